Source: an optimization exercise on an open RTL-to-GDS flow (aim: a short achievable clock period and few clock cycles). Production flows keep margins and buffers that such runs may drop.
Where RTL was checked, it was by simulation tests only, not by an equivalence proof against the original.
Order is by start time. A run may have started before the one above it ended, and the first run may already hold edits.
Not every run is shown, and edits may drop behaviour that the tests do not exercise.
Only the layout flow was run in runs 3, 4, 8 to 10 and 12; the RTL was not checked for function there.
Power is estimated from default activity; no workload was simulated.

[design.v]
`timescale 1ns/100ps
package cache_pkg;
    localparam int cache_lines   = 8;
    localparam int line_words    = 8;
    localparam int byte_off_bits = 2;
    localparam int word_sel_bits = 3;
    localparam int index_bits    = 3;
    localparam int tag_bits      = 32 - index_bits - word_sel_bits - byte_off_bits;
    typedef logic [31:0]            word_t;
    typedef logic [31:0]            addr_t;
    typedef logic [tag_bits-1:0]    tag_t;
    typedef logic [index_bits-1:0]  index_t;
    typedef logic [word_sel_bits-1:0] word_sel_t;
    typedef struct packed {
        logic  write;
        addr_t addr;
        word_t wdata;
    } bus_req_t;
    typedef struct packed {
        logic      write;
        tag_t      tag;
        index_t    index;
        word_sel_t word;
        word_t     wdata;
        addr_t     addr;
    } cache_req_t;
    typedef enum logic [2:0] {
        idle,
        lookup,
        fill_req,
        fill_wait,
        write_req,
        write_wait,
        respond
    } ctrl_state_t;
endpackage
`timescale 1ns/100ps
`timescale 1ns/100ps
`timescale 1ns/100ps
`timescale 1ns/100ps
module cache_l1 (
    input  logic        clk,
    input  logic        rst_n,
    input  logic        cpu_req,
    input  logic        cpu_write,
    input  logic [31:0] cpu_addr,
    input  logic [31:0] cpu_wdata,
    output logic        cpu_ack,
    output logic [31:0] cpu_rdata,
    output logic        mem_req,
    output logic        mem_write,
    output logic [31:0] mem_addr,
    output logic [31:0] mem_wdata,
    input  logic        mem_ack,
    input  logic [31:0] mem_rdata
);
    logic [31:0] data_arr [0:63];    
    logic [23:0] tag_arr  [0:7];
    logic [7:0]  valid;
    logic        idle;      
    logic        fill;      
    logic        wr;        
    logic [2:0]  cnt;       
    logic        dw_en;     
    logic [5:0]  dw_sel;
    logic [31:0] dw_data;
    logic [2:0]  a_idx;
    logic [5:0]  a_wsel;
    logic        hit;
    logic        accept;
    logic        beat;
    assign a_idx  = cpu_addr[7:5];
    assign a_wsel = cpu_addr[7:2];
    assign hit    = valid[a_idx] && (tag_arr[a_idx] == cpu_addr[31:8]);
    assign accept = idle && cpu_req;
    assign beat   = mem_req && mem_ack;
    always_ff @(posedge clk or negedge rst_n) begin
        if (!rst_n) begin
            idle    <= 1'b1;
            fill    <= 1'b0;
            wr      <= 1'b0;
            cpu_ack <= 1'b0;
            mem_req <= 1'b0;
            dw_en   <= 1'b0;
            valid   <= '0;
        end else begin
            dw_en <= 1'b0;
            if (accept) begin
                idle <= 1'b0;
                if (cpu_write) begin
                    wr      <= 1'b1;
                    mem_req <= !mem_ack;
                    dw_en   <= hit;
                end else if (hit) begin
                    cpu_ack <= 1'b1;
                end else begin
                    fill    <= 1'b1;
                    mem_req <= !mem_ack;
                end
            end
            if (wr || fill) begin
                if (beat) begin
                    mem_req <= 1'b0;
                end else if (!mem_req && !mem_ack) begin
                    mem_req <= 1'b1;
                end
            end
            if (wr && beat) begin
                wr      <= 1'b0;
                cpu_ack <= 1'b1;
            end
            if (fill && beat) begin
                dw_en <= 1'b1;
                if (cnt == 3'd7) begin
                    fill               <= 1'b0;
                    cpu_ack            <= 1'b1;
                    valid[mem_addr[7:5]] <= 1'b1;
                end
            end
            if (cpu_ack && !cpu_req) begin
                cpu_ack <= 1'b0;
                idle    <= 1'b1;
            end
        end
    end
    always_ff @(posedge clk) begin
        if (idle) begin
            mem_write <= cpu_write;
            mem_addr  <= {cpu_addr[31:2], cpu_write ? cpu_addr[1:0] : 2'b00};
            mem_wdata <= cpu_wdata;
            cpu_rdata <= data_arr[a_wsel];
            cnt       <= 3'd0;
        end
        if (fill && beat) begin
            mem_addr[4:2] <= mem_addr[4:2] + 3'd1;
            cnt           <= cnt + 3'd1;
            if (cnt == 3'd0) begin
                cpu_rdata <= mem_rdata;
            end
            if (cnt == 3'd7) begin
                tag_arr[mem_addr[7:5]] <= mem_addr[31:8];
            end
        end
        dw_sel  <= idle ? a_wsel : mem_addr[7:2];
        dw_data <= idle ? cpu_wdata : mem_rdata;
        if (dw_en) begin
            data_arr[dw_sel] <= dw_data;
        end
    end
endmodule
[run.sh]
#!/bin/bash
# synth_recipe.tcl (not shown) runs the flow's synth.tcl, then flattens the netlist and writes it again
# the make line also repeats each setting of config.mk as NAME=value (left out here)
make -C /OpenROAD-flow-scripts/flow DESIGN_CONFIG=/design/flow/config.mk WORK_HOME=/design/flow/orfs CLKGATE_MAP_FILE= SYNTH_SCRIPT=/design/flow/synth_recipe.tcl finish
[config.mk]
export PLATFORM = sky130hd
export DESIGN_NAME = cache_l1
export DESIGN_NICKNAME = cache_l1
export VERILOG_FILES = /design/flow/design.v
export SDC_FILE = /design/flow/constraint.sdc
export NUM_CORES = 4
export LEC_CHECK = 0
export CAP_MARGIN = 20
export CORE_MARGIN = 2
export CORE_UTILIZATION = 40
export SLEW_MARGIN = 20
[constraint.sdc]
create_clock -name core_clock -period 5.0 [get_ports {clk}]
set_input_delay 1.0000 -clock core_clock [delete_from_list [all_inputs] [get_ports {clk}]]
set_output_delay 1.0000 -clock core_clock [all_outputs]
set_load 0.01 [all_outputs]
==> results of run 1 <==
-- cells in the final DEF, fill, tap and decap left out, drive strengths merged, types with 8 or more instances in the layout --
cell | synthesis | layout
ha | 8 | 8
bufinv | 0 | 12
mux4 | 694 | 694
mux2 | 45 | 45
clkinv | 0 | 81
nand2 | 39 | 39
a21oi | 22 | 22
xor2 | 21 | 21
o22ai | 14 | 14
clkinvlp | 0 | 9
o21ai | 30 | 30
nand3 | 15 | 15
mux2i | 87 | 87
nor3 | 11 | 11
clkbuf | 75 | 332
clkdlybuf4s50 | 0 | 193
a21o | 8 | 8
dfrtp | 13 | 13
dfxtp | 70 | 70
inv | 20 | 25
edfxtp | 2308 | 2308
o22a | 13 | 13
buf | 118 | 196
nor2 | 96 | 96
-- where the power goes --
| part | internal [mW] | switching, mW | total, mW |
|---|---|---|---|
| clock | 9.62 | 7.52 | 17.1 |
| combinational | 1.33 | 1.39 | 2.73 |
| sequential | 22.8 | 0.862 | 23.6 |
| total | 33.7 | 9.78 | 43.5 |
-- worst max-delay path, delay by kind of cell, from the launching register on --
kind                   cells  cell delay, ns
and+or+nand+nor            3            1.62
DFF                        1            0.62
buffers and inverters      1            0.53
-- flip-flops by register name (all words and copies together), names as in the netlist --
signal / count
mem_req: 1
mem_write: 1
dw_data: 32
valid: 8
mem_addr: 32
idle: 1
cnt: 3
tag_arr: 192
data_arr: 2048
cpu_ack: 1
mem_wdata: 32
fill: 1
wr: 1
cpu_rdata: 32
dw_en: 1
dw_sel: 6
-- worst max-delay path by stage --
stage | cells after the start | endpoint | from
floorplan | 4 | tag_arr[0][0] | mem_ack
finish | 4 | data_arr[19][5] | dw_sel[1]
global route | 4 | data_arr[3][13] | dw_sel[1]
detailed placement | 9 | cpu_rdata[16] | cpu_addr[2]
CTS | 1 | mem_addr[4] | mem_addr[4]
global placement | 9 | cpu_rdata[19] | cpu_addr[2]
-- area by class of cell --
class / instances / area share
Sequential cell: 2392 / 0.670
Multi-Input combinational cell: 1159 / 0.182
Clock buffer: 331 / 0.0607
Timing Repair Buffer: 390 / 0.0403
Tap cell: 2992 / 0.0353
Clock inverter: 107 / 0.0101
Inverter: 20 / 0.000707
Antenna cell: 1 / 0.0000236
-- through the flow --
step                 util  power [mW]  setup WS, ns
floorplan               -        25.2         0.635
global placement    0.436        26.8          1.01
detailed placement  0.437        26.8          1.01
CTS                 0.470        43.8          1.72
global route        0.471        44.7          1.69
finish              0.471        43.5          1.79
-- logic make-up (layout without fill, tap and decap cells) --
| logic type | Yosys count | count (layout) | share of synthesized area |
|---|---|---|---|
| AO/OA/AOI/OAI | 99 | 99 | 0.00676 |
| XOR/XNOR | 24 | 24 | 0.00231 |
| adder cells (fa/ha/maj) | 8 | 8 | 0.00110 |
| buffers and inverters | 213 | 848 | 0.0105 |
| flip-flops | 2392 | 2392 | 0.782 |
| multiplexers | 826 | 826 | 0.187 |
| other | 0 | 1 | 0 |
| AND/OR/NAND/NOR | 202 | 202 | 0.0101 |
-- per-layer routing --
| layer | track usage | routed length (um) | vias to the layer above |
|---|---|---|---|
| met5 | 0 | 0 | - |
| met4 | 0.0617 | 6670 | 0 |
| met3 | 0.0309 | 16900 | 330 |
| met2 | 0.342 | 120000 | 1831 |
| met1 | 0.291 | 98000 | 23791 |
| li1 | - | - | 17016 |
==> flow_summary.ini, run 1 <==
[setup_path]
cp.arrival_ns = 3.72
crit_chain = nor2b_1, nand3_1, nor2_4, buf_4
cp_data_required_time_ns = 5.50
ff2ff_path_depth = 4
timing.rr.end = data_arr[19][5]
path_class = reg -> reg
crit_path_start_kind = flip-flop
crit_path_end_kind = flip-flop
r2r_setup_slack_ns = 1.79
cpPeakStageDelay_ns = 0.84
r2r_start = dw_sel[1]
worstPathMaxFanout = 18
critPathSlowestCell = nor2_4

[clock_tree]
cts_buffer_depth = 3
path_clk_slew_ns = 0.06
ctsHtreeMaxLevel = 4
post_cts_buffers = 0
clock-sinks = 2392
cts_made_buffers = 230
root_buffer = clkbuf_16
clock_latency_ns = 0.89
cts_hold_buffers = 0
cts-resized-gates = 0
cts_tree = built

[place]
gp_congestion = 0.777
port_buffers = 199
placedCellCount = 6949
dpl-instance-area_mm2 = 0.0985
dp_hpwl_um = 139000

[sta]
hold_ws_ns = 0.454
hold_viol_final = 0
fin_tns_setup_ns = 0
rsz0062_at_grt = no
timing.fmax_mhz = 311
maxSlewHeadroom = 0.206
post-route-min-period_ns = 3.21
setup_viol = 0
tightest_slew_ns = 1.19
fin_skew_ns = 0.0367
slew_violations = 0
period_share = 0.643

[min_path]
holdPathEnd = valid[7]
holdPathStages = 1
hp-start = valid[7]
hp-class = reg -> reg

[power_and_ir_drop]
total_leakage_power_nw = 33.0
peakVddDrop_mv = 0.416
powerDensity_mw_per_mm2 = 410

[die]
start_util = 0.403
core.rowCount = 174
die_height_um = 481
io-pin-count = 200
core_mm2 = 0.225
die_w_um = 481
die-area_mm2 = 0.231

[yosys]
synth-edff-count = 2308
ys_seq_area_frac = 0.782
ys_seq_elements = 2392
yosysUniqueCellTypes = 47
syn_area_per_cell_um2 = 24.1
syn_inst = 3764
ys_warn_count = 1
syn_area_mm2 = 0.0909
synth_top_area_share = 0.763
netlist.top_cell.by_area = edfxtp_1
ys.flop_type = edfxtp_1
async_flop_share = 0.00585
yosysMostFrequentCell = edfxtp_1
synth_common_cells = 2,308 x edfxtp_1, 694 x mux4_2, 96 x nor2_1, 87 x mux2i_1, 75 x clkbuf_1
synthTopCellsByArea = edfxtp_1 76%, mux4_2 17%, dfxtp_1 1.5%
syn_nets = 3873

[cells_and_area]
layoutNonFillerInstCount = 7392
multi_input_area_mm2 = 0.0194
areaGrowthSynthToFinish_pct = 16.8
fillCellCount = 18165
drive_above_1_share = 0.315
ff_latch_area_mm2 = 0.0711
final_nets = 4302
fin_area_mm2 = 0.106

[grt]
grt_pass1_vias = 43177
grt_pass1_wl_um = 337000
antenna_found_initial = 6
grt_usage = 0.208
grt_overflow = 0
grt_start_max_net_pins = 69

[run_status]
outcome = complete, no violations

[drt]
drtPass1Iterations = 5
route.detailed.drc = 0
wl_um = 242000
vias_per_cell = 5.81
ant_nets = 0
num_vias = 42968
drt-initial-drc-count = 5123
wl_per_cell_um = 32.7

[job]
drv_cap = 0
Testbench counts, summed over its fixed seeds: cycles 91,480.
==> run 2: changes to the inputs <==
--- a/config.mk
+++ b/config.mk
@@ -7,5 +7,9 @@
 export LEC_CHECK = 0
+export ABC_CLOCK_PERIOD_IN_PS = 2000
 export CAP_MARGIN = 20
 export CORE_MARGIN = 2
-export CORE_UTILIZATION = 40
+export CORE_UTILIZATION = 60
+export CTS_CLUSTER_DIAMETER = 60
+export CTS_CLUSTER_SIZE = 30
+export SETUP_SLACK_MARGIN = 2.7
 export SLEW_MARGIN = 20
==> flow_summary.ini, run 2 <==
[run_status]
outcome = complete, no violations

[cells_and_area]
drive_above_1_share = 0.394
multi_input_area_mm2 = 0.0200
largest_register_ffs = 2048
top_register = data_arr
fillCellCount = 8628
layout_commonest_cell = edfxtp_1
final_nets = 4484
final_cell_mix = 2,308 x edfxtp_1, 694 x mux4_2, 247 x buf_4
ff_latch_area_mm2 = 0.0713
areaGrowthSynthToFinish_pct = 17.7

[drt]
num_vias = 44702
drtPass1Iterations = 7
vias_per_cell = 6.86
ant_nets = 0
route.detailed.drc = 0
drt-initial-drc-count = 5900
wl_per_cell_um = 37.8
wl_um = 246000

[yosys]
synth_xor_xnor_area_share = 0.00231
synth_comb_area_leader = multiplexers
yosysUniqueCellTypes = 47
synth-edff-count = 2308
syn_area_per_cell_um2 = 24.1
synthMuxAreaShare = 0.187
syn_nets = 3873
ys_seq_elements = 2392
async_flop_share = 0.00585
yosysMostFrequentCell = edfxtp_1
netlist.top_cell.by_area = edfxtp_1
synth_common_cells = 2,308 x edfxtp_1, 694 x mux4_2, 96 x nor2_1, 87 x mux2i_1, 75 x clkbuf_1
synth_adder_area_share = 0.00110
synth_top_area_share = 0.763
syn_area_mm2 = 0.0909
syn_inst = 3764
synth-simple-area-share = 0.0101
synthTopCellsByArea = edfxtp_1 76%, mux4_2 17%, dfxtp_1 1.5%
ys_warn_count = 1
ys_seq_area_frac = 0.782
synth-compound-area-share = 0.00676
ys.flop_type = edfxtp_1

[min_path]
holdPathStages = 1
hp-start = valid[3]
holdPathEnd = valid[3]
hp-class = reg -> reg

[power_and_ir_drop]
total_leakage_power_nw = 34.1
switching_share = 0.237
pwr-share-seq = 0.589
power.clock.fraction = 0.329
powerDensity_mw_per_mm2 = 377
comb_power_share = 0.082
p_int_mw = 30.7
totalPowerFinal_mw = 40.3
peakVddDrop_mv = 0.378
p_switching_mw = 9.55

[job]
drv_cap = 0

[die]
die-area_mm2 = 0.155
io-pin-count = 200
die_w_um = 393
start_util = 0.605
core.rowCount = 142
die_height_um = 393
core_mm2 = 0.150

[clock_tree]
path_clk_slew_ns = 0.08
root_buffer = clkbuf_16
cts_tree = built
cts_made_buffers = 146
clock-sinks = 2392
cts_buffer_depth = 3
clock_latency_ns = 0.82
cts_hold_buffers = 0
ctsHtreeMaxLevel = 4

[setup_path]
crit_path_start_kind = primary input
path_class = in -> reg
critPathSlowestCell = mux4_2
ff2ff_path_depth = 5
cp_data_required_time_ns = 5.66
timing.rr.end = cpu_rdata[20]
cp.arrival_ns = 3.54
crit_chain = buf_16, buf_6, buf_16, buf_12, mux4_2, mux4_2, mux4_2, mux2i_1, a21oi_1
r2r_start = data_arr[54][20]
cp_common_cell = mux4_2
r2r_setup_slack_ns = 2.48
worstPathMaxFanout = 8
cpPeakStageDelay_ns = 0.62
crit_path_end_kind = flip-flop

[place]
pre_cts_slack_ns = 0.684
port_buffers = 199
dp_hpwl_um = 133000
gp_congestion = 0.797

[sta]
hold_viol_final = 0
post-route-min-period_ns = 2.88
worst_slack_ns = 2.12
slew_violations = 0
period_share = 0.575
hold_ws_ns = 0.470
fin_skew_ns = 0.0383
fin_tns_setup_ns = 0
tightest_slew_ns = 1.06
rsz0062_at_grt = yes
maxSlewHeadroom = 0.296
timing.fmax_mhz = 348
setup_viol = 0

[grt]
grt_pass1_vias = 43836
antenna_found_initial = 8
grt_usage = 0.323
grt_pass1_wl_um = 339000
grt_overflow = 0
grt_start_max_net_pins = 80
-- run 2: cell counts after synthesis --
No cell type changed its count.
-- run 2: kinds of logic after synthesis --
kind of cell	count (synthesis)
buf+inv	213
flops	2392
mux	826
simple gates	202
fa+ha+maj	8
compound gates	99
xor+xnor	24
-- run 2: power groups by stage --
stage	logic, mW	registers (mW)	clock network, mW
6_report	3.31	23.7	13.2
5_1_grt	3.47	23.8	14.1
4_1_cts	3.19	23.7	13.4
3_5_place_dp	2.75	24.1	0
3_3_place_gp	2.72	24.0	0
2_1_floorplan	1.51	23.8	0
-- run 2: repair_timing --
| item | CTS | global route |
|---|---|---|
| setup endpoints to repair | 2115 | 753 |
| setup buffers | 197 | 44 |
| pin swaps | 80 | 25 |
| cloned | 42 | 14 |
| resized for setup | 763 | 82 |
-- run 2: final cells by class --
| class | count | area share |
|---|---|---|
| multi-input combinational | 1163 | 0.187 |
| timing repair buffer | 652 | 0.0749 |
| clock buffer | 162 | 0.0368 |
| antenna | 5 | 0.000117 |
| tap | 2016 | 0.0236 |
| inverter | 20 | 0.000702 |
| clock inverter | 103 | 0.0103 |
| sequential | 2392 | 0.666 |
-- run 2: worst max path at each step --
stage                     start            end  cells after the start
global route        cpu_addr[2]  cpu_rdata[21]                      9
global placement    cpu_addr[2]   cpu_rdata[7]                      8
finish              cpu_addr[2]   cpu_rdata[6]                      9
CTS                 cpu_addr[2]   cpu_rdata[6]                      9
detailed placement  cpu_addr[2]   cpu_rdata[7]                      8
floorplan           cpu_addr[2]   cpu_rdata[4]                      8
-- run 2: routing by layer --
layer / up-vias / wire length (um) / part of all wire / track usage
met1: 24321 / 95400 / 0.39 / 0.486
li1: 17384 / - / - / -
met2: 2655 / 117000 / 0.48 / 0.496
met3: 340 / 27900 / 0.11 / 0.0711
met5: - / 185 / 0.00075 / 0
met4: 2 / 5630 / 0.023 / 0.0764
-- run 2: through the flow --
stage | cells | util | instance area, um2
4_1_cts | 6450 | 0.705 | 106000
2_1_floorplan | 3764 | - | 91700
3_3_place_gp | 5942 | 0.645 | 96800
5_1_grt | 6508 | 0.712 | 107000
6_report | 6513 | 0.712 | 107000
3_5_place_dp | 5946 | 0.645 | 96900
-- run 2: critical path: cells and delay by family --
| kind | cells | cell delay [ns] |
|---|---|---|
| mux | 4 | 1.87 |
| buf+inv | 4 | 0.56 |
| compound gates | 1 | 0.09 |
==> run 3: changes to the inputs <==
--- a/design.v
+++ b/design.v
@@ -56,5 +56,5 @@
 );
-    logic [31:0] data_arr [0:63];    
-    logic [23:0] tag_arr  [0:7];
-    logic [7:0]  valid;
+    logic [63:0][31:0] data_q;    
+    logic [7:0][23:0]  tag_q;
+    logic [7:0]        valid;
     logic        idle;      
@@ -63,2 +63,7 @@
     logic [2:0]  cnt;       
+    logic [2:0]  bw;        
+    logic [26:0] h_line;    
+    logic [1:0]  h_off;     
+    logic        h_write;
+    logic [31:0] h_wdata;
     logic        dw_en;     
@@ -68,2 +73,3 @@
     logic [5:0]  a_wsel;
+    logic [7:0]  line_hit;
     logic        hit;
@@ -71,7 +77,21 @@
     logic        beat;
+    logic        acked;
+    logic [31:0] rd_word;
     assign a_idx  = cpu_addr[7:5];
     assign a_wsel = cpu_addr[7:2];
-    assign hit    = valid[a_idx] && (tag_arr[a_idx] == cpu_addr[31:8]);
     assign accept = idle && cpu_req;
     assign beat   = mem_req && mem_ack;
+    assign acked  = !idle && !fill && !wr;
+    always_comb begin
+        for (int i = 0; i < 8; i++) begin
+            line_hit[i] = valid[i] && (tag_q[i] == cpu_addr[31:8]);
+        end
+    end
+    assign hit = line_hit[a_idx];
+    always_comb begin
+        rd_word = '0;
+        for (int k = 0; k < 64; k++) begin
+            rd_word = rd_word | (data_q[k] & {32{a_wsel == 6'(k)}});
+        end
+    end
     always_ff @(posedge clk or negedge rst_n) begin
@@ -114,8 +134,12 @@
                 if (cnt == 3'd7) begin
-                    fill               <= 1'b0;
-                    cpu_ack            <= 1'b1;
-                    valid[mem_addr[7:5]] <= 1'b1;
+                    fill    <= 1'b0;
+                    cpu_ack <= 1'b1;
+                    for (int i = 0; i < 8; i++) begin
+                        if (h_line[2:0] == 3'(i)) begin
+                            valid[i] <= 1'b1;
+                        end
+                    end
                 end
             end
-            if (cpu_ack && !cpu_req) begin
+            if (acked && !cpu_req) begin
                 cpu_ack <= 1'b0;
@@ -126,23 +150,38 @@
     always_ff @(posedge clk) begin
+        if (accept) begin
+            h_line  <= cpu_addr[31:5];
+            h_off   <= cpu_write ? cpu_addr[1:0] : 2'b00;
+            h_write <= cpu_write;
+            h_wdata <= cpu_wdata;
+            bw      <= cpu_addr[4:2];
+            cnt     <= 3'd0;
+        end else if (fill && beat) begin
+            bw  <= bw + 3'd1;
+            cnt <= cnt + 3'd1;
+        end
         if (idle) begin
+            mem_addr  <= {cpu_addr[31:2], cpu_write ? cpu_addr[1:0] : 2'b00};
             mem_write <= cpu_write;
-            mem_addr  <= {cpu_addr[31:2], cpu_write ? cpu_addr[1:0] : 2'b00};
             mem_wdata <= cpu_wdata;
-            cpu_rdata <= data_arr[a_wsel];
-            cnt       <= 3'd0;
+        end else begin
+            mem_addr  <= {h_line, (fill && beat) ? bw + 3'd1 : bw, h_off};
+            mem_write <= h_write;
+            mem_wdata <= h_wdata;
         end
-        if (fill && beat) begin
-            mem_addr[4:2] <= mem_addr[4:2] + 3'd1;
-            cnt           <= cnt + 3'd1;
-            if (cnt == 3'd0) begin
-                cpu_rdata <= mem_rdata;
-            end
-            if (cnt == 3'd7) begin
-                tag_arr[mem_addr[7:5]] <= mem_addr[31:8];
+        if (idle) begin
+            cpu_rdata <= rd_word;
+        end else if (fill && beat && cnt == 3'd0) begin
+            cpu_rdata <= mem_rdata;
+        end
+        for (int i = 0; i < 8; i++) begin
+            if (fill && beat && cnt == 3'd7 && h_line[2:0] == 3'(i)) begin
+                tag_q[i] <= h_line[26:3];
             end
         end
-        dw_sel  <= idle ? a_wsel : mem_addr[7:2];
+        dw_sel  <= idle ? a_wsel : {h_line[2:0], bw};
         dw_data <= idle ? cpu_wdata : mem_rdata;
-        if (dw_en) begin
-            data_arr[dw_sel] <= dw_data;
+        for (int k = 0; k < 64; k++) begin
+            if (dw_en && dw_sel == 6'(k)) begin
+                data_q[k] <= dw_data;
+            end
         end
==> flow/run.sh (new file) <==
#!/bin/bash
# Standard layout, except that the port buffers are plain buffers and the
# resizer may pick any cell of the right function (not only the same
# footprint), so that the port buffers can be sized for speed.
set -o pipefail
bash standard.sh MATCH_CELL_FOOTPRINT=0 "BUFFER_PORTS_ARGS=-buffer_cell sky130_fd_sc_hd__buf_4" finish > standard.log 2>&1
==> standard.sh (new file) <==
#!/bin/bash
# synth_recipe.tcl (not shown) runs the flow's synth.tcl, then flattens the netlist and writes it again
# the make line also repeats each setting of config.mk as NAME=value (left out here)
make -C /OpenROAD-flow-scripts/flow DESIGN_CONFIG=/design/flow/config.mk WORK_HOME=/design/flow/orfs CLKGATE_MAP_FILE= SYNTH_SCRIPT=/design/flow/synth_recipe.tcl "${@:-finish}"
--- a/config.mk
+++ b/config.mk
@@ -10,6 +10,4 @@
 export CORE_MARGIN = 2
-export CORE_UTILIZATION = 60
-export CTS_CLUSTER_DIAMETER = 60
-export CTS_CLUSTER_SIZE = 30
-export SETUP_SLACK_MARGIN = 2.7
+export CORE_UTILIZATION = 40
+export SETUP_SLACK_MARGIN = 2.8
 export SLEW_MARGIN = 20
removed: run.sh
==> flow_summary.ini, run 3 <==
[place]
port_buffers = 199
placedCellCount = 8048
dpl-instance-area_mm2 = 0.0971
gp_congestion = 0.947
dp_hpwl_um = 213000

[yosys]
syn_nets = 4970
yosysUniqueCellTypes = 50
async_flop_share = 0.00570
synth_common_cells = 2,334 x edfxtp_1, 808 x a22oi_1, 178 x nand4_1, 135 x xor2_1, 127 x buf_2
ys_warn_count = 1
syn_area_per_cell_um2 = 18.3
syn_inst = 4865
synth-edff-count = 2334
synthTopCellsByArea = edfxtp_1 79%, a22oi_1 6.8%, dfxtp_1 2.4%
ys.flop_type = edfxtp_1
yosysMostFrequentCell = edfxtp_1
ys_seq_area_frac = 0.817
netlist.top_cell.by_area = edfxtp_1
ys_seq_elements = 2454
synth_top_area_share = 0.789
syn_area_mm2 = 0.0888

[power_and_ir_drop]
total_leakage_power_nw = 38.0
powerDensity_mw_per_mm2 = 420
peakVddDrop_mv = 0.441
totalPowerFinal_mw = 48.2

[setup_path]
path_class = in -> reg
cpPeakStageDelay_ns = 0.64
cpLargestDelayFamily = simple AND/OR/NAND/NOR gates
crit_path_end_kind = flip-flop
worstPathMaxFanout = 13
crit_chain = buf_12, buf_12, nand2b_4, buf_12, buf_12, buf_12, nor3_4, buf_12, a22oi_2, nand4_1, nor4_4, a31oi_1
critPathSlowestCell = nor4_4
cp_data_required_time_ns = 5.60
cp.arrival_ns = 3.57
crit_path_start_kind = primary input
crit_buf_inv = 6
cp_common_cell = buf_12

[sta]
period_share = 0.595
tightest_slew_ns = 1.13
fin_skew_ns = 0.0702
post-route-min-period_ns = 2.97
setup_viol = 0
timing.fmax_mhz = 336
rsz0062_at_grt = yes
slew_violations = 0
fin_tns_setup_ns = 0
hold_viol_final = 0
maxSlewHeadroom = 0.250

[clock_tree]
clock-sinks = 2454
cts_made_buffers = 226
cts_tree = built
cts_buffer_depth = 3
clock_latency_ns = 0.94
root_buffer = clkbuf_16
ctsHtreeMaxLevel = 4
path_clk_slew_ns = 0.07

[drt]
vias_per_cell = 7.04
wl_um = 422000
drtPass1Iterations = 9
wl_per_cell_um = 46.6
num_vias = 63768
route.detailed.drc = 0
ant_nets = 0
drt-initial-drc-count = 14711

[cells_and_area]
layoutNonFillerInstCount = 9060
final_util = 0.519
areaGrowthSynthToFinish_pct = 29.3
fin_area_mm2 = 0.115
multi_input_area_mm2 = 0.0181
top_register = data_q
final_cell_mix = 2,334 x edfxtp_1, 683 x a22oi_1, 477 x buf_4
fillCellCount = 17096
drive_above_1_share = 0.327
layout_commonest_cell = edfxtp_1
ff_latch_area_mm2 = 0.0727
final_nets = 5953
largest_register_ffs = 2048

[grt]
antenna_found_initial = 30
grt_pass1_wl_um = 519000
grt_pass1_vias = 55128
grt_overflow = 0
grt_usage = 0.350
grt_start_max_net_pins = 96

[die]
core_mm2 = 0.221
die_height_um = 475
core.rowCount = 173
die_w_um = 475
start_util = 0.401
die-area_mm2 = 0.226
io-pin-count = 200

[run_status]
outcome = complete, no violations

[min_path]
hp-class = in -> reg

[job]
drv_cap = 0
run 3: cell types whose count changed after synthesis, moves of 66 or more:
cell,before,now
a22o_1,1,112
xor2_1,21,135
nand4_1,6,178
nand3_1,15,81
a22oi_1,3,808
nor4_1,1,82
mux2i_1,87,2
a221oi_1,0,104
mux4_2,694,0
run 3: repair_timing:
action / CTS / global route
hold buffers: 1 / 0
setup buffers: 382 / 104
pin swaps: 250 / 160
resized for setup: 689 / 269
hold endpoints to repair: 13 / 0
endpoints found under the setup margin: 2298 / 1265
cloned: 26 / 33
run 3: layer usage:
layer,up-vias,track usage,wire (um)
met5,-,0.00938,1480
met4,41,0.259,44200
met3,2265,0.172,81400
met2,7820,0.485,166000
met1,31546,0.417,128000
li1,22096,-,-
run 3: cell type report:
cell class,instances,share of cell area
Antenna cell,37,0.000806
Timing Repair inverter,1,0.0000436
Timing Repair Buffer,1015,0.109
Multi-Input combinational cell,2079,0.158
Inverter,71,0.00235
Sequential cell,2454,0.633
Clock inverter,143,0.0112
Clock buffer,285,0.0531
Tap cell,2975,0.0324
run 3: cell families after synthesis:
logic type      count (synthesis)  share of synthesized area
flops                        2454                      0.817
compound gates               1139                     0.0970
simple gates                  696                     0.0435
buf+inv                       339                     0.0181
xor+xnor                      195                     0.0192
mux                            38                    0.00479
fa+ha+maj                       4                   0.000563
run 3: path summary, 6_finish.rpt:
| kind | to | start | slack [ns] | cells after the start |
|---|---|---|---|---|
| max in group asynchronous | idle | rst_n | 4.19 | 2 |
| min in group asynchronous | valid[6] | rst_n | 0.53 | 2 |
| max | cpu_rdata[20] | cpu_addr[6] | 2.03 | 12 |
| max reg2reg | data_q[1647] | dw_sel[3] | 2.57 | 5 |
| min | h_wdata[17] | cpu_wdata[17] | 0.26 | 1 |
| min reg2reg | valid[6] | valid[6] | 0.47 | 1 |
run 3: worst register-to-register path, cell delays in order, from the launching register on:
cell and delay (ns):
dfxtp_4 0.34, buf_4 0.16, nor2_1 0.35, nand3_2 0.32, nor2_4 0.41, buf_8 0.41
run 3: power by group:
part	switching [mW]	internal, mW
combinational	2.79	1.50
sequential	1.72	24.8
clock	7.97	9.44
total	12.5	35.8
run 3: metrics by stage:
step / worst slack (ns) / hold slack, ns
after global placement: 0.527 / 0.445
after detailed placement: 0.465 / 0.449
final: 2.03 / 0.258
after CTS: 2.26 / 0.249
after global routing: 2.19 / 0.259
after floorplan: 2.35 / 0.430
==> run 4: changes to the inputs <==
--- a/design.v
+++ b/design.v
@@ -56,3 +56,3 @@
 );
-    logic [63:0][31:0] data_q;    
+    logic [31:0]       data_q [0:63];    
     logic [7:0][23:0]  tag_q;
@@ -79,2 +79,3 @@
     logic [31:0] rd_word;
+    logic [31:0] rd_hold;    
     assign a_idx  = cpu_addr[7:5];
@@ -90,8 +91,3 @@
     assign hit = line_hit[a_idx];
-    always_comb begin
-        rd_word = '0;
-        for (int k = 0; k < 64; k++) begin
-            rd_word = rd_word | (data_q[k] & {32{a_wsel == 6'(k)}});
-        end
-    end
+    assign rd_word = data_q[a_wsel];
     always_ff @(posedge clk or negedge rst_n) begin
@@ -171,6 +167,7 @@
         if (idle) begin
-            cpu_rdata <= rd_word;
+            rd_hold <= rd_word;
         end else if (fill && beat && cnt == 3'd0) begin
-            cpu_rdata <= mem_rdata;
+            rd_hold <= mem_rdata;
         end
+        cpu_rdata <= idle ? rd_word : rd_hold;
         for (int i = 0; i < 8; i++) begin
@@ -182,6 +179,4 @@
         dw_data <= idle ? cpu_wdata : mem_rdata;
-        for (int k = 0; k < 64; k++) begin
-            if (dw_en && dw_sel == 6'(k)) begin
-                data_q[k] <= dw_data;
-            end
+        if (dw_en) begin
+            data_q[dw_sel] <= dw_data;
         end
==> flow/run.sh (replaced) <==
#!/bin/bash
# Standard layout, except that the port buffers are plain buffers, the
# resizer may pick any cell of the right function (not only the same
# footprint), so that the port buffers can be sized for speed, and the clock
# tree uses larger sink clusters (fewer, shorter buffer stages).
set -o pipefail
bash standard.sh MATCH_CELL_FOOTPRINT=0 \
  "BUFFER_PORTS_ARGS=-buffer_cell sky130_fd_sc_hd__buf_4" \
  "CTS_ARGS=-sink_clustering_enable -repair_clock_nets -sink_clustering_size 30 -sink_clustering_max_diameter 100" \
  finish > standard.log 2>&1
--- a/config.mk
+++ b/config.mk
@@ -10,3 +10,3 @@
 export CORE_MARGIN = 2
-export CORE_UTILIZATION = 40
+export CORE_UTILIZATION = 50
 export SETUP_SLACK_MARGIN = 2.8
==> flow_summary.ini, run 4 <==
[yosys]
ys_warn_count = 1
syn_area_per_cell_um2 = 22.6
async_flop_share = 0.00563
synth_xor_xnor_area_share = 0.0182
synth_adder_area_share = 0.000532
ys_seq_area_frac = 0.779
synth-simple-area-share = 0.0193
synth_comb_area_leader = multiplexers
ys_seq_elements = 2486
synth-compound-area-share = 0.00544
synth_common_cells = 2,334 x edfxtp_1, 661 x mux4_2, 146 x nand2_1, 138 x dfxtp_1, 101 x xor2_1
syn_nets = 4268
synth_top_area_share = 0.746
yosysUniqueCellTypes = 43
synthTopCellsByArea = edfxtp_1 75%, mux4_2 16%, dfxtp_1 2.9%
netlist.top_cell.by_area = edfxtp_1
ys.flop_type = edfxtp_1
synth-edff-count = 2334
syn_area_mm2 = 0.0940
yosysMostFrequentCell = edfxtp_1
syn_inst = 4163
synthMuxAreaShare = 0.165

[cells_and_area]
drive_above_1_share = 0.360
areaGrowthSynthToFinish_pct = 14.5
final_cell_mix = 2,334 x edfxtp_1, 661 x mux4_2, 266 x buf_4
final_nets = 4734
multi_input_area_mm2 = 0.0208
layout_commonest_cell = edfxtp_1
ff_latch_area_mm2 = 0.0734
fillCellCount = 13566
top_register = data_q
largest_register_ffs = 2048

[grt]
use_met2 = 0.445
top_usage_layer = met2
grt_overflow = 0
grtUsageMet3 = 0.0341
grt_usage = 0.269
use_met1 = 0.385
antenna_found_initial = 4
grt_pass1_wl_um = 356000
grt_start_max_net_pins = 82
grt_pass1_vias = 44315

[setup_path]
cpLargestDelayFamily = multiplexers
crit_path_end_kind = flip-flop
crit_path_start_kind = primary input
timing.rr.end = rd_hold[6]
ff2ff_path_depth = 5
critPathSlowestCell = mux4_2
path_class = in -> reg
worstPathMaxFanout = 7
crit_buf_inv = 6
r2r_start = data_q[31][6]
r2r_setup_slack_ns = 2.56
cp_data_required_time_ns = 5.53
crit_chain = buf_16, buf_16, buf_12, buf_16, buf_12, buf_4, mux4_2, mux4_2, mux2i_1, nand2_2, o211ai_1, nand2_1
cp_common_cell = buf_16
cp.arrival_ns = 3.43
cpPeakStageDelay_ns = 0.47

[power_and_ir_drop]
pwr-share-seq = 0.647
power.clock.fraction = 0.234
p_switching_mw = 10.3
p_int_mw = 31.0
switching_share = 0.250
comb_power_share = 0.119
powerDensity_mw_per_mm2 = 384
total_leakage_power_nw = 34.1
peakVddDrop_mv = 0.347

[sta]
post-route-min-period_ns = 2.90
fin_tns_setup_ns = 0
fin_skew_ns = 0.0477
rsz0062_at_grt = yes
tightest_slew_ns = 1.05
setup_viol = 0
hold_viol_final = 0
slew_violations = 0
period_share = 0.580
hold_ws_ns = 0.0978
maxSlewHeadroom = 0.298
timing.fmax_mhz = 345

[clock_tree]
cts_tree = built
cts_hold_buffers = 0
root_buffer = clkbuf_16
cts_made_buffers = 93
cts_buffer_depth = 3
clock_latency_ns = 0.77
path_clk_slew_ns = 0.11
clock-sinks = 2486
ctsHtreeMaxLevel = 3

[job]
drv_cap = 0

[min_path]
hp-class = in -> async

[place]
dp_hpwl_um = 146000
gp_congestion = 0.793
port_buffers = 199

[drt]
ant_nets = 0
drt-initial-drc-count = 5841
vias_per_cell = 6.28
wl_per_cell_um = 36.0
wl_um = 259000
route.detailed.drc = 0
drtPass1Iterations = 7
num_vias = 45173

[die]
core_mm2 = 0.187
start_util = 0.502
die-area_mm2 = 0.192
die_height_um = 438
io-pin-count = 200
core.rowCount = 159
die_w_um = 438

[run_status]
outcome = complete, no violations
run 4: through the flow:
stage / instance area, um2 / total power [mW] / setup WS [ns] / cells / util
6_report: 108000 / 41.3 / 2.10 / 7192 / 0.575
5_1_grt: 108000 / 42.7 / 2.09 / 7191 / 0.575
4_1_cts: 107000 / 41.4 / 2.20 / 7157 / 0.571
3_5_place_dp: 101000 / 31.4 / 0.808 / 6834 / 0.538
3_3_place_gp: 101000 / 31.3 / 0.832 / 6834 / 0.538
2_1_floorplan: 95500 / 28.9 / 1.81 / 4163 / -
run 4: area by class of cell:
class | instances | share of cell area
Timing Repair Buffer | 578 | 0.0675
Sequential cell | 2486 | 0.683
Clock inverter | 3 | 0.000442
Antenna cell | 1 | 0.0000233
Inverter | 71 | 0.00251
Multi-Input combinational cell | 1399 | 0.194
Tap cell | 2495 | 0.0290
Clock buffer | 159 | 0.0243
run 4: kinds of logic after synthesis:
| family | count (synthesis) |
|---|---|
| AO/OA/AOI/OAI | 92 |
| multiplexers | 721 |
| adder cells (fa/ha/maj) | 4 |
| flip-flops | 2486 |
| AND/OR/NAND/NOR | 384 |
| buffers and inverters | 281 |
| XOR/XNOR | 195 |
run 4: routing by layer:
layer	part of all wire	vias to the layer above	wire length, um
met1	0.40	24962	103000
met3	0.076	256	19800
met4	0.025	4	6440
met5	0.000077	-	20
met2	0.50	1912	129000
li1	-	18039	-
run 4: what timing repair did:
| item | in CTS | in global routing |
|---|---|---|
| gates cloned | 34 | 13 |
| gates resized for setup | 328 | 78 |
| pin swaps | 59 | 17 |
| setup buffers | 127 | 19 |
| endpoints found under the setup margin | 2349 | 500 |
run 4: power by group through the flow:
stage                     Sequential, mW  Clock [mW]  Combinational, mW
after floorplan                     26.7           0               2.17
after global placement              27.1           0               4.12
after detailed placement            27.2           0               4.15
after CTS                           26.8        9.86               4.74
after global routing                27.0        10.5               5.18
final                               26.8        9.67               4.91
run 4: how the worst max path moves through the flow:
| stage | start | endpoint | slack (ns) | cells past startpoint |
|---|---|---|---|---|
| floorplan | cpu_addr[2] | rd_hold[10] | 1.81 | 8 |
| global route | cpu_addr[2] | rd_hold[18] | 2.09 | 11 |
| finish | cpu_addr[2] | rd_hold[0] | 2.10 | 12 |
| detailed placement | cpu_addr[2] | rd_hold[4] | 0.81 | 8 |
| global placement | cpu_addr[2] | rd_hold[4] | 0.83 | 8 |
| CTS | cpu_addr[2] | rd_hold[23] | 2.20 | 9 |
run 4: worst register-to-register path: cells and delay by family, from the launching register on:
kind | cells | cell delay, ns
mux | 3 | 1.69
flops | 1 | 0.37
simple gates | 2 | 0.16
==> run 5: changes to the inputs <==
==> design.v: back to that of run 1 <==
==> run.sh (new file) <==
#!/bin/bash
# synth_recipe.tcl (not shown) runs the flow's synth.tcl, then flattens the netlist and writes it again
# the make line also repeats each setting of config.mk as NAME=value (left out here)
make -C /OpenROAD-flow-scripts/flow DESIGN_CONFIG=/design/flow/config.mk WORK_HOME=/design/flow/orfs CLKGATE_MAP_FILE= SYNTH_SCRIPT=/design/flow/synth_recipe.tcl finish
--- a/config.mk
+++ b/config.mk
@@ -10,4 +10,4 @@
 export CORE_MARGIN = 2
-export CORE_UTILIZATION = 50
-export SETUP_SLACK_MARGIN = 2.8
+export CORE_UTILIZATION = 40
+export SETUP_SLACK_MARGIN = 2.7
 export SLEW_MARGIN = 20
removed: flow/run.sh
removed: standard.sh
==> flow_summary.ini, run 5 <==
[yosys]
synth_common_cells = 2,308 x edfxtp_1, 694 x mux4_2, 96 x nor2_1, 87 x mux2i_1, 75 x clkbuf_1
synth_top_area_share = 0.763
yosysMostFrequentCell = edfxtp_1
synthTopCellsByArea = edfxtp_1 76%, mux4_2 17%, dfxtp_1 1.5%
async_flop_share = 0.00585
synth-edff-count = 2308
syn_inst = 3764
yosysUniqueCellTypes = 47
syn_area_mm2 = 0.0909
syn_nets = 3873
netlist.top_cell.by_area = edfxtp_1
ys.flop_type = edfxtp_1
ys_seq_area_frac = 0.782
ys_seq_elements = 2392
syn_area_per_cell_um2 = 24.1
ys_warn_count = 1

[die]
start_util = 0.403
die_w_um = 481
io-pin-count = 200
die-area_mm2 = 0.231
core.rowCount = 174
die_height_um = 481
core_mm2 = 0.225

[setup_path]
cp_data_required_time_ns = 5.72
critPathSlowestCell = mux4_2
cpLargestDelayFamily = multiplexers
crit_path_end_kind = flip-flop
crit_path_start_kind = primary input
cp.arrival_ns = 3.38
path_class = in -> reg
crit_buf_inv = 4
worstPathMaxFanout = 7
cpPeakStageDelay_ns = 0.55
r2r_start = data_arr[56][21]
worstSetupStartpoint = cpu_addr[2]
crit_chain = buf_16, buf_16, buf_12, buf_16, mux4_2, mux4_2, mux4_2, mux2i_1, a21oi_1

[sta]
setup_viol = 0
fin_tns_setup_ns = 0
fin_skew_ns = 0.0384
timing.fmax_mhz = 376
hold_viol_final = 0
worst_slack_ns = 2.34
period_share = 0.532
post-route-min-period_ns = 2.66
rsz0062_at_grt = yes
tightest_slew_ns = 0.900
maxSlewHeadroom = 0.400
slew_violations = 0

[drt]
vias_per_cell = 5.86
ant_nets = 0
drtPass1Iterations = 5
drt-initial-drc-count = 5353
route.detailed.drc = 0
num_vias = 44811
wl_per_cell_um = 33.3
wl_um = 254000

[grt]
grt_usage = 0.218
grt_pass1_vias = 44201
grt_start_max_net_pins = 65
grt_overflow = 0
antenna_found_initial = 6
grt_pass1_wl_um = 351000

[clock_tree]
cts_made_buffers = 231
root_buffer = clkbuf_16
path_clk_slew_ns = 0.07
clock_latency_ns = 0.88
ctsHtreeMaxLevel = 4
cts_buffer_depth = 3
clock-sinks = 2392
cts_tree = built

[min_path]
hp-start = valid[3]
hp-class = reg -> reg

[place]
gp_congestion = 0.774
port_buffers = 199
dp_hpwl_um = 130000
pre_cts_slack_ns = 0.824
placedCellCount = 6909

[cells_and_area]
final_cell_mix = 2,308 x edfxtp_1, 694 x mux4_2, 244 x clkbuf_16
layoutNonFillerInstCount = 7646
drive_above_1_share = 0.401
layout_commonest_cell = edfxtp_1
areaGrowthSynthToFinish_pct = 22.3
final_util = 0.493
final_nets = 4567
top_register = data_arr
largest_register_ffs = 2048

[run_status]
outcome = complete, no violations

[power_and_ir_drop]
peakVddDrop_mv = 0.295
totalPowerFinal_mw = 44.5
powerDensity_mw_per_mm2 = 400
total_leakage_power_nw = 35.6

[job]
drv_cap = 0
==> run 5: routing by layer <==
layer / wire (um) / GRT usage
met5: 52 / 0
met4: 7950 / 0.0692
met3: 17700 / 0.0329
met2: 128000 / 0.365
met1: 101000 / 0.295
==> run 5: report_power, final <==
part | total [mW] | switching [mW] | internal [mW]
Clock | 17.4 | 7.49 | 9.93
Combinational | 3.41 | 1.72 | 1.69
Sequential | 23.7 | 0.847 | 22.8
==> run 5: final timing paths <==
check | to | slack, ns | cells after the start
min reg2reg | valid[3] | 0.45 | 1
max in group asynchronous | dw_en | 3.91 | 1
max | cpu_rdata[20] | 2.34 | 9
min | valid[3] | 0.45 | 1
min in group asynchronous | fill | 0.58 | 1
max reg2reg | cpu_rdata[21] | 2.62 | 5
==> run 5: cell families (layout without fill, tap and decap cells) <==
family | count (synthesis) | in the layout | synth area share
other cells | 0 | 1 | 0
simple gates | 202 | 205 | 0.0101
flops | 2392 | 2392 | 0.782
fa+ha+maj | 8 | 8 | 0.00110
mux | 826 | 826 | 0.187
xor+xnor | 24 | 24 | 0.00231
compound gates | 99 | 99 | 0.00676
buf+inv | 213 | 1099 | 0.0105
==> run 5: final cells by class <==
cell class | instances | area (um2)
repair buffers | 651 | 8430
inverters | 20 | 75.1
well taps | 2992 | 3740
fillers | 17683 | 114000
clock buffers | 299 | 6240
flip-flops and latches | 2392 | 71300
diodes | 1 | 2.50
clock inverters | 129 | 1310
multi-input cells | 1162 | 20100
==> run 5: through the flow <==
step	hold slack [ns]	area, um2
floorplan	0.423	91700
global placement	0.432	98000
detailed placement	0.441	98000
CTS	0.453	110000
global route	0.433	111000
finish	0.455	111000
==> run 5: timing repair <==
action                     in CTS  in global routing
hold buffers                    0                  0
cloned                         59                  8
setup endpoints to repair    2238                784
setup buffers                 184                 56
gates resized for setup       780                 82
pin swaps                      64                 42
Testbench counts for the RTL of run 5, summed over its fixed seeds: cycles 91,480.
==> run 6: changes to the inputs <==
--- a/design.v
+++ b/design.v
@@ -56,5 +56,5 @@
 );
-    logic [31:0] data_arr [0:63];    
-    logic [23:0] tag_arr  [0:7];
-    logic [7:0]  valid;
+    logic [31:0]       data_q [0:63];    
+    logic [7:0][23:0]  tag_q;
+    logic [7:0]        valid;
     logic        idle;      
@@ -63,2 +63,7 @@
     logic [2:0]  cnt;       
+    logic [2:0]  bw;        
+    logic [26:0] h_line;    
+    logic [1:0]  h_off;     
+    logic        h_write;
+    logic [31:0] h_wdata;
     logic        dw_en;     
@@ -68,2 +73,3 @@
     logic [5:0]  a_wsel;
+    logic [7:0]  line_hit;
     logic        hit;
@@ -71,7 +77,16 @@
     logic        beat;
+    logic        acked;
+    logic [31:0] rd_word;
     assign a_idx  = cpu_addr[7:5];
     assign a_wsel = cpu_addr[7:2];
-    assign hit    = valid[a_idx] && (tag_arr[a_idx] == cpu_addr[31:8]);
     assign accept = idle && cpu_req;
     assign beat   = mem_req && mem_ack;
+    assign acked  = !idle && !fill && !wr;
+    always_comb begin
+        for (int i = 0; i < 8; i++) begin
+            line_hit[i] = valid[i] && (tag_q[i] == cpu_addr[31:8]);
+        end
+    end
+    assign hit = line_hit[a_idx];
+    assign rd_word = data_q[a_wsel];
     always_ff @(posedge clk or negedge rst_n) begin
@@ -114,8 +129,12 @@
                 if (cnt == 3'd7) begin
-                    fill               <= 1'b0;
-                    cpu_ack            <= 1'b1;
-                    valid[mem_addr[7:5]] <= 1'b1;
+                    fill    <= 1'b0;
+                    cpu_ack <= 1'b1;
+                    for (int i = 0; i < 8; i++) begin
+                        if (h_line[2:0] == 3'(i)) begin
+                            valid[i] <= 1'b1;
+                        end
+                    end
                 end
             end
-            if (cpu_ack && !cpu_req) begin
+            if (acked && !cpu_req) begin
                 cpu_ack <= 1'b0;
@@ -126,23 +145,34 @@
     always_ff @(posedge clk) begin
+        if (accept) begin
+            h_line  <= cpu_addr[31:5];
+            h_off   <= cpu_write ? cpu_addr[1:0] : 2'b00;
+            h_write <= cpu_write;
+            h_wdata <= cpu_wdata;
+            bw      <= cpu_addr[4:2];
+            cnt     <= 3'd0;
+        end else if (fill && beat) begin
+            bw  <= bw + 3'd1;
+            cnt <= cnt + 3'd1;
+        end
         if (idle) begin
+            mem_addr  <= {cpu_addr[31:2], cpu_write ? cpu_addr[1:0] : 2'b00};
             mem_write <= cpu_write;
-            mem_addr  <= {cpu_addr[31:2], cpu_write ? cpu_addr[1:0] : 2'b00};
             mem_wdata <= cpu_wdata;
-            cpu_rdata <= data_arr[a_wsel];
-            cnt       <= 3'd0;
+        end else begin
+            mem_addr  <= {h_line, (fill && beat) ? bw + 3'd1 : bw, h_off};
+            mem_write <= h_write;
+            mem_wdata <= h_wdata;
         end
-        if (fill && beat) begin
-            mem_addr[4:2] <= mem_addr[4:2] + 3'd1;
-            cnt           <= cnt + 3'd1;
-            if (cnt == 3'd0) begin
-                cpu_rdata <= mem_rdata;
-            end
-            if (cnt == 3'd7) begin
-                tag_arr[mem_addr[7:5]] <= mem_addr[31:8];
+        if (idle || fill) begin
+            cpu_rdata <= rd_word;
+        end
+        for (int i = 0; i < 8; i++) begin
+            if (fill && beat && cnt == 3'd7 && h_line[2:0] == 3'(i)) begin
+                tag_q[i] <= h_line[26:3];
             end
         end
-        dw_sel  <= idle ? a_wsel : mem_addr[7:2];
+        dw_sel  <= idle ? a_wsel : {h_line[2:0], bw};
         dw_data <= idle ? cpu_wdata : mem_rdata;
         if (dw_en) begin
-            data_arr[dw_sel] <= dw_data;
+            data_q[dw_sel] <= dw_data;
         end
==> flow/run.sh (new file) <==
#!/bin/bash
# Standard layout, except that:
# - the port buffers are plain buffers, and the resizer may pick any cell of
#   the right function (not only the same footprint), so that the port
#   buffers can be sized for speed;
# - the clock tree uses larger sink clusters (fewer, shorter buffer stages);
# - synthesis does not use the slow 4-input mux cells (added to the
#   platform's own don't-use list).
set -o pipefail
cfg="DESIGN_CONFIG=$PWD/config.mk WORK_HOME=$PWD/orfs_print"
dont_use=$(make -s -C "$FLOW_HOME" $cfg print-DONT_USE_CELLS 2>print_dont_use.log | sed -n 's/^DONT_USE_CELLS: //p')
rm -rf orfs_print
echo "DONT_USE_CELLS from the platform: $dont_use" > dont_use.log
bash standard.sh MATCH_CELL_FOOTPRINT=0 \
  "BUFFER_PORTS_ARGS=-buffer_cell sky130_fd_sc_hd__buf_4" \
  "CTS_ARGS=-sink_clustering_enable -repair_clock_nets -sink_clustering_size 30 -sink_clustering_max_diameter 100" \
  "DONT_USE_CELLS=$dont_use sky130_fd_sc_hd__mux4_1 sky130_fd_sc_hd__mux4_2 sky130_fd_sc_hd__mux4_4" \
  finish > standard.log 2>&1
==> standard.sh (new file) <==
#!/bin/bash
# synth_recipe.tcl (not shown) runs the flow's synth.tcl, then flattens the netlist and writes it again
# the make line also repeats each setting of config.mk as NAME=value (left out here)
make -C /OpenROAD-flow-scripts/flow DESIGN_CONFIG=/design/flow/config.mk WORK_HOME=/design/flow/orfs CLKGATE_MAP_FILE= SYNTH_SCRIPT=/design/flow/synth_recipe.tcl "${@:-finish}"
--- a/config.mk
+++ b/config.mk
@@ -10,4 +10,4 @@
 export CORE_MARGIN = 2
-export CORE_UTILIZATION = 40
-export SETUP_SLACK_MARGIN = 2.7
+export CORE_UTILIZATION = 50
+export SETUP_SLACK_MARGIN = 2.8
 export SLEW_MARGIN = 20
removed: run.sh
==> flow_summary.ini, run 6 <==
[yosys]
ys_seq_area_frac = 0.749
ys_seq_elements = 2454
synth-edff-count = 2334
ys.flop_type = edfxtp_1
syn_area_per_cell_um2 = 16.0
synth_xor_xnor_area_share = 0.0176
netlist.top_cell.by_area = edfxtp_1
synth_adder_area_share = 0.000387
synth_comb_area_leader = compound AO/OA/AOI/OAI gates
async_flop_share = 0.00570
synth-compound-area-share = 0.108
synth_common_cells = 2,334 x edfxtp_1, 993 x a211oi_1, 522 x a21oi_1, 516 x nor2b_1, 513 x mux2i_1
yosysMostFrequentCell = edfxtp_1
synthTopCellsByArea = edfxtp_1 72%, a211oi_1 7.7%, mux2i_1 5.3%
syn_area_mm2 = 0.0969
yosysUniqueCellTypes = 47
syn_nets = 6160
syn_inst = 6056
synth-simple-area-share = 0.0452
synthMuxAreaShare = 0.0571
synth_top_area_share = 0.723
ys_warn_count = 1

[clock_tree]
clock-sinks = 2454
root_buffer = clkbuf_16
cts_buffer_depth = 3
path_clk_slew_ns = 0.11
ctsHtreeMaxLevel = 3
cts_tree = built
cts_made_buffers = 93
cts_hold_buffers = 0
clock_latency_ns = 0.78

[cells_and_area]
layoutNonFillerInstCount = 9051
final_nets = 6583
top_register = data_q
largest_register_ffs = 2048
layout_commonest_cell = edfxtp_1
areaGrowthSynthToFinish_pct = 17.9
final_util = 0.593
final_cell_mix = 2,334 x edfxtp_1, 653 x a211oi_1, 505 x nor2b_1
drive_above_1_share = 0.248

[setup_path]
ff2ff_path_depth = 7
crit_path_start_kind = flip-flop
cp.arrival_ns = 1.61
crit_chain = buf_6
cpLargestDelayFamily = flip-flops
r2r_setup_slack_ns = 2.47
crit_buf_inv = 1
worstPathMaxFanout = 1
worst-path-stages = 1
crit_path_end_kind = output pin
cpPeakStageDelay_ns = 0.60
critPathSlowestCell = edfxtp_1
path_class = reg -> out
cp_data_required_time_ns = 4.00

[sta]
tightest_slew_ns = 0.938
hold_ws_ns = 0.0682
fin_tns_setup_ns = 0
rsz0062_at_grt = yes
timing.fmax_mhz = 383
period_share = 0.522
worst_slack_ns = 2.39
setup_viol = 0
fin_skew_ns = 0.0407
hold_viol_final = 0
slew_violations = 0
maxSlewHeadroom = 0.375
post-route-min-period_ns = 2.61

[grt]
grt_pass1_vias = 52732
grt_usage = 0.276
grt_pass1_wl_um = 391000
grt_start_max_net_pins = 97
grt_overflow = 0
antenna_found_initial = 9

[power_and_ir_drop]
total_leakage_power_nw = 36.8
peakVddDrop_mv = 0.412
powerDensity_mw_per_mm2 = 370

[die]
start_util = 0.503
core.rowCount = 161
core_mm2 = 0.193
die_w_um = 444
io-pin-count = 200
die_height_um = 444
die-area_mm2 = 0.197

[place]
dp_hpwl_um = 146000
placedCellCount = 8579
gp_congestion = 0.797
pre_cts_slack_ns = 0.724
port_buffers = 199

[min_path]
hp-class = in -> async

[drt]
vias_per_cell = 6.25
wl_um = 287000
num_vias = 56582
drt-initial-drc-count = 6806
ant_nets = 0
drtPass1Iterations = 8
route.detailed.drc = 0
wl_per_cell_um = 31.7

[run_status]
outcome = complete, no violations

[job]
drv_cap = 0
## run 6: worst register-to-register path, cell delays in order, from the launching register on
cell	delay [ns]
edfxtp_1	0.40
xnor2_1	0.32
nand4_1	0.24
nor4_1	0.57
nand4_1	0.19
a22o_4	0.32
a2111oi_4	0.31
nor3b_2	0.08
## run 6: timing repair
item | in CTS | in global routing
pin swaps | 124 | 211
setup endpoints to repair | 2462 | 1335
setup buffers | 131 | 76
resized for setup | 546 | 486
gates cloned | 79 | 45
## run 6: kinds of logic after synthesis
group	after synthesis
AOI/OAI and AO/OA	1592
buffers and inverters	511
DFF	2454
xor gates and xnor gates	195
adders and majority gates	3
and+or+nand+nor	753
muxes	548
## run 6: layout make-up
cell class	count	area (um2)
clock buffer	124	2520
inverter	68	259
multi-input combinational	3107	25700
sequential	2454	72700
clock inverter	13	148
tap	2526	3160
timing repair buffer	755	9670
antenna	4	10.0
fill	14342	78400
## run 6: final timing paths
| path | startpoint | to |
|---|---|---|
| max | cpu_rdata[0] | cpu_rdata[0] |
| min | rst_n | valid[1] |
| max reg2reg | tag_q[91] | mem_req |
| min reg2reg | cnt[2] | cnt[2] |
| max in group asynchronous | rst_n | idle |
| min in group core_clock | cpu_wdata[17] | h_wdata[17] |
## run 6: power breakdown
group	internal [mW]	switching [mW]
combinational	2.11	4.64
clock	3.67	6.07
sequential	25.0	0.720
## run 6: per-stage QoR
step	power, mW	area (um2)
finish	42.2	114000
CTS	41.9	110000
global placement	31.4	103000
global route	43.4	114000
detailed placement	31.6	103000
floorplan	28.5	97400
## run 6: per-layer routing
metal,vias up,track usage,part of all wire
li1,24429,-,-
met1,29488,0.396,0.42
met2,2296,0.451,0.48
met3,367,0.0344,0.076
met4,2,0.0738,0.031
met5,-,0,0.000045
Testbench counts for the RTL of run 6, summed over its fixed seeds: cycles 91,480.
==> run 7: changes to the inputs <==
==> flow/run.sh (replaced) <==
#!/bin/bash
# Standard layout, except that the port buffers are plain buffers, the
# resizer may pick any cell of the right function (not only the same
# footprint), so that the port buffers can be sized for speed, and the clock
# tree uses larger sink clusters (fewer, shorter buffer stages).
set -o pipefail
bash standard.sh MATCH_CELL_FOOTPRINT=0 \
  "BUFFER_PORTS_ARGS=-buffer_cell sky130_fd_sc_hd__buf_4" \
  "CTS_ARGS=-sink_clustering_enable -repair_clock_nets -sink_clustering_size 30 -sink_clustering_max_diameter 100" \
  finish > standard.log 2>&1
==> flow_summary.ini, run 7 <==
[run_status]
outcome = complete, no violations

[drt]
drt-initial-drc-count = 6579
wl_um = 265000
route.detailed.drc = 0
drtPass1Iterations = 5
ant_nets = 0
wl_per_cell_um = 37.7
vias_per_cell = 6.41
num_vias = 45133

[cells_and_area]
fillCellCount = 13315
areaGrowthSynthToFinish_pct = 15.0
multi_input_area_mm2 = 0.0200
final_util = 0.577
final_nets = 4580
final_cell_mix = 2,334 x edfxtp_1, 663 x mux4_2, 263 x buf_4
layout_commonest_cell = edfxtp_1
largest_register_ffs = 2048
drive_above_1_share = 0.363
ff_latch_area_mm2 = 0.0727
top_register = data_q
layoutNonFillerInstCount = 7045

[yosys]
yosysUniqueCellTypes = 48
syn_area_per_cell_um2 = 23.3
syn_nets = 4090
yosysMostFrequentCell = edfxtp_1
ys_seq_area_frac = 0.783
synth_common_cells = 2,334 x edfxtp_1, 663 x mux4_2, 121 x clkbuf_1, 116 x xor2_1, 106 x dfxtp_1
netlist.top_cell.by_area = edfxtp_1
syn_inst = 3986
synth-edff-count = 2334
ys.flop_type = edfxtp_1
synthTopCellsByArea = edfxtp_1 76%, mux4_2 16%, dfxtp_1 2.3%
async_flop_share = 0.00570
ys_warn_count = 1
syn_area_mm2 = 0.0927
ys_seq_elements = 2454
synth_top_area_share = 0.756

[clock_tree]
root_buffer = clkbuf_16
cts_buffer_depth = 3
ctsHtreeMaxLevel = 3
path_clk_slew_ns = 0.12
clock-sinks = 2454
cts_made_buffers = 94
cts_hold_buffers = 0
cts_tree = built
clock_latency_ns = 0.77

[die]
die_height_um = 435
core_mm2 = 0.185
core.rowCount = 158
io-pin-count = 200
start_util = 0.501
die-area_mm2 = 0.189
die_w_um = 435

[setup_path]
crit_path_start_kind = primary input
cpPeakStageDelay_ns = 0.51
worstPathMaxFanout = 8
r2r_start = tag_q[170]
cp_common_cell = mux4_2
r2r_setup_slack_ns = 2.56
crit_chain = buf_16, buf_12, clkbuf_16, clkbuf_16, mux4_2, mux4_2, mux4_2
path_class = in -> reg
crit_path_end_kind = flip-flop
cp.arrival_ns = 3.12
ff2ff_path_depth = 7
critPathSlowestCell = mux4_2
cp_data_required_time_ns = 5.50
worstSetupStartpoint = cpu_addr[2]
timing.rr.end = mem_req

[job]
drv_cap = 0

[grt]
antenna_found_initial = 12
top_usage_layer = met2
use_met2 = 0.445
grt_usage = 0.282
grt_start_max_net_pins = 65
grtUsageMet3 = 0.0404
grt_pass1_wl_um = 360000
use_met1 = 0.417
grt_pass1_vias = 42837
grt_overflow = 0

[power_and_ir_drop]
powerDensity_mw_per_mm2 = 387
peakVddDrop_mv = 0.299
total_leakage_power_nw = 33.6

[sta]
worst_slack_ns = 2.39
slew_violations = 0
hold_viol_final = 0
setup_viol = 0
timing.fmax_mhz = 382
period_share = 0.523
fin_tns_setup_ns = 0
post-route-min-period_ns = 2.61
maxSlewHeadroom = 0.174
fin_skew_ns = 0.0504
tightest_slew_ns = 1.23
rsz0062_at_grt = yes

[min_path]
hp-class = in -> async

[place]
pre_cts_slack_ns = 1.12
placedCellCount = 6628
port_buffers = 199
gp_congestion = 0.806
dp_hpwl_um = 149000
[run 7: cell types whose count changed in the layout (fill, tap and decap cells not counted), moves of 113 or more]
cell,change
mux4_2,+663
a211oi_1,-653
nor2b_1,-505
mux2i_1,-485
a21oi_1,-391
a211oi_2,-303
a21oi_2,-113
[run 7: cells by family after synthesis]
kind of cell | Yosys count | share of synthesized area
AND/OR/NAND/NOR | 250 | 0.0130
adder cells (fa/ha/maj) | 3 | 0.000405
buffers and inverters | 270 | 0.0122
AO/OA/AOI/OAI | 97 | 0.00560
XOR/XNOR | 195 | 0.0184
flip-flops | 2454 | 0.783
multiplexers | 717 | 0.168
[run 7: metal layers]
layer  part of all wire  vias up
met2               0.48     2280
li1                   -    17552
met5           0.000049        -
met3              0.084      344
met4              0.035        2
met1               0.40    24955
[run 7: layout make-up]
cell class,count,share of cell area
Sequential cell,2454,0.682
Multi-Input combinational cell,1268,0.188
Timing Repair Buffer,589,0.0716
Tap cell,2480,0.0291
Clock buffer,154,0.0250
Inverter,68,0.00245
Clock inverter,12,0.00113
Antenna cell,19,0.000446
Timing Repair inverter,1,0.0000704
[run 7: critical path: cells and delay by family]
kind | cells | cell delay [ns]
buffers and inverters | 4 | 0.63
multiplexers | 3 | 1.46
[run 7: through the flow]
stage / hold WS [ns] / total power [mW] / area (um2)
2_1_floorplan: 0.430 / 28.5 / 93800
3_3_place_gp: 0.443 / 31.0 / 99100
3_5_place_dp: 0.451 / 31.1 / 99200
4_1_cts: 0.0471 / 41.3 / 106000
5_1_grt: 0.0719 / 42.5 / 107000
6_report: 0.109 / 41.2 / 107000
[run 7: what timing repair did]
item                                   in CTS  in global routing
endpoints found under the hold margin       0                  0
gates cloned                               63                  3
setup buffers                             150                 14
setup endpoints to repair                2457                545
pin swaps                                  71                  2
gates resized for setup                   328                 53
[run 7: where the power goes]
part	total (mW)	internal [mW]	switching [mW]	leakage, nW
Sequential	26.9	25.0	1.88	22.1
Clock	9.83	3.75	6.08	1.32
Combinational	4.48	1.99	2.49	10.1
Total	41.2	30.8	10.4	33.6
[run 7: worst max path at each step]
stage | end | slack [ns] | cells past startpoint
after global routing | cpu_rdata[4] | 2.38 | 1
after CTS | cpu_rdata[4] | 2.34 | 1
after floorplan | cpu_rdata[0] | 1.92 | 6
after detailed placement | cpu_rdata[12] | 1.12 | 8
after global placement | cpu_rdata[12] | 1.12 | 8
final | cpu_rdata[22] | 2.39 | 7
==> run 8: changes to the inputs <==
--- a/design.v
+++ b/design.v
@@ -79,2 +79,3 @@
     logic [31:0] rd_word;
+    logic [31:0] rd_keep;
     assign a_idx  = cpu_addr[7:5];
@@ -166,4 +167,5 @@
         if (idle || fill) begin
-            cpu_rdata <= rd_word;
+            rd_keep <= rd_word;
         end
+        cpu_rdata <= (idle || fill) ? rd_word : rd_keep;
         for (int i = 0; i < 8; i++) begin
==> flow/run.sh (replaced) <==
#!/bin/bash
# Standard layout, except that:
# - the port buffers are plain buffers, and the resizer may pick any cell of
#   the right function (not only the same footprint), so that the port
#   buffers can be sized for speed;
# - the clock tree uses larger sink clusters (fewer, shorter buffer stages);
# - synthesis does not use the slow 4-input mux cells (added to the
#   platform's own don't-use list).
set -o pipefail
cfg="DESIGN_CONFIG=$PWD/config.mk WORK_HOME=$PWD/orfs_print"
dont_use=$(make -s -C "$FLOW_HOME" $cfg print-DONT_USE_CELLS 2>print_dont_use.log | sed -n 's/^DONT_USE_CELLS: //p')
rm -rf orfs_print
echo "DONT_USE_CELLS from the platform: $dont_use" > dont_use.log
bash standard.sh MATCH_CELL_FOOTPRINT=0 \
  "BUFFER_PORTS_ARGS=-buffer_cell sky130_fd_sc_hd__buf_4" \
  "CTS_ARGS=-sink_clustering_enable -repair_clock_nets -sink_clustering_size 30 -sink_clustering_max_diameter 100" \
  "DONT_USE_CELLS=$dont_use sky130_fd_sc_hd__mux4_1 sky130_fd_sc_hd__mux4_2 sky130_fd_sc_hd__mux4_4" \
  finish > standard.log 2>&1
==> flow_summary.ini, run 8 <==
[sta]
tightest_slew_ns = 1.03
setup_viol = 0
fin_tns_setup_ns = 0
period_share = 0.518
timing.fmax_mhz = 386
rsz0062_at_grt = yes
fin_skew_ns = 0.0519
slew_violations = 0
maxSlewHeadroom = 0.303
hold_viol_final = 0
post-route-min-period_ns = 2.59

[die]
die_w_um = 444
core.rowCount = 161
die-area_mm2 = 0.197
core_mm2 = 0.193
die_height_um = 444
io-pin-count = 200
start_util = 0.503

[clock_tree]
path_clk_slew_ns = 0.12
cts_buffer_depth = 3
ctsHtreeMaxLevel = 3
root_buffer = clkbuf_16
clock-sinks = 2454
clock_latency_ns = 0.81
cts_made_buffers = 93
cts_tree = built
cts_hold_buffers = 0

[min_path]
hp-class = in -> async

[yosys]
synth_common_cells = 2,334 x edfxtp_1, 993 x a211oi_1, 522 x a21oi_1, 516 x nor2b_1, 513 x mux2i_1
netlist.top_cell.by_area = edfxtp_1
syn_nets = 6160
synth-edff-count = 2334
async_flop_share = 0.00570
syn_area_mm2 = 0.0969
syn_inst = 6056
ys.flop_type = edfxtp_1
ys_seq_elements = 2454
yosysUniqueCellTypes = 47
synth_top_area_share = 0.723
syn_area_per_cell_um2 = 16.0
synthTopCellsByArea = edfxtp_1 72%, a211oi_1 7.7%, mux2i_1 5.3%
ys_warn_count = 1
yosysMostFrequentCell = edfxtp_1
ys_seq_area_frac = 0.749

[grt]
grt_pass1_vias = 52146
grt_start_max_net_pins = 92
grt_usage = 0.276
grt_overflow = 0
grt_pass1_wl_um = 391000
antenna_found_initial = 9

[setup_path]
critPathSlowestCell = edfxtp_1
crit_chain = buf_6
cpLargestDelayFamily = flip-flops
r2r_setup_slack_ns = 2.56
r2r_start = tag_q[127]
crit_path_start_kind = flip-flop
cpPeakStageDelay_ns = 0.59
path_class = reg -> out
cp.arrival_ns = 1.59
crit_buf_inv = 1
ff2ff_path_depth = 7
timing.rr.end = mem_req
crit_path_end_kind = output pin
worstPathMaxFanout = 1
cp_data_required_time_ns = 4.00

[cells_and_area]
drive_above_1_share = 0.245
fillCellCount = 14305
top_register = data_q
areaGrowthSynthToFinish_pct = 17.6
largest_register_ffs = 2048
layout_commonest_cell = edfxtp_1
final_cell_mix = 2,334 x edfxtp_1, 701 x a211oi_1, 504 x nor2b_1
final_nets = 6597

[run_status]
outcome = complete, no violations

[drt]
ant_nets = 0
num_vias = 56841
vias_per_cell = 6.27
wl_per_cell_um = 31.8
drtPass1Iterations = 5
drt-initial-drc-count = 6630
route.detailed.drc = 0
wl_um = 288000

[power_and_ir_drop]
total_leakage_power_nw = 36.8
powerDensity_mw_per_mm2 = 371
totalPowerFinal_mw = 42.2
peakVddDrop_mv = 0.362

[place]
port_buffers = 199
dp_hpwl_um = 147000
gp_congestion = 0.808

[job]
drv_cap = 0
-- run 8: worst max path at each step --
stage                           start       endpoint  cells after the start
final                     rd_keep[18]  cpu_rdata[18]                      1
after CTS                 rd_keep[18]  cpu_rdata[18]                      1
after detailed placement  cpu_addr[3]    rd_keep[27]                     10
after global routing      rd_keep[31]  cpu_rdata[31]                      1
after global placement    cpu_addr[3]    rd_keep[18]                     10
after floorplan           cpu_addr[3]    rd_keep[12]                     10
-- run 8: power by group --
part	switching (mW)	leakage (nW)	internal (mW)
registers	0.789	22.1	25.0
clock network	6.10	1.28	3.66
logic	4.58	13.4	2.09
total	11.5	36.8	30.7
-- run 8: worst register-to-register path, stage by stage, from the launching register on --
cell and delay [ns]:
edfxtp_1 0.40, xnor2_1 0.33, nand4_1 0.24, or4_1 0.51, o22ai_1 0.16, o22ai_2 0.19, a2111oi_2 0.41, nor3b_1 0.08
-- run 8: per-stage QoR --
step | hold slack [ns] | instance area, um2 | setup slack, ns | utilization | cells
after global routing | 0.0401 | 114000 | 2.40 | 0.591 | 9059
after detailed placement | 0.445 | 103000 | 0.734 | 0.533 | 8589
after global placement | 0.446 | 103000 | 0.770 | 0.533 | 8587
final | 0.0400 | 114000 | 2.41 | 0.591 | 9059
after floorplan | 0.430 | 97400 | 2.24 | - | 6056
after CTS | 0.00508 | 110000 | 2.35 | 0.571 | 8939
-- run 8: what timing repair did --
item | in CTS | in global routing
endpoints found under the setup margin | 2437 | 918
cloned | 54 | 57
pin swaps | 113 | 207
gates resized for setup | 482 | 479
setup buffers | 162 | 62
-- run 8: cells by family after synthesis --
logic type                 share of synthesized area
DFF                                            0.749
AOI/OAI and AO/OA                              0.108
xor gates and xnor gates                      0.0176
buffers and inverters                         0.0224
muxes                                         0.0571
and+or+nand+nor                               0.0452
adders and majority gates                   0.000388
-- run 8: cell type report --
class                           count  area, um2  share of cell area
Antenna cell                        1       2.50           0.0000220
Inverter                           68        259             0.00227
Timing Repair Buffer              775       9750              0.0856
Tap cell                         2526       3160              0.0278
Clock inverter                     14        180             0.00158
Sequential cell                  2454      72700               0.638
Clock buffer                      120       2470              0.0217
Timing Repair inverter              1       7.51           0.0000659
Multi-Input combinational cell   3100      25300               0.223
-- run 8: per-layer routing --
layer  track usage  up-vias  wire [um]
met4        0.0754        6       8790
met1         0.402    29581     121000
li1              -    24475          -
met2         0.440     2420     136000
met3        0.0351      359      22100
met5             0        -         40
==> run 9: changes to the inputs <==
--- a/design.v
+++ b/design.v
@@ -92,2 +92,22 @@
     assign rd_word = data_q[a_wsel];
+    logic last;      
+    logic idle_d, fill_d, wr_d, cpu_ack_d, mem_req_d, dw_en_d;
+    assign last = fill && beat && (cnt == 3'd7);
+    always_comb begin
+        if (idle) begin
+            idle_d    = !cpu_req;
+            wr_d      = cpu_req && cpu_write;
+            fill_d    = cpu_req && !cpu_write && !hit;
+            cpu_ack_d = cpu_req && !cpu_write && hit;
+            mem_req_d = cpu_req && !mem_ack && (cpu_write || !hit);
+            dw_en_d   = cpu_req && cpu_write && hit;
+        end else begin
+            idle_d    = acked && !cpu_req;
+            wr_d      = wr && !beat;
+            fill_d    = fill && !last;
+            cpu_ack_d = (wr && beat) || last || (acked && cpu_req);
+            mem_req_d = (wr || fill) && !mem_ack;
+            dw_en_d   = fill && beat;
+        end
+    end
     always_ff @(posedge clk or negedge rst_n) begin
@@ -102,42 +122,12 @@
         end else begin
-            dw_en <= 1'b0;
-            if (accept) begin
-                idle <= 1'b0;
-                if (cpu_write) begin
-                    wr      <= 1'b1;
-                    mem_req <= !mem_ack;
-                    dw_en   <= hit;
-                end else if (hit) begin
-                    cpu_ack <= 1'b1;
-                end else begin
-                    fill    <= 1'b1;
-                    mem_req <= !mem_ack;
+            idle    <= idle_d;
+            fill    <= fill_d;
+            wr      <= wr_d;
+            cpu_ack <= cpu_ack_d;
+            mem_req <= mem_req_d;
+            dw_en   <= dw_en_d;
+            for (int i = 0; i < 8; i++) begin
+                if (last && h_line[2:0] == 3'(i)) begin
+                    valid[i] <= 1'b1;
                 end
-            end
-            if (wr || fill) begin
-                if (beat) begin
-                    mem_req <= 1'b0;
-                end else if (!mem_req && !mem_ack) begin
-                    mem_req <= 1'b1;
-                end
-            end
-            if (wr && beat) begin
-                wr      <= 1'b0;
-                cpu_ack <= 1'b1;
-            end
-            if (fill && beat) begin
-                dw_en <= 1'b1;
-                if (cnt == 3'd7) begin
-                    fill    <= 1'b0;
-                    cpu_ack <= 1'b1;
-                    for (int i = 0; i < 8; i++) begin
-                        if (h_line[2:0] == 3'(i)) begin
-                            valid[i] <= 1'b1;
-                        end
-                    end
-                end
-            end
-            if (acked && !cpu_req) begin
-                cpu_ack <= 1'b0;
-                idle    <= 1'b1;
             end
==> flow_summary.ini, run 9 <==
[place]
dpl-instance-area_mm2 = 0.103
dp_hpwl_um = 148000
pre_cts_slack_ns = 0.281
placedCellCount = 8579
gp_congestion = 0.822
port_buffers = 199

[die]
start_util = 0.503
die-area_mm2 = 0.197
core_mm2 = 0.193
die_w_um = 444
die_height_um = 444
core.rowCount = 161
io-pin-count = 200

[setup_path]
crit_chain = buf_6
path_class = reg -> out
crit_path_end_kind = output pin
cp.arrival_ns = 1.73
critPathSlowestCell = edfxtp_1
worstSetupStartpoint = rd_keep[1]
timing.rr.end = data_q[4][31]
crit_path_start_kind = flip-flop
ff2ff_path_depth = 5
cpPeakStageDelay_ns = 0.74
cpLargestDelayFamily = flip-flops
worstPathMaxFanout = 1
r2r_setup_slack_ns = 2.72
crit_buf_inv = 1
r2r_start = dw_sel[3]
cp_data_required_time_ns = 4.00

[grt]
grt_pass1_vias = 53780
grt_pass1_wl_um = 410000
grt_start_max_net_pins = 86
antenna_found_initial = 10
grt_usage = 0.293
grt_overflow = 0

[clock_tree]
clock_latency_ns = 0.80
cts_hold_buffers = 0
root_buffer = clkbuf_16
cts_tree = built
path_clk_slew_ns = 0.12
cts_buffer_depth = 3
clock-sinks = 2454
ctsHtreeMaxLevel = 3
cts_made_buffers = 93

[job]
drv_cap = 0

[yosys]
yosysUniqueCellTypes = 56
async_flop_share = 0.00570
synth-simple-area-share = 0.0488
syn_area_per_cell_um2 = 16.1
ys.flop_type = edfxtp_1
synth_xor_xnor_area_share = 0.0175
syn_area_mm2 = 0.0969
synth_common_cells = 2,334 x edfxtp_1, 763 x mux2i_1, 621 x a211oi_1, 546 x nand2_1, 268 x nor2b_1
synthTopCellsByArea = edfxtp_1 72%, mux2i_1 7.9%, a211oi_1 4.8%
ys_seq_elements = 2454
synth_top_area_share = 0.723
synth-edff-count = 2334
netlist.top_cell.by_area = edfxtp_1
syn_inst = 6031
synth_adder_area_share = 0.000387
synth_comb_area_leader = multiplexers
syn_nets = 6135
synth-compound-area-share = 0.0793
ys_seq_area_frac = 0.749
yosysMostFrequentCell = edfxtp_1
synthMuxAreaShare = 0.0828
ys_warn_count = 1

[cells_and_area]
layoutNonFillerInstCount = 9141
drive_above_1_share = 0.252
fillCellCount = 14149
final_cell_mix = 2,334 x edfxtp_1, 746 x mux2i_1, 539 x nand2_1
top_register = data_q
areaGrowthSynthToFinish_pct = 18.8
final_util = 0.598
layout_commonest_cell = edfxtp_1
final_nets = 6679
largest_register_ffs = 2048
fin_area_mm2 = 0.115

[power_and_ir_drop]
powerDensity_mw_per_mm2 = 325
totalPowerFinal_mw = 37.5
total_leakage_power_nw = 38.7
peakVddDrop_mv = 0.350

[sta]
hold_ws_ns = 0.0679
post-route-min-period_ns = 2.73
period_share = 0.545
slew_violations = 0
tightest_slew_ns = 0.992
fin_tns_setup_ns = 0
timing.fmax_mhz = 367
setup_viol = 0
maxSlewHeadroom = 0.339
worst_slack_ns = 2.27
rsz0062_at_grt = yes
hold_viol_final = 0
fin_skew_ns = 0.0411

[drt]
vias_per_cell = 6.26
route.detailed.drc = 0
drt-initial-drc-count = 7258
drtPass1Iterations = 5
wl_um = 296000
ant_nets = 0
wl_per_cell_um = 32.4
num_vias = 57256

[run_status]
outcome = complete, no violations

[min_path]
hp-class = in -> async
## run 9: cell count changes in the layout (fill, tap and decap cells not counted), moves of 91 or more
cell and delta:
nand2_1 +496, a21oi_1 -332, a211oi_1 -291, mux2i_1 +253
nor2b_1 -248, a211oi_2 -91
## run 9: worst max-delay path by stage
stage | endpoint | slack (ns) | depth (start not counted)
after floorplan | data_q[41][0] | 2.30 | 3
after global placement | rd_keep[8] | 0.31 | 11
after detailed placement | rd_keep[8] | 0.28 | 11
after CTS | cpu_rdata[1] | 2.20 | 1
after global routing | cpu_rdata[1] | 2.23 | 1
final | cpu_rdata[1] | 2.27 | 1
## run 9: final cells by class
type / instances / area [um2] / share of cell area
Sequential cell: 2454 / 72700 / 0.632
Antenna cell: 3 / 7.51 / 0.0000652
Clock buffer: 115 / 2470 / 0.0215
Timing Repair inverter: 3 / 27.5 / 0.000239
Timing Repair Buffer: 849 / 10500 / 0.0911
Multi-Input combinational cell: 3106 / 25800 / 0.224
Tap cell: 2526 / 3160 / 0.0275
Inverter: 68 / 285 / 0.00248
Clock inverter: 17 / 146 / 0.00127
## run 9: power breakdown
group	switching, mW	internal [mW]	total (mW)
sequential	0.299	23.2	23.5
combinational	2.78	1.49	4.27
clock	6.09	3.60	9.69
total	9.17	28.3	37.5
## run 9: cells by family after synthesis
group | count (synthesis)
adder cells (fa/ha/maj) | 3
flip-flops | 2454
buffers and inverters | 485
AND/OR/NAND/NOR | 1007
AO/OA/AOI/OAI | 1091
XOR/XNOR | 194
multiplexers | 797
## run 9: per-layer routing
metal | global-route usage | wire length (um)
met1 | 0.415 | 120000
met2 | 0.477 | 142000
met3 | 0.0343 | 22800
met4 | 0.0915 | 11400
met5 | 0 | 8
## run 9: repair_timing
action	CTS	global route
endpoints found under the hold margin	0	0
setup endpoints to repair	2310	989
pin swaps	259	151
cloned	109	11
resized for setup	746	267
setup buffers	228	79
==> run 10: changes to the inputs <==
--- a/config.mk
+++ b/config.mk
@@ -10,3 +10,4 @@
 export CORE_MARGIN = 2
-export CORE_UTILIZATION = 50
+export CORE_UTILIZATION = 65
+export PLACE_DENSITY = 0.75
 export SETUP_SLACK_MARGIN = 2.8
==> flow_summary.ini, run 10 <==
[die]
core.rowCount = 141
die-area_mm2 = 0.152
core_mm2 = 0.148
die_height_um = 390
start_util = 0.655
io-pin-count = 200
die_w_um = 390

[drt]
num_vias = 59351
wl_per_cell_um = 34.1
wl_um = 289000
drt-initial-drc-count = 9294
route.detailed.drc = 0
vias_per_cell = 6.99
drtPass1Iterations = 8
ant_nets = 0

[grt]
grt_pass1_vias = 55462
antenna_found_initial = 10
grt_overflow = 0
grt_usage = 0.363
grt_start_max_net_pins = 94
grt_pass1_wl_um = 393000

[power_and_ir_drop]
pwr-share-seq = 0.638
p_int_mw = 28.1
power.clock.fraction = 0.254
comb_power_share = 0.108
total_leakage_power_nw = 38.3
p_switching_mw = 8.82
powerDensity_mw_per_mm2 = 325
switching_share = 0.239
peakVddDrop_mv = 0.300

[clock_tree]
ctsHtreeMaxLevel = 3
root_buffer = clkbuf_16
cts_buffer_depth = 3
clock_latency_ns = 0.77
path_clk_slew_ns = 0.11
clock-sinks = 2454
cts_tree = built
cts_made_buffers = 92

[setup_path]
cp.arrival_ns = 1.76
worstPathMaxFanout = 1
cpPeakStageDelay_ns = 0.82
critPathSlowestCell = edfxtp_1
path_class = reg -> out
cp_data_required_time_ns = 4.00
crit_buf_inv = 1
crit_path_end_kind = output pin
cpLargestDelayFamily = flip-flops
crit_chain = buf_6
crit_path_start_kind = flip-flop

[sta]
timing.fmax_mhz = 362
maxSlewHeadroom = 0.401
setup_viol = 0
post-route-min-period_ns = 2.76
fin_tns_setup_ns = 0
period_share = 0.553
fin_skew_ns = 0.0389
rsz0062_at_grt = yes
slew_violations = 0
hold_viol_final = 0
tightest_slew_ns = 0.898

[cells_and_area]
layout_commonest_cell = edfxtp_1
fillCellCount = 7916
layoutNonFillerInstCount = 8485
final_nets = 6623
areaGrowthSynthToFinish_pct = 17.2
largest_register_ffs = 2048
final_cell_mix = 2,334 x edfxtp_1, 745 x mux2i_1, 539 x nand2_1
drive_above_1_share = 0.240
top_register = data_q

[yosys]
ys.flop_type = edfxtp_1
syn_area_mm2 = 0.0969
synthTopCellsByArea = edfxtp_1 72%, mux2i_1 7.9%, a211oi_1 4.8%
synth-edff-count = 2334
syn_nets = 6135
synth_common_cells = 2,334 x edfxtp_1, 763 x mux2i_1, 621 x a211oi_1, 546 x nand2_1, 268 x nor2b_1
ys_warn_count = 1
ys_seq_elements = 2454
syn_inst = 6031
async_flop_share = 0.00570
ys_seq_area_frac = 0.749
netlist.top_cell.by_area = edfxtp_1
syn_area_per_cell_um2 = 16.1
yosysMostFrequentCell = edfxtp_1
yosysUniqueCellTypes = 56
synth_top_area_share = 0.723

[place]
port_buffers = 199
dp_hpwl_um = 139000
gp_congestion = 0.844
placedCellCount = 7953

[min_path]
hp-class = in -> async

[job]
drv_cap = 0

[run_status]
outcome = complete, no violations
## run 10: cell count changes in the layout (fill, tap and decap cells not counted), sizes merged
| cell | change |
|---|---|
| buf | -55 |
| bufinv | -1 |
| clkinv | -4 |
| or3 | -1 |
| diode | -1 |
| nor2 | +9 |
| clkinvlp | -1 |
| inv | -6 |
## run 10: metal layers
| metal | global-route usage | vias to the layer above | share of wire |
|---|---|---|---|
| li1 | - | 24226 | - |
| met1 | 0.494 | 29674 | 0.34 |
| met2 | 0.559 | 4526 | 0.46 |
| met3 | 0.0863 | 917 | 0.14 |
| met4 | 0.173 | 8 | 0.065 |
| met5 | 0 | - | 0.00015 |
## run 10: repair_timing
item,CTS,global route
endpoints found under the hold margin,0,0
resized for setup,577,381
hold buffers,0,0
setup endpoints to repair,2343,896
setup buffers,205,74
gates cloned,96,27
pin swaps,175,216
## run 10: area by class of cell
| cell class | instances | area [um2] | area share |
|---|---|---|---|
| sequential | 2454 | 72700 | 0.640 |
| tap | 1930 | 2410 | 0.0213 |
| inverter | 68 | 285 | 0.00251 |
| timing repair inverter | 3 | 27.5 | 0.000242 |
| timing repair buffer | 786 | 9890 | 0.0871 |
| multi-input combinational | 3114 | 25700 | 0.226 |
| clock buffer | 123 | 2470 | 0.0218 |
| clock inverter | 5 | 55.1 | 0.000485 |
| antenna | 2 | 5.00 | 0.0000441 |
## run 10: final timing paths
kind                                    start              to  slack [ns]  cells past startpoint
worst max register to register          dw_en  data_q[34][26]        2.76                      5
worst min register to register         cnt[2]          cnt[2]        0.48                      2
worst min-delay path                    rst_n        valid[3]         0.1                      1
max in group asynchronous               rst_n            idle        4.64                      1
min in group core_clock         cpu_wdata[13]     h_wdata[13]        0.41                      1
worst max-delay path              rd_keep[15]   cpu_rdata[15]        2.24                      1
## run 10: logic make-up after synthesis
family,synth area share
fa+ha+maj,0.000387
buf+inv,0.0224
xor+xnor,0.0175
flops,0.749
simple gates,0.0488
compound gates,0.0793
mux,0.0828
## run 10: stage by stage
| stage | instance area (um2) | hold slack (ns) | power (mW) | setup slack (ns) | util |
|---|---|---|---|---|---|
| after floorplan | 97600 | 0.424 | 25.5 | 2.30 | - |
| after global placement | 102000 | 0.444 | 26.8 | 0.520 | 0.687 |
| after detailed placement | 102000 | 0.455 | 26.9 | 0.502 | 0.688 |
| after CTS | 111000 | 0.0614 | 36.5 | 2.32 | 0.747 |
| after global routing | 114000 | 0.0768 | 37.7 | 2.23 | 0.768 |
| final | 114000 | 0.0978 | 36.9 | 2.24 | 0.768 |
## run 10: power by group through the flow
stage	Clock (mW)	Sequential, mW	Combinational, mW
2_1_floorplan	0	24.1	1.41
3_3_place_gp	0	24.0	2.82
3_5_place_dp	0	24.0	2.90
4_1_cts	9.35	23.6	3.55
5_1_grt	10.0	23.6	4.09
6_report	9.39	23.6	3.97
## run 10: worst reg2reg max path, cell delays in order, from the launching register on
cell and delay, ns:
dfrtp_2 0.50, nor2b_4 0.36, nand2_4 0.28, nor2_4 0.29, buf_12 0.17, buf_4 0.29
==> run 11: changes to the inputs <==
--- a/design.v
+++ b/design.v
@@ -156,3 +156,3 @@
         end
-        if (idle || fill) begin
+        if (!wr && !acked) begin
             rd_keep <= rd_word;
--- a/config.mk
+++ b/config.mk
@@ -10,4 +10,3 @@
 export CORE_MARGIN = 2
-export CORE_UTILIZATION = 65
-export PLACE_DENSITY = 0.75
+export CORE_UTILIZATION = 50
 export SETUP_SLACK_MARGIN = 2.8
==> flow_summary.ini, run 11 <==
[setup_path]
critPathSlowestCell = mux2i_2
crit_buf_inv = 4
cp_data_required_time_ns = 5.69
cpLargestDelayFamily = multiplexers
cp_common_cell = mux2i_1
worstPathMaxFanout = 12
cpPeakStageDelay_ns = 0.41
crit_path_end_kind = flip-flop
crit_path_start_kind = primary input
crit_chain = clkbuf_16, buf_12, clkbuf_16, buf_4, mux2i_1, mux2i_1, mux2i_1, mux2i_1, mux2i_2, mux2i_1, mux2_2
cp.arrival_ns = 3.20
path_class = in -> reg

[clock_tree]
clock-sinks = 2486
cts_buffer_depth = 3
cts_tree = built
ctsHtreeMaxLevel = 3
root_buffer = clkbuf_16
cts_made_buffers = 96
clock_latency_ns = 0.79
path_clk_slew_ns = 0.12

[die]
die-area_mm2 = 0.202
core_mm2 = 0.197
start_util = 0.503
core.rowCount = 163
io-pin-count = 200
die_height_um = 450
die_w_um = 450

[sta]
hold_viol_final = 0
maxSlewHeadroom = 0.374
slew_violations = 0
setup_viol = 0
rsz0062_at_grt = yes
period_share = 0.501
fin_skew_ns = 0.0448
fin_tns_setup_ns = 0
post-route-min-period_ns = 2.51
timing.fmax_mhz = 399
tightest_slew_ns = 0.939

[yosys]
syn_inst = 5447
ys.flop_type = edfxtp_1
ys_seq_elements = 2486
syn_area_mm2 = 0.0994
ys_seq_area_frac = 0.736
synthTopCellsByArea = edfxtp_1 71%, mux2i_1 20%, dfxtp_1 2.8%
synth-edff-count = 2334
async_flop_share = 0.00563
syn_area_per_cell_um2 = 18.2
synth_top_area_share = 0.705
syn_nets = 5551
yosysMostFrequentCell = edfxtp_1
ys_warn_count = 1
synth_common_cells = 2,334 x edfxtp_1, 2,019 x mux2i_1, 138 x dfxtp_1, 118 x xor2_1, 117 x buf_2
netlist.top_cell.by_area = edfxtp_1
yosysUniqueCellTypes = 37

[min_path]
hp-class = in -> async

[cells_and_area]
final_cell_mix = 2,334 x edfxtp_1, 1,897 x mux2i_1, 333 x buf_4
layoutNonFillerInstCount = 8685
drive_above_1_share = 0.208
top_register = data_q
final_nets = 6071
largest_register_ffs = 2048
areaGrowthSynthToFinish_pct = 15.2
layout_commonest_cell = edfxtp_1

[place]
gp_congestion = 0.796
placedCellCount = 8219
port_buffers = 199
dp_hpwl_um = 141000

[drt]
num_vias = 50057
wl_per_cell_um = 30.1
wl_um = 261000
drtPass1Iterations = 5
vias_per_cell = 5.76
drt-initial-drc-count = 4820
route.detailed.drc = 0
ant_nets = 0

[job]
drv_cap = 0

[power_and_ir_drop]
peakVddDrop_mv = 0.259
powerDensity_mw_per_mm2 = 333
total_leakage_power_nw = 42.1

[grt]
grt_overflow = 0
antenna_found_initial = 9
grt_pass1_wl_um = 368000
grt_usage = 0.255
grt_start_max_net_pins = 110
grt_pass1_vias = 48892

[run_status]
outcome = complete, no violations
## run 11: per-stage QoR
step           setup WS [ns]  area (um2)  hold slack (ns)  total power [mW]  utilization
4_1_cts                 2.50      113000           0.0136              38.2        0.575
2_1_floorplan           2.30      101000            0.439              26.2            -
6_report                2.49      115000           0.0692              38.1        0.580
3_3_place_gp           0.827      105000            0.448              27.7        0.533
5_1_grt                 2.50      115000           0.0225              39.2        0.580
3_5_place_dp           0.806      105000            0.456              27.8        0.533
## run 11: path summary, 6_finish.rpt
| path | start | end | slack (ns) | cells past startpoint |
|---|---|---|---|---|
| setup / recovery | cpu_addr[3] | cpu_rdata[22] | 2.49 | 11 |
| hold / removal | rst_n | valid[3] | 0.07 | 1 |
| setup reg to reg | dw_sel[3] | data_q[63][9] | 2.82 | 4 |
| hold reg to reg | cnt[1] | cnt[1] | 0.47 | 2 |
| max in group asynchronous | rst_n | idle | 4.66 | 1 |
| min in group core_clock | cpu_wdata[12] | h_wdata[12] | 0.40 | 1 |
## run 11: cells by family after synthesis
kind of cell	share of synthesized area
buffers and inverters	0.0190
adder cells (fa/ha/maj)	0.000378
multiplexers	0.211
AO/OA/AOI/OAI	0.00436
flip-flops	0.736
XOR/XNOR	0.0172
AND/OR/NAND/NOR	0.0119
## run 11: what timing repair did
item / 4_1_cts / 5_1_grt
hold buffers: 0 / 0
pin swaps: 62 / 8
gates cloned: 74 / 11
gates resized for setup: 545 / 115
endpoints found under the setup margin: 2479 / 682
setup buffers: 158 / 47
## run 11: layout make-up
cell class	instances	area, um2
Fill cell	15009	82900
Sequential cell	2486	73400
Multi-Input combinational cell	2623	26100
Timing Repair Buffer	691	8470
Tap cell	2640	3300
Clock buffer	158	2740
Inverter	68	259
Clock inverter	13	179
Antenna cell	5	12.5
Timing Repair inverter	1	5.00
## run 11: metal layers
layer / vias to the layer above / GRT usage / part of all wire
met4: 2 / 0.0555 / 0.023
met2: 1333 / 0.422 / 0.49
met3: 208 / 0.0245 / 0.046
met1: 26479 / 0.367 / 0.44
met5: - / 0 / 0.000046
li1: 22035 / - / -
## run 11: power breakdown
group	internal (mW)	total (mW)	switching [mW]
combinational	1.61	4.13	2.52
clock	3.88	10.1	6.24
sequential	23.6	23.9	0.296
Testbench counts for the RTL of run 11, summed over its fixed seeds: cycles 91,480.
==> run 12: changes to the inputs <==
--- a/design.v
+++ b/design.v
@@ -91,3 +91,20 @@
     assign hit = line_hit[a_idx];
-    assign rd_word = data_q[a_wsel];
+    logic [7:0]        wsel_oh, lsel_oh;
+    logic [7:0][31:0]  line_word;
+    always_comb begin
+        for (int j = 0; j < 8; j++) begin
+            wsel_oh[j] = (cpu_addr[4:2] == 3'(j));
+            lsel_oh[j] = (cpu_addr[7:5] == 3'(j));
+        end
+        for (int i = 0; i < 8; i++) begin
+            line_word[i] = '0;
+            for (int j = 0; j < 8; j++) begin
+                line_word[i] = line_word[i] | (data_q[i * 8 + j] & {32{wsel_oh[j]}});
+            end
+        end
+        rd_word = '0;
+        for (int i = 0; i < 8; i++) begin
+            rd_word = rd_word | (line_word[i] & {32{lsel_oh[i]}});
+        end
+    end
     logic last;      
==> flow_summary.ini, run 12 <==
[run_status]
outcome = complete, no violations

[cells_and_area]
final_nets = 5705
final_cell_mix = 2,334 x edfxtp_1, 675 x a22oi_1, 434 x buf_4
drive_above_1_share = 0.323
fillCellCount = 12638
areaGrowthSynthToFinish_pct = 22.1
layout_commonest_cell = edfxtp_1
top_register = data_q
largest_register_ffs = 2048

[yosys]
yosysMostFrequentCell = edfxtp_1
synth_common_cells = 2,334 x edfxtp_1, 914 x a22oi_1, 168 x clkbuf_1, 144 x a41oi_1, 138 x dfxtp_1
ys_warn_count = 1
ys_seq_area_frac = 0.816
syn_area_per_cell_um2 = 18.3
synth_top_area_share = 0.781
ys_seq_elements = 2486
synth-edff-count = 2334
syn_area_mm2 = 0.0897
syn_inst = 4912
synthTopCellsByArea = edfxtp_1 78%, a22oi_1 7.7%, dfxtp_1 3.1%
syn_nets = 5016
ys.flop_type = edfxtp_1
async_flop_share = 0.00563
netlist.top_cell.by_area = edfxtp_1
yosysUniqueCellTypes = 49

[place]
dp_hpwl_um = 162000
port_buffers = 199
gp_congestion = 0.810

[clock_tree]
cts_made_buffers = 94
root_buffer = clkbuf_16
path_clk_slew_ns = 0.12
clock_latency_ns = 0.79
cts_buffer_depth = 3
clock-sinks = 2486
ctsHtreeMaxLevel = 3
cts_tree = built
cts_hold_buffers = 0

[die]
die-area_mm2 = 0.183
die_height_um = 428
core.rowCount = 155
start_util = 0.503
die_w_um = 428
io-pin-count = 200
core_mm2 = 0.178

[sta]
rsz0062_at_grt = yes
slew_violations = 0
maxSlewHeadroom = 0.160
period_share = 0.529
hold_viol_final = 0
tightest_slew_ns = 1.26
fin_skew_ns = 0.0465
post-route-min-period_ns = 2.64
fin_tns_setup_ns = 0
timing.fmax_mhz = 378
setup_viol = 0

[setup_path]
cp.arrival_ns = 3.34
crit_chain = buf_16, buf_12, buf_8, nor3b_4, buf_12, buf_8, buf_12, clkbuf_16, a22oi_1, a41oi_2, nor4_4, nand3_1, mux2_4
cpLargestDelayFamily = buffers and inverters
path_class = in -> reg
worstPathMaxFanout = 5
crit_path_start_kind = primary input
r2r_start = idle
critPathSlowestCell = nor4_4
r2r_setup_slack_ns = 2.72
cpPeakStageDelay_ns = 0.45
cp_common_cell = buf_12
cp_data_required_time_ns = 5.70
crit_buf_inv = 7
ff2ff_path_depth = 2
crit_path_end_kind = flip-flop
timing.rr.end = cpu_rdata[22]

[drt]
ant_nets = 0
drt-initial-drc-count = 8953
num_vias = 55550
drtPass1Iterations = 9
route.detailed.drc = 0
wl_um = 327000
vias_per_cell = 6.91
wl_per_cell_um = 40.7

[power_and_ir_drop]
total_leakage_power_nw = 34.0
totalPowerFinal_mw = 37.6
peakVddDrop_mv = 0.309
powerDensity_mw_per_mm2 = 343

[grt]
grt_pass1_vias = 51466
grt_overflow = 0
grt_usage = 0.349
grt_start_max_net_pins = 100
grt_pass1_wl_um = 435000
antenna_found_initial = 12

[min_path]
hp-class = in -> async

[job]
drv_cap = 0
run 12: metrics by stage:
step / utilization / setup slack (ns) / hold WS [ns] / cells / cell area, um2
3_3_place_gp: 0.539 / 1.12 / 0.443 / 7360 / 96300
3_5_place_dp: 0.540 / 1.09 / 0.454 / 7362 / 96300
2_1_floorplan: - / 2.24 / 0.430 / 4912 / 91400
6_report: 0.614 / 2.36 / 0.0642 / 8036 / 110000
4_1_cts: 0.600 / 2.45 / 0.0351 / 7921 / 107000
5_1_grt: 0.614 / 2.36 / 0.0696 / 8032 / 110000
run 12: worst max-delay path by stage:
stage / startpoint / end / cells after the start
global route: cpu_addr[4] / cpu_rdata[31] / 15
global placement: cpu_addr[5] / cpu_rdata[26] / 8
detailed placement: cpu_addr[2] / cpu_rdata[31] / 9
CTS: cpu_addr[2] / cpu_rdata[26] / 13
finish: cpu_addr[4] / cpu_rdata[26] / 13
floorplan: dw_sel[1] / data_q[26][0] / 4
run 12: where the power goes:
group / switching, mW / internal (mW)
Combinational: 1.83 / 1.31
Sequential: 0.852 / 23.6
Clock: 6.22 / 3.78
Total: 8.90 / 28.7
run 12: worst reg2reg max path, stage by stage, from the launching register on:
cell     delay [ns]
dfstp_4        0.88
or2_2          0.91
mux2_4         0.36
run 12: routing by layer:
| metal | part of all wire | global-route usage | up-vias |
|---|---|---|---|
| met5 | 0.00033 | 0 | - |
| met4 | 0.055 | 0.153 | 14 |
| met3 | 0.14 | 0.0860 | 819 |
| met2 | 0.45 | 0.527 | 4315 |
| met1 | 0.36 | 0.486 | 28807 |
| li1 | - | - | 21595 |
run 12: logic make-up after synthesis:
group           after synthesis  synth area share
compound gates             1373             0.114
flops                      2486             0.816
fa+ha+maj                     3          0.000419
mux                          62           0.00774
buf+inv                     381            0.0185
simple gates                412            0.0241
xor+xnor                    195            0.0190
run 12: cell type report:
class	instances	area [um2]	share of cell area
clock buffer	164	2700	0.0246
multi-input combinational	2062	19000	0.173
antenna	4	10.0	0.0000914
sequential	2486	73500	0.671
tap	2355	2950	0.0269
timing repair inverter	1	7.51	0.0000685
inverter	67	255	0.00233
clock inverter	8	110	0.00101
timing repair buffer	889	11100	0.101
run 12: what timing repair did:
action	4_1_cts	5_1_grt
pin swaps	237	144
gates resized for setup	819	242
setup buffers	304	96
endpoints found under the setup margin	2543	486
gates cloned	83	12
==> run 13: changes to the inputs <==
--- a/design.v
+++ b/design.v
@@ -91,20 +91,3 @@
     assign hit = line_hit[a_idx];
-    logic [7:0]        wsel_oh, lsel_oh;
-    logic [7:0][31:0]  line_word;
-    always_comb begin
-        for (int j = 0; j < 8; j++) begin
-            wsel_oh[j] = (cpu_addr[4:2] == 3'(j));
-            lsel_oh[j] = (cpu_addr[7:5] == 3'(j));
-        end
-        for (int i = 0; i < 8; i++) begin
-            line_word[i] = '0;
-            for (int j = 0; j < 8; j++) begin
-                line_word[i] = line_word[i] | (data_q[i * 8 + j] & {32{wsel_oh[j]}});
-            end
-        end
-        rd_word = '0;
-        for (int i = 0; i < 8; i++) begin
-            rd_word = rd_word | (line_word[i] & {32{lsel_oh[i]}});
-        end
-    end
+    assign rd_word = data_q[a_wsel];
     logic last;      
--- a/config.mk
+++ b/config.mk
@@ -11,3 +11,3 @@
 export CORE_UTILIZATION = 50
-export SETUP_SLACK_MARGIN = 2.8
+export SETUP_SLACK_MARGIN = 2.65
 export SLEW_MARGIN = 20
==> flow_summary.ini, run 13 <==
[setup_path]
cpLargestDelayFamily = multiplexers
cp_common_cell = mux2i_1
crit_chain = buf_16, buf_12, buf_6, buf_16, buf_8, mux2i_2, mux2i_1, mux2i_1, mux2i_1, mux2i_2, mux2i_1, mux2_2
crit_path_start_kind = primary input
crit_path_end_kind = flip-flop
path_class = in -> reg
crit_buf_inv = 5
cp_data_required_time_ns = 5.65
worstPathMaxFanout = 4
cpPeakStageDelay_ns = 0.38
cp.arrival_ns = 3.19
critPathSlowestCell = mux2i_2

[yosys]
syn_nets = 5551
async_flop_share = 0.00563
ys_seq_elements = 2486
synth_top_area_share = 0.705
ys_warn_count = 1
syn_inst = 5447
synth_common_cells = 2,334 x edfxtp_1, 2,019 x mux2i_1, 138 x dfxtp_1, 118 x xor2_1, 117 x buf_2
netlist.top_cell.by_area = edfxtp_1
ys_seq_area_frac = 0.736
syn_area_mm2 = 0.0994
synthTopCellsByArea = edfxtp_1 71%, mux2i_1 20%, dfxtp_1 2.8%
syn_area_per_cell_um2 = 18.2
ys.flop_type = edfxtp_1
synth-edff-count = 2334
yosysUniqueCellTypes = 37
yosysMostFrequentCell = edfxtp_1

[die]
core_mm2 = 0.197
start_util = 0.503
io-pin-count = 200
core.rowCount = 163
die-area_mm2 = 0.202
die_w_um = 450
die_height_um = 450

[power_and_ir_drop]
powerDensity_mw_per_mm2 = 336
power.clock.fraction = 0.268
peakVddDrop_mv = 0.262
p_int_mw = 29.1
pwr-share-seq = 0.624
comb_power_share = 0.108
total_leakage_power_nw = 41.9
switching_share = 0.239
totalPowerFinal_mw = 38.3
p_switching_mw = 9.13

[drt]
wl_met1_um = 117000
num_vias = 50695
wl_per_cell_um = 30.9
drt-initial-drc-count = 5849
ant_nets = 0
top_layer = met5
drtPass1Iterations = 5
wl_met3_um = 15100
wl_um = 268000
vias_per_cell = 5.84
wl_met2_um = 130000
route.detailed.drc = 0

[cells_and_area]
top_register = data_q
final_nets = 6064
drive_above_1_share = 0.194
layout_commonest_cell = edfxtp_1
fin_area_mm2 = 0.114
final_cell_mix = 2,334 x edfxtp_1, 1,898 x mux2i_1, 435 x buf_4
largest_register_ffs = 2048
fillCellCount = 15029
areaGrowthSynthToFinish_pct = 14.6
layoutNonFillerInstCount = 8683

[sta]
hold_viol_final = 0
fin_tns_setup_ns = 0
slew_violations = 0
fin_skew_ns = 0.0389
timing.fmax_mhz = 394
setup_viol = 0
tightest_slew_ns = 1.04
post-route-min-period_ns = 2.54
maxSlewHeadroom = 0.307
period_share = 0.507
rsz0062_at_grt = yes

[place]
port_buffers = 199
gp_congestion = 0.785
placedCellCount = 8215
dp_hpwl_um = 144000
dpl-instance-area_mm2 = 0.105

[grt]
grt_pass1_wl_um = 371000
antenna_found_initial = 14
grt_pass1_vias = 48918
grt_usage = 0.258
grt_start_max_net_pins = 99
grt_overflow = 0

[clock_tree]
path_clk_slew_ns = 0.12
cts_made_buffers = 96
cts_tree = built
root_buffer = clkbuf_16
ctsHtreeMaxLevel = 3
clock_latency_ns = 0.79
cts_buffer_depth = 3
cts_hold_buffers = 0
clock-sinks = 2486

[min_path]
hp-class = in -> async

[run_status]
outcome = complete, no violations

[job]
drv_cap = 0
run 13: cell types whose count changed after synthesis, sizes merged, moves of 45 or more:
cell    before   now
a21oi       84     7
a221oi      55     0
a22o        56     0
a22oi      914     0
a31oi       45     0
a41oi      144     0
buf        146   240
clkbuf     168    41
mux2i        3  2019
nand4      100    24
xnor2      137    77
xor2        58   118
run 13: layer usage:
layer	vias to the layer above	global-route usage
li1	22027	-
met1	26896	0.374
met2	1531	0.426
met3	239	0.0248
met4	2	0.0531
met5	-	0
run 13: worst reg2reg max path, cell delays in order (launching register included):
cell	delay [ns]
edfxtp_1	0.40
xor2_1	0.15
nor4_1	0.72
nand4_1	0.26
o22ai_1	0.22
o22ai_1	0.22
and2_1	0.23
o22ai_1	0.15
run 13: stage by stage:
step,hold slack [ns],setup slack [ns],util
global placement,0.449,0.905,0.534
CTS,0.0257,2.52,0.571
detailed placement,0.456,0.878,0.534
global route,0.0560,2.44,0.577
floorplan,0.439,2.19,-
finish,0.0754,2.46,0.577
run 13: path summary, 6_finish.rpt:
path,from,to,slack (ns),cells past startpoint
worst max-delay path,cpu_addr[3],cpu_rdata[23],2.46,12
worst min-delay path,rst_n,valid[0],0.08,1
worst max register to register,tag_q[43],cpu_ack,2.57,7
worst min register to register,cnt[2],cnt[2],0.47,2
max in group asynchronous,rst_n,idle,4.65,1
min in group core_clock,mem_ack,mem_req,0.40,2
run 13: cell families after synthesis:
family,Yosys count,synth area share
muxes,2085,0.211
DFF,2486,0.736
buffers and inverters,349,0.0190
AOI/OAI and AO/OA,82,0.00436
xor gates and xnor gates,195,0.0172
and+or+nand+nor,247,0.0119
adders and majority gates,3,0.000378
run 13: power groups by stage:
stage,Sequential (mW),Clock (mW),Combinational (mW)
final,23.9,10.3,4.13
after global routing,23.9,11.1,4.32
after CTS,23.9,10.4,4.00
after detailed placement,24.3,0,3.51
after global placement,24.3,0,3.45
after floorplan,24.5,0,1.65
run 13: area by class of cell:
type | instances | area (um2) | area share
Clock inverter | 16 | 236 | 0.00208
Multi-Input combinational cell | 2625 | 26000 | 0.228
Clock buffer | 163 | 2750 | 0.0241
Sequential cell | 2486 | 73300 | 0.644
Timing Repair Buffer | 682 | 8000 | 0.0703
Inverter | 68 | 259 | 0.00227
Antenna cell | 2 | 5.00 | 0.0000440
Tap cell | 2640 | 3300 | 0.0290
Timing Repair inverter | 1 | 5.00 | 0.0000440
run 13: repair_timing:
action | CTS | global route
setup buffers | 166 | 43
pin swaps | 54 | 1
resized for setup | 364 | 91
setup endpoints to repair | 2293 | 328
gates cloned | 54 | 24
Testbench counts for the RTL of run 13, summed over its fixed seeds: cycles 91,480.
==> run 14: changes to the inputs <==
--- a/config.mk
+++ b/config.mk
@@ -11,3 +11,4 @@
 export CORE_UTILIZATION = 50
-export SETUP_SLACK_MARGIN = 2.65
+export SETUP_SLACK_MARGIN = 2.8
 export SLEW_MARGIN = 20
+export TNS_END_PERCENT = 5
==> flow_summary.ini, run 14 <==
[run_status]
outcome = complete, no violations

[yosys]
yosysMostFrequentCell = edfxtp_1
syn_nets = 5551
async_flop_share = 0.00563
synth-edff-count = 2334
synth_top_area_share = 0.705
syn_area_mm2 = 0.0994
syn_area_per_cell_um2 = 18.2
ys_seq_elements = 2486
ys_seq_area_frac = 0.736
ys.flop_type = edfxtp_1
synthTopCellsByArea = edfxtp_1 71%, mux2i_1 20%, dfxtp_1 2.8%
ys_warn_count = 1
synth_common_cells = 2,334 x edfxtp_1, 2,019 x mux2i_1, 138 x dfxtp_1, 118 x xor2_1, 117 x buf_2
yosysUniqueCellTypes = 37
syn_inst = 5447
netlist.top_cell.by_area = edfxtp_1

[cells_and_area]
final_nets = 5989
areaGrowthSynthToFinish_pct = 12.8
ff_latch_area_mm2 = 0.0733
final_cell_mix = 2,334 x edfxtp_1, 1,921 x mux2i_1, 449 x buf_4
drive_above_1_share = 0.177
fillCellCount = 15094
multi_input_area_mm2 = 0.0257
top_register = data_q
largest_register_ffs = 2048
layout_commonest_cell = edfxtp_1

[job]
drv_cap = 0

[clock_tree]
cts_made_buffers = 94
path_clk_slew_ns = 0.11
clock_latency_ns = 0.78
ctsHtreeMaxLevel = 3
cts_buffer_depth = 3
root_buffer = clkbuf_16
cts_tree = built
clock-sinks = 2486

[die]
start_util = 0.503
io-pin-count = 200
core.rowCount = 163
die_height_um = 450
die_w_um = 450
die-area_mm2 = 0.202
core_mm2 = 0.197

[drt]
route.detailed.drc = 0
wl_um = 266000
drt-initial-drc-count = 5501
wl_per_cell_um = 30.9
vias_per_cell = 5.79
num_vias = 49846
ant_nets = 0
drtPass1Iterations = 7

[sta]
fin_skew_ns = 0.0409
timing.fmax_mhz = 392
tightest_slew_ns = 1.04
hold_ws_ns = 0.0734
period_share = 0.511
slew_violations = 0
post-route-min-period_ns = 2.55
maxSlewHeadroom = 0.306
hold_viol_final = 0
fin_tns_setup_ns = 0
rsz0062_at_grt = yes
setup_viol = 0

[place]
gp_congestion = 0.799
port_buffers = 199
dp_hpwl_um = 144000

[grt]
grt_overflow = 0
grt_usage = 0.256
antenna_found_initial = 7
grt_start_max_net_pins = 90
grt_pass1_wl_um = 368000
grt_pass1_vias = 48166

[setup_path]
path_class = in -> reg
crit_path_end_kind = flip-flop
cp.arrival_ns = 3.29
crit_path_start_kind = primary input
cp_data_required_time_ns = 5.73
worstPathMaxFanout = 37

[min_path]
hp-class = in -> async

[power_and_ir_drop]
total_leakage_power_nw = 41.2
peakVddDrop_mv = 0.261
powerDensity_mw_per_mm2 = 336
## run 14: changes by cell type in the layout (fill, tap and decap cells not counted), moves of 9 or more
| cell | previous run | this run |
|---|---|---|
| mux2i_1 | 1898 | 1921 |
| clkbuf_16 | 148 | 139 |
| buf_4 | 435 | 449 |
| dfxtp_1 | 75 | 88 |
| dfxtp_4 | 21 | 11 |
| buf_6 | 75 | 41 |
| mux2i_2 | 90 | 70 |
| nor2_4 | 83 | 73 |
| buf_12 | 71 | 43 |
## run 14: layer usage
| metal | wire, um | track usage | vias up | part of all wire |
|---|---|---|---|---|
| met5 | 0 | 0 | - | 0 |
| met4 | 6360 | 0.0606 | 0 | 0.024 |
| li1 | - | - | 21832 | - |
| met1 | 117000 | 0.372 | 26403 | 0.44 |
| met2 | 129000 | 0.419 | 1385 | 0.49 |
| met3 | 14000 | 0.0249 | 226 | 0.053 |
## run 14: layout make-up
class / instances / area share
flip-flops and latches: 2486 / 0.654
multi-input cells: 2618 / 0.229
repair buffers: 616 / 0.0602
well taps: 2640 / 0.0295
clock buffers: 160 / 0.0236
inverters: 68 / 0.00231
clock inverters: 12 / 0.00109
diodes: 6 / 0.000134
repair inverters: 1 / 0.0000446
## run 14: worst max-delay path: stages
cell and delay (ns):
buf_8 0.25, buf_12 0.37, buf_4 0.28, mux2i_1 0.39
mux2i_1 0.14, buf_4 0.21, mux2i_1 0.29, mux2_2 0.21
## run 14: per-stage QoR
stage	worst slack, ns	power (mW)	instances	area [um2]	utilization
4_1_cts	2.56	37.8	8554	111000	0.562
6_report	2.45	37.7	8607	112000	0.568
2_1_floorplan	2.30	26.1	5447	99600	-
3_5_place_dp	0.778	27.8	8206	105000	0.533
3_3_place_gp	0.824	27.8	8204	105000	0.533
5_1_grt	2.45	38.8	8601	112000	0.568
## run 14: cells by family (layout without fill, tap and decap cells)
logic type,after synthesis,count (layout),synth area share
xor gates and xnor gates,195,195,0.0172
other,0,6,0
muxes,2085,2085,0.211
and+or+nand+nor,247,253,0.0119
DFF,2486,2486,0.736
buffers and inverters,349,857,0.0190
AOI/OAI and AO/OA,82,82,0.00436
adders and majority gates,3,3,0.000378
## run 14: what timing repair did
action,4_1_cts,5_1_grt
gates cloned,40,22
endpoints found under the hold margin,0,0
setup buffers,136,25
pin swaps,56,1
gates resized for setup,202,82
endpoints found under the setup margin,2451,1677
hold buffers,0,0
## run 14: worst paths after layout
path / startpoint / endpoint / slack, ns / depth (start not counted)
worst min-delay path: rst_n / cpu_ack / 0.07 / 1
min in group core_clock: cpu_req / idle / 0.37 / 2
worst min register to register: cnt[2] / cnt[2] / 0.47 / 2
worst max-delay path: cpu_addr[4] / cpu_rdata[10] / 2.45 / 8
worst max register to register: dw_sel[2] / data_q[57][28] / 2.58 / 4
max in group asynchronous: rst_n / idle / 4.66 / 1
## run 14: power breakdown
| group | total [mW] | internal (mW) | switching, mW |
|---|---|---|---|
| Sequential | 23.8 | 23.6 | 0.279 |
| Clock | 9.89 | 3.75 | 6.14 |
| Combinational | 3.97 | 1.39 | 2.58 |
| Total | 37.7 | 28.7 | 9.00 |
==> run 15: changes to the inputs <==
--- a/config.mk
+++ b/config.mk
@@ -10,5 +10,4 @@
 export CORE_MARGIN = 2
-export CORE_UTILIZATION = 50
+export CORE_UTILIZATION = 40
 export SETUP_SLACK_MARGIN = 2.8
 export SLEW_MARGIN = 20
-export TNS_END_PERCENT = 5
==> flow_summary.ini, run 15 <==
[yosys]
syn_inst = 5447
yosysUniqueCellTypes = 37
synth_top_area_share = 0.705
syn_area_per_cell_um2 = 18.2
ys_seq_area_frac = 0.736
netlist.top_cell.by_area = edfxtp_1
syn_nets = 5551
yosysMostFrequentCell = edfxtp_1
synthTopCellsByArea = edfxtp_1 71%, mux2i_1 20%, dfxtp_1 2.8%
synth_common_cells = 2,334 x edfxtp_1, 2,019 x mux2i_1, 138 x dfxtp_1, 118 x xor2_1, 117 x buf_2
async_flop_share = 0.00563
ys_seq_elements = 2486
ys.flop_type = edfxtp_1
synth-edff-count = 2334
syn_area_mm2 = 0.0994
ys_warn_count = 1

[setup_path]
cp_common_cell = mux2i_1
cpPeakStageDelay_ns = 0.38
critPathSlowestCell = mux2i_4
path_class = in -> reg
crit_path_end_kind = flip-flop
crit_path_start_kind = primary input
cp.arrival_ns = 3.30
worstPathMaxFanout = 8
cp_data_required_time_ns = 5.68
crit_chain = buf_16, buf_16, buf_16, buf_16, buf_12, mux2i_1, mux2i_1, mux2i_1, mux2i_1, mux2i_4, mux2i_1, mux2_2

[drt]
drt-initial-drc-count = 5237
drtPass1Iterations = 8
wl_um = 276000
ant_nets = 0
num_vias = 50808
wl_per_cell_um = 29.4
route.detailed.drc = 0
vias_per_cell = 5.41

[grt]
antenna_found_initial = 6
grt_overflow = 0
grt_pass1_wl_um = 383000
grt_pass1_vias = 49292
grt_start_max_net_pins = 82
grt_usage = 0.214

[clock_tree]
clock-sinks = 2486
ctsHtreeMaxLevel = 3
path_clk_slew_ns = 0.11
cts_made_buffers = 96
root_buffer = clkbuf_16
cts_tree = built
clock_latency_ns = 0.79
cts_buffer_depth = 3

[die]
core_mm2 = 0.248
core.rowCount = 183
die_w_um = 502
io-pin-count = 200
die_height_um = 502
start_util = 0.401
die-area_mm2 = 0.253

[sta]
period_share = 0.525
fin_tns_setup_ns = 0
rsz0062_at_grt = yes
tightest_slew_ns = 1.09
worst_slack_ns = 2.38
hold_viol_final = 0
timing.fmax_mhz = 381
post-route-min-period_ns = 2.62
slew_violations = 0
fin_skew_ns = 0.0391
setup_viol = 0
hold_ws_ns = 0.395
maxSlewHeadroom = 0.276

[power_and_ir_drop]
totalPowerFinal_mw = 38.2
p_switching_mw = 9.17
peakVddDrop_mv = 0.300
pwr-share-seq = 0.626
comb_power_share = 0.111
total_leakage_power_nw = 42.2
powerDensity_mw_per_mm2 = 330
switching_share = 0.240
power.clock.fraction = 0.263
p_int_mw = 29.0

[cells_and_area]
layoutNonFillerInstCount = 9396
layout_commonest_cell = edfxtp_1
largest_register_ffs = 2048
areaGrowthSynthToFinish_pct = 16.4
top_register = data_q
final_cell_mix = 2,334 x edfxtp_1, 1,885 x mux2i_1, 351 x buf_4
drive_above_1_share = 0.212
final_nets = 6093
fin_area_mm2 = 0.116
final_util = 0.467

[place]
gp_congestion = 0.799
dp_hpwl_um = 149000
placedCellCount = 8903
pre_cts_slack_ns = 0.664
dpl-instance-area_mm2 = 0.106
port_buffers = 199

[job]
drv_cap = 0

[min_path]
hp-class = in -> reg

[run_status]
outcome = complete, no violations
-- run 15: cell count changes in the layout (fill, tap and decap cells not counted), sizes merged --
| cell | before | now |
|---|---|---|
| bufinv | 2 | 1 |
| clkinv | 5 | 4 |
| dlygate4sd3 | 0 | 1 |
| nor2 | 91 | 96 |
| clkinvlp | 4 | 2 |
| inv | 70 | 78 |
| diode | 6 | 4 |
| buf | 571 | 651 |
| clkbuf | 205 | 216 |
-- run 15: worst paths after layout --
kind / depth (start not counted) / from / endpoint / slack, ns
min in group asynchronous: 2 / rst_n / valid[6] / 0.68
max in group asynchronous: 2 / rst_n / idle / 4.03
min: 1 / cpu_wdata[25] / h_wdata[25] / 0.39
max: 12 / cpu_addr[3] / cpu_rdata[19] / 2.38
min reg2reg: 2 / cnt[1] / cnt[1] / 0.47
max reg2reg: 7 / tag_q[91] / cpu_ack / 2.82
-- run 15: final cells by class --
| type | count | area, um2 |
|---|---|---|
| Inverter | 68 | 259 |
| Clock inverter | 17 | 205 |
| Sequential cell | 2486 | 73400 |
| Clock buffer | 154 | 2640 |
| Timing Repair Buffer | 714 | 8940 |
| Antenna cell | 4 | 10.0 |
| Tap cell | 3330 | 4170 |
| Multi-Input combinational cell | 2623 | 26100 |
| Fill cell | 20707 | 132000 |
-- run 15: cell families (layout without fill, tap and decap cells) --
family / count (synthesis) / in the layout / share of synthesized area
flops: 2486 / 2486 / 0.736
mux: 2085 / 2085 / 0.211
buf+inv: 349 / 953 / 0.0190
simple gates: 247 / 258 / 0.0119
xor+xnor: 195 / 195 / 0.0172
compound gates: 82 / 82 / 0.00436
fa+ha+maj: 3 / 3 / 0.000378
other cells: 0 / 4 / 0
-- run 15: routing by layer --
layer  wire length [um]  up-vias  GRT usage
met4               6370        0     0.0499
met3              14900      235     0.0232
met5                  0        -          0
li1                   -    22061          -
met2             136000     1533      0.363
met1             119000    26979      0.297
-- run 15: power by group through the flow --
stage	clock network (mW)	registers [mW]	logic (mW)
after global placement	0	24.3	3.45
final	10.1	23.9	4.23
after detailed placement	0	24.3	3.50
after CTS	10.3	23.9	4.15
after global routing	11.0	24.0	4.43
after floorplan	0	24.5	1.66
-- run 15: critical path: cells and delay by family --
| family | cells | cell delay (ns) |
|---|---|---|
| muxes | 7 | 1.50 |
| buffers and inverters | 5 | 0.77 |
-- run 15: timing repair --
item                                   4_1_cts  5_1_grt
setup endpoints to repair                 2506      789
setup buffers                              182       45
endpoints found under the hold margin        1        0
hold buffers                                 1        0
resized for setup                          578       87
gates cloned                                79       11
pin swaps                                   55        2
==> run 16: changes to the inputs <==
--- a/config.mk
+++ b/config.mk
@@ -10,3 +10,3 @@
 export CORE_MARGIN = 2
-export CORE_UTILIZATION = 40
+export CORE_UTILIZATION = 55
 export SETUP_SLACK_MARGIN = 2.8
==> flow_summary.ini, run 16 <==
[run_status]
outcome = complete, no violations

[clock_tree]
clock_latency_ns = 0.80
cts_made_buffers = 94
ctsHtreeMaxLevel = 3
path_clk_slew_ns = 0.12
root_buffer = clkbuf_16
clock-sinks = 2486
cts_tree = built
cts_buffer_depth = 3

[power_and_ir_drop]
powerDensity_mw_per_mm2 = 332
peakVddDrop_mv = 0.287
total_leakage_power_nw = 42.3

[setup_path]
crit_path_start_kind = primary input
cp.arrival_ns = 3.17
timing.rr.end = dw_en
crit_chain = buf_16, buf_16, buf_12, clkbuf_16, mux2i_1, mux2i_1, mux2i_1, mux2i_1, mux2i_1, buf_4, mux2i_1, mux2_2
cpPeakStageDelay_ns = 0.30
worstPathMaxFanout = 8
crit_path_end_kind = flip-flop
critPathSlowestCell = mux2_2
path_class = in -> reg
cp_data_required_time_ns = 5.69
ff2ff_path_depth = 7
r2r_start = tag_q[149]
cp_common_cell = mux2i_1
r2r_setup_slack_ns = 2.71

[grt]
antenna_found_initial = 5
grt_usage = 0.292
grt_overflow = 0
grt_pass1_vias = 49442
grt_start_max_net_pins = 65
grt_pass1_wl_um = 380000

[cells_and_area]
final_cell_mix = 2,334 x edfxtp_1, 1,886 x mux2i_1, 348 x buf_4
layoutNonFillerInstCount = 8450
areaGrowthSynthToFinish_pct = 15.4
largest_register_ffs = 2048
final_nets = 6099
top_register = data_q
layout_commonest_cell = edfxtp_1
fillCellCount = 12659
drive_above_1_share = 0.211

[sta]
fin_skew_ns = 0.0374
tightest_slew_ns = 0.959
hold_ws_ns = 0.0650
timing.fmax_mhz = 403
setup_viol = 0
rsz0062_at_grt = yes
fin_tns_setup_ns = 0
post-route-min-period_ns = 2.48
hold_viol_final = 0
slew_violations = 0
period_share = 0.497
worst_slack_ns = 2.52
maxSlewHeadroom = 0.361

[yosys]
syn_area_mm2 = 0.0994
synthTopCellsByArea = edfxtp_1 71%, mux2i_1 20%, dfxtp_1 2.8%
ys_warn_count = 1
ys.flop_type = edfxtp_1
synth_top_area_share = 0.705
synth-edff-count = 2334
syn_nets = 5551
syn_inst = 5447
async_flop_share = 0.00563
ys_seq_area_frac = 0.736
yosysUniqueCellTypes = 37
yosysMostFrequentCell = edfxtp_1
ys_seq_elements = 2486
synth_common_cells = 2,334 x edfxtp_1, 2,019 x mux2i_1, 138 x dfxtp_1, 118 x xor2_1, 117 x buf_2
netlist.top_cell.by_area = edfxtp_1
syn_area_per_cell_um2 = 18.2

[die]
die_height_um = 429
die-area_mm2 = 0.184
core.rowCount = 156
core_mm2 = 0.180
start_util = 0.552
die_w_um = 429
io-pin-count = 200

[place]
dp_hpwl_um = 145000
port_buffers = 199
gp_congestion = 0.806
pre_cts_slack_ns = 0.929
placedCellCount = 7941

[drt]
ant_nets = 0
num_vias = 51028
drtPass1Iterations = 5
route.detailed.drc = 0
drt-initial-drc-count = 5363
vias_per_cell = 6.04
wl_per_cell_um = 32.1
wl_um = 272000

[job]
drv_cap = 0

[min_path]
hp-class = in -> async
## run 16: changes by cell type in the layout (fill, tap and decap cells not counted), sizes merged
cell         delta
diode           +1
clkinv          -3
dlygate4sd3     -1
clkbuf         +18
inv             -2
nor2            -4
buf             +5
## run 16: through the flow
| stage | area [um2] | total power [mW] | utilization |
|---|---|---|---|
| 2_1_floorplan | 101000 | 26.2 | - |
| 3_5_place_dp | 105000 | 27.8 | 0.582 |
| 3_3_place_gp | 105000 | 27.7 | 0.582 |
| 5_1_grt | 115000 | 39.1 | 0.636 |
| 6_report | 115000 | 38.1 | 0.636 |
| 4_1_cts | 114000 | 38.2 | 0.632 |
## run 16: cells by family after synthesis
kind of cell / synth area share
AND/OR/NAND/NOR: 0.0119
multiplexers: 0.211
AO/OA/AOI/OAI: 0.00436
buffers and inverters: 0.0190
XOR/XNOR: 0.0172
flip-flops: 0.736
adder cells (fa/ha/maj): 0.000378
## run 16: layer usage
layer	track usage	up-vias	share of wire
li1	-	22082	-
met3	0.0317	317	0.052
met1	0.426	27044	0.44
met2	0.474	1581	0.48
met4	0.0749	4	0.030
met5	0	-	0.00015
## run 16: critical path: cells and delay by family
kind / cells / cell delay [ns]
buffers and inverters: 5 / 0.84
muxes: 7 / 1.28
## run 16: what timing repair did
item	4_1_cts	5_1_grt
resized for setup	548	99
hold buffers	0	0
endpoints found under the setup margin	2482	869
hold endpoints to repair	0	0
cloned	89	7
setup buffers	197	35
pin swaps	59	3
## run 16: cell type report
type	count	area, um2	share of cell area
flip-flops and latches	2486	73400	0.640
multi-input cells	2619	25900	0.226
repair buffers	726	9220	0.0804
well taps	2370	2970	0.0259
clock buffers	164	2690	0.0235
inverters	68	259	0.00226
clock inverters	12	135	0.00118
diodes	5	12.5	0.000109
## run 16: worst max path at each step
stage	slack (ns)	cells after the start	endpoint	start
after floorplan	2.30	3	data_q[41][0]	mem_addr[7]
final	2.52	12	cpu_rdata[24]	cpu_addr[3]
after CTS	2.59	1	cpu_rdata[30]	cpu_rdata[30]
after detailed placement	0.93	10	cpu_rdata[22]	cpu_addr[3]
after global placement	0.99	10	cpu_rdata[22]	cpu_addr[3]
after global routing	2.50	12	cpu_rdata[28]	cpu_addr[3]
## run 16: report_power, final
part / switching (mW) / internal, mW
combinational: 2.56 / 1.64
sequential: 0.317 / 23.6
clock: 6.19 / 3.82

[afterwards: timing with drivers on the ports]
How much do the figures lean on ideal ports? The routed layouts below were timed once more, with nothing changed but the port constraints. Step 1 (the two cells are an assumption about what drives the block):
set clk [get_ports {clk}]
set_driving_cell -lib_cell sky130_fd_sc_hd__clkbuf_16 $clk
set_driving_cell -lib_cell sky130_fd_sc_hd__buf_2 [delete_from_list [all_inputs] $clk]
Step 2 adds t to the input delays and takes it off the output delays; t is the mean of the earliest and latest rising clock arrival at the registers after step 1. Input paths then give back, and output paths get back, about the clock's delay inside the block. a / b / c = no drivers / after step 1 / after step 2; a / b = the first two.
run | shift t [ns] | slack for setup (ns) | hold slack, ns | worst setup path at the end | worst slew at a driven data input, ns
run 1 | 0.957 | 1.786 / 1.709 / 0.988 | 0.454 / 0.454 / 0.454 | input to register | 0.28
run 2 | 0.874 | 2.123 / 2.034 / 1.160 | 0.470 / 0.470 / 0.470 | input to register | 0.32
run 3 | 0.999 | 2.026 / 2.074 / 1.075 | 0.258 / 0.194 / 0.466 | input to register | 0.08
run 4 | 0.841 | 2.102 / 1.941 / 1.099 | 0.098 / 0.032 / 0.483 | input to register | 0.34
run 5 | 0.951 | 2.342 / 2.151 / 1.200 | 0.455 / 0.455 / 0.455 | input to register | 0.31
run 6 | 0.853 | 2.390 / 1.986 / 1.132 | 0.068 / 0.047 / 0.477 | input to register | 0.72
run 7 | 0.836 | 2.385 / 2.194 / 1.359 | 0.109 / 0.047 / 0.467 | input to register | 0.31
run 8 | 0.869 | 2.410 / 2.190 / 1.321 | 0.040 / 0.041 / 0.484 | input to register | 0.60
run 9 | 0.863 | 2.274 / 2.189 / 1.351 | 0.068 / 0.009 / 0.466 | input to register | 0.47
run 10 | 0.830 | 2.237 / 1.899 / 1.069 | 0.098 / 0.086 / 0.475 | input to register | 0.58
run 11 | 0.867 | 2.493 / 2.235 / 1.368 | 0.069 / 0.010 / 0.472 | input to register | 0.36
run 12 | 0.867 | 2.355 / 2.353 / 1.485 | 0.064 / -0.002 / 0.473 | input to register | 0.09
run 13 | 0.865 | 2.465 / 2.287 / 1.422 | 0.075 / 0.024 / 0.475 | input to register | 0.29
run 14 | 0.855 | 2.446 / 2.147 / 1.292 | 0.073 / 0.008 / 0.470 | input to register | 0.44
run 15 | 0.867 | 2.376 / 2.103 / 1.236 | 0.395 / 0.330 / 0.473 | input to register | 0.42
run 16 | 0.870 | 2.517 / 2.344 / 1.474 | 0.065 / 0.002 / 0.476 | input to register | 0.28
After both steps setup and hold are still met in every run listed. For run 6, which loses most, drivers alone change the setup slack by -0.404 ns; drivers and shift together by -1.258 ns.
